What follows belongs to an exercise in optimizing a design on an open flow for a short achievable clock period and few clock cycles; a production flow would make more cautious choices. Function was checked by simulation only, so behaviour that the tests miss may differ from the original. Order is by start time. A run may have started before the one above it ended, and the first run may already hold edits. Not every run is shown, and edits may drop behaviour that the tests do not exercise. Power is estimated from default activity; no workload was simulated.

<file path="flow/run.sh">
#!/bin/bash
# synth_recipe.tcl (not shown) runs the flow's synth.tcl, then flattens the netlist and writes it again
# the make line also repeats each setting of config.mk as NAME=value (left out here)
make -C /OpenROAD-flow-scripts/flow DESIGN_CONFIG=/design/flow/config.mk WORK_HOME=/design/flow/orfs CLKGATE_MAP_FILE= SYNTH_SCRIPT=/design/flow/synth_recipe.tcl finish
</file>
<file path="flow/config.mk">
export PLATFORM = sky130hd
export DESIGN_NAME = rv_core
export DESIGN_NICKNAME = rv_core
export VERILOG_FILES = /design/flow/design.v
export SDC_FILE = /design/flow/constraint.sdc
export NUM_CORES = 4
export LEC_CHECK = 0
export CAP_MARGIN = 20
export CORE_MARGIN = 2
export CORE_UTILIZATION = 40
export SLEW_MARGIN = 20
</file>
<file path="flow/constraint.sdc">
create_clock -name core_clock -period 7.5 [get_ports {clk_b}]
set_input_delay 1.5000 -clock core_clock [delete_from_list [all_inputs] [get_ports {clk_b}]]
set_output_delay 1.5000 -clock core_clock [all_outputs]
set_load 0.01 [all_outputs]
</file>
<file path="flow/design.v">
package rv_core_pkg;
    typedef logic [31:0] word_t;
    typedef logic [4:0]  reg_addr_t;
    typedef enum logic [4:0] {
        ALU_ADD,
        ALU_SUB,
        ALU_AND,
        ALU_OR,
        ALU_XOR,
        ALU_SLL,
        ALU_SRL,
        ALU_SRA,
        ALU_SLT,
        ALU_SLTU,
        ALU_BEQ,
        ALU_BNE,
        ALU_BLT,
        ALU_BGE,
        ALU_BLTU,
        ALU_BGEU,
        ALU_NONE
    } alu_op_e;
    typedef enum logic [1:0] {
        OP1_RS1,
        OP1_PC,
        OP1_ZERO
    } op1_sel_e;
    typedef enum logic [2:0] {
        OP2_RS2,
        OP2_IMM_I,
        OP2_IMM_S,
        OP2_IMM_J,
        OP2_IMM_U
    } op2_sel_e;
    typedef enum logic [1:0] {
        WB_ALU,
        WB_MEM,
        WB_PC_PLUS4,
        WB_NONE
    } wb_sel_e;
    localparam word_t START_ADDR  = 32'h0000_0000;
    localparam word_t PROGRAM_END = 32'd512;
    localparam word_t BUBBLE = 32'h0000_0013;
    localparam logic [6:0] OPC_LUI    = 7'b0110111;
    localparam logic [6:0] OPC_AUIPC  = 7'b0010111;
    localparam logic [6:0] OPC_JAL    = 7'b1101111;
    localparam logic [6:0] OPC_JALR   = 7'b1100111;
    localparam logic [6:0] OPC_BRANCH = 7'b1100011;
    localparam logic [6:0] OPC_LOAD   = 7'b0000011;
    localparam logic [6:0] OPC_STORE  = 7'b0100011;
    localparam logic [6:0] OPC_OP_IMM = 7'b0010011;
    localparam logic [6:0] OPC_OP     = 7'b0110011;
endpackage
`timescale 1ns/1ns
module fetch_stage (
    input  logic               clk_b,
    input  logic               reset,
    input  logic               redirect,
    input  rv_core_pkg::word_t redirect_pc,
    input  logic               stall,
    input  rv_core_pkg::word_t imem_inst,
    output rv_core_pkg::word_t imem_addr,
    output rv_core_pkg::word_t id_pc,
    output rv_core_pkg::word_t id_inst,
    output logic               exit
);
    rv_core_pkg::word_t pc;
    rv_core_pkg::word_t pc_next;
    assign imem_addr = pc;
    assign exit      = (pc == rv_core_pkg::PROGRAM_END);
    always_comb begin
        if (redirect) begin
            pc_next = redirect_pc;
        end else if (stall || exit) begin
            pc_next = pc;
        end else begin
            pc_next = pc + 32'd4;
        end
    end
    always_ff @(posedge clk_b or posedge reset) begin
        if (reset) begin
            pc <= rv_core_pkg::START_ADDR;
        end else begin
            pc <= pc_next;
        end
    end
    always_ff @(posedge clk_b or posedge reset) begin
        if (reset) begin
            id_inst <= rv_core_pkg::BUBBLE;
        end else if (redirect) begin
            id_inst <= rv_core_pkg::BUBBLE;
        end else if (!stall) begin
            id_inst <= imem_inst;
        end
    end
    always_ff @(posedge clk_b) begin
        if (!stall) begin
            id_pc <= pc;
        end
    end
endmodule
`timescale 1ns/1ns
module decode_stage (
    input  logic                   clk_b,
    input  logic                   reset,
    input  rv_core_pkg::word_t     id_pc,
    input  rv_core_pkg::word_t     id_inst,
    input  logic                   redirect,
    input  rv_core_pkg::word_t     rs1_rdata,
    input  rv_core_pkg::word_t     rs2_rdata,
    input  rv_core_pkg::reg_addr_t mem_rd,
    input  logic                   mem_rf_wen,
    input  rv_core_pkg::word_t     mem_wb_data,
    input  rv_core_pkg::reg_addr_t wb_rd,
    input  logic                   wb_rf_wen,
    input  rv_core_pkg::word_t     wb_data,
    output logic                   stall,
    output rv_core_pkg::reg_addr_t rs1_addr,
    output rv_core_pkg::reg_addr_t rs2_addr,
    output rv_core_pkg::word_t     ex_pc,
    output rv_core_pkg::word_t     ex_op1,
    output rv_core_pkg::word_t     ex_op2,
    output rv_core_pkg::word_t     ex_rs2_data,
    output rv_core_pkg::word_t     ex_imm_b,
    output rv_core_pkg::reg_addr_t ex_rd,
    output logic                   ex_rf_wen,
    output logic                   ex_mem_wen,
    output rv_core_pkg::wb_sel_e   ex_wb_sel,
    output rv_core_pkg::alu_op_e   ex_alu_op
);
    rv_core_pkg::word_t   inst;
    rv_core_pkg::word_t   imm_i;
    rv_core_pkg::word_t   imm_s;
    rv_core_pkg::word_t   imm_b;
    rv_core_pkg::word_t   imm_j;
    rv_core_pkg::word_t   imm_u;
    rv_core_pkg::word_t   rs1_data;
    rv_core_pkg::word_t   rs2_data;
    rv_core_pkg::word_t   op1;
    rv_core_pkg::word_t   op2;
    rv_core_pkg::alu_op_e arith_op;
    rv_core_pkg::alu_op_e branch_op;
    rv_core_pkg::alu_op_e alu_op;
    rv_core_pkg::op1_sel_e op1_sel;
    rv_core_pkg::op2_sel_e op2_sel;
    rv_core_pkg::wb_sel_e wb_sel;
    logic                 mem_wen;
    assign stall = ex_rf_wen && (ex_rd != '0) &&
                   ((ex_rd == id_inst[19:15]) || (ex_rd == id_inst[24:20]));
    assign inst     = (redirect || stall) ? rv_core_pkg::BUBBLE : id_inst;
    assign rs1_addr = inst[19:15];
    assign rs2_addr = inst[24:20];
    assign imm_i = {{20{inst[31]}}, inst[31:20]};
    assign imm_s = {{20{inst[31]}}, inst[31:25], inst[11:7]};
    assign imm_b = {{20{inst[31]}}, inst[7], inst[30:25], inst[11:8], 1'b0};
    assign imm_j = {{12{inst[31]}}, inst[19:12], inst[20], inst[30:21], 1'b0};
    assign imm_u = {inst[31:12], 12'b0};
    function automatic rv_core_pkg::word_t bypass(input rv_core_pkg::reg_addr_t addr,
                                                  input rv_core_pkg::word_t rf_data);
        if (addr == 5'd0) begin
            bypass = 32'd0;
        end else if (mem_rf_wen && (mem_rd == addr)) begin
            bypass = mem_wb_data;
        end else if (wb_rf_wen && (wb_rd == addr)) begin
            bypass = wb_data;
        end else begin
            bypass = rf_data;
        end
    endfunction
    always_comb begin
        rs1_data = bypass(rs1_addr, rs1_rdata);
        rs2_data = bypass(rs2_addr, rs2_rdata);
    end
    always_comb begin
        case (inst[14:12])
            3'b000:  arith_op = (inst[6:0] == rv_core_pkg::OPC_OP && inst[30]) ?
                                rv_core_pkg::ALU_SUB : rv_core_pkg::ALU_ADD;
            3'b001:  arith_op = rv_core_pkg::ALU_SLL;
            3'b010:  arith_op = rv_core_pkg::ALU_SLT;
            3'b011:  arith_op = rv_core_pkg::ALU_SLTU;
            3'b100:  arith_op = rv_core_pkg::ALU_XOR;
            3'b101:  arith_op = inst[30] ? rv_core_pkg::ALU_SRA : rv_core_pkg::ALU_SRL;
            3'b110:  arith_op = rv_core_pkg::ALU_OR;
            default: arith_op = rv_core_pkg::ALU_AND;
        endcase
        case (inst[14:12])
            3'b000:  branch_op = rv_core_pkg::ALU_BEQ;
            3'b001:  branch_op = rv_core_pkg::ALU_BNE;
            3'b100:  branch_op = rv_core_pkg::ALU_BLT;
            3'b101:  branch_op = rv_core_pkg::ALU_BGE;
            3'b110:  branch_op = rv_core_pkg::ALU_BLTU;
            3'b111:  branch_op = rv_core_pkg::ALU_BGEU;
            default: branch_op = rv_core_pkg::ALU_NONE;
        endcase
    end
    always_comb begin
        alu_op  = rv_core_pkg::ALU_NONE;
        op1_sel = rv_core_pkg::OP1_RS1;
        op2_sel = rv_core_pkg::OP2_RS2;
        wb_sel  = rv_core_pkg::WB_NONE;
        mem_wen = 1'b0;
        case (inst[6:0])
            rv_core_pkg::OPC_LUI, rv_core_pkg::OPC_AUIPC: begin
                alu_op  = rv_core_pkg::ALU_ADD;
                op1_sel = inst[5] ? rv_core_pkg::OP1_ZERO : rv_core_pkg::OP1_PC;
                op2_sel = rv_core_pkg::OP2_IMM_U;
                wb_sel  = rv_core_pkg::WB_ALU;
            end
            rv_core_pkg::OPC_JAL: begin
                alu_op  = rv_core_pkg::ALU_ADD;
                op1_sel = rv_core_pkg::OP1_PC;
                op2_sel = rv_core_pkg::OP2_IMM_J;
                wb_sel  = rv_core_pkg::WB_PC_PLUS4;
            end
            rv_core_pkg::OPC_JALR: begin
                alu_op  = rv_core_pkg::ALU_ADD;
                op2_sel = rv_core_pkg::OP2_IMM_I;
                wb_sel  = rv_core_pkg::WB_PC_PLUS4;
            end
            rv_core_pkg::OPC_BRANCH: alu_op = branch_op;
            rv_core_pkg::OPC_LOAD: begin
                alu_op  = rv_core_pkg::ALU_ADD;
                op2_sel = rv_core_pkg::OP2_IMM_I;
                wb_sel  = rv_core_pkg::WB_MEM;
            end
            rv_core_pkg::OPC_STORE: begin
                alu_op  = rv_core_pkg::ALU_ADD;
                op2_sel = rv_core_pkg::OP2_IMM_S;
                mem_wen = 1'b1;
            end
            rv_core_pkg::OPC_OP_IMM: begin
                alu_op  = arith_op;
                op2_sel = rv_core_pkg::OP2_IMM_I;
                wb_sel  = rv_core_pkg::WB_ALU;
            end
            rv_core_pkg::OPC_OP: begin
                alu_op  = arith_op;
                wb_sel  = rv_core_pkg::WB_ALU;
            end
            default: ;
        endcase
    end
    always_comb begin
        case (op1_sel)
            rv_core_pkg::OP1_PC:   op1 = id_pc;
            rv_core_pkg::OP1_ZERO: op1 = '0;
            default:               op1 = rs1_data;
        endcase
        case (op2_sel)
            rv_core_pkg::OP2_IMM_I: op2 = imm_i;
            rv_core_pkg::OP2_IMM_S: op2 = imm_s;
            rv_core_pkg::OP2_IMM_J: op2 = imm_j;
            rv_core_pkg::OP2_IMM_U: op2 = imm_u;
            default:                op2 = rs2_data;
        endcase
    end
    always_ff @(posedge clk_b or posedge reset) begin
        if (reset) begin
            ex_rf_wen  <= 1'b0;
            ex_mem_wen <= 1'b0;
            ex_wb_sel  <= rv_core_pkg::WB_NONE;
            ex_alu_op  <= rv_core_pkg::ALU_NONE;
        end else begin
            ex_rf_wen  <= (wb_sel != rv_core_pkg::WB_NONE);
            ex_mem_wen <= mem_wen;
            ex_wb_sel  <= wb_sel;
            ex_alu_op  <= alu_op;
        end
    end
    always_ff @(posedge clk_b) begin
        ex_pc       <= id_pc;
        ex_op1      <= op1;
        ex_op2      <= op2;
        ex_rs2_data <= rs2_data;
        ex_imm_b    <= imm_b;
        ex_rd       <= inst[11:7];
    end
endmodule
`timescale 1ns/1ns
module register_file (
    input  logic                   clk_b,
    input  rv_core_pkg::reg_addr_t rs1_addr,
    input  rv_core_pkg::reg_addr_t rs2_addr,
    input  rv_core_pkg::reg_addr_t wb_rd,
    input  logic                   wb_rf_wen,
    input  rv_core_pkg::word_t     wb_data,
    output rv_core_pkg::word_t     rs1_rdata,
    output rv_core_pkg::word_t     rs2_rdata
);
    rv_core_pkg::word_t regs [1:31];
    always_ff @(posedge clk_b) begin
        if (wb_rf_wen) begin
            regs[wb_rd] <= wb_data;
        end
    end
    assign rs1_rdata = (rs1_addr == '0) ? '0 : regs[rs1_addr];
    assign rs2_rdata = (rs2_addr == '0) ? '0 : regs[rs2_addr];
endmodule
`timescale 1ns/1ns
module execute_stage (
    input  logic                   clk_b,
    input  logic                   reset,
    input  rv_core_pkg::word_t     ex_pc,
    input  rv_core_pkg::word_t     ex_op1,
    input  rv_core_pkg::word_t     ex_op2,
    input  rv_core_pkg::word_t     ex_rs2_data,
    input  rv_core_pkg::word_t     ex_imm_b,
    input  rv_core_pkg::reg_addr_t ex_rd,
    input  logic                   ex_rf_wen,
    input  logic                   ex_mem_wen,
    input  rv_core_pkg::wb_sel_e   ex_wb_sel,
    input  rv_core_pkg::alu_op_e   ex_alu_op,
    output logic                   redirect,
    output rv_core_pkg::word_t     redirect_pc,
    output rv_core_pkg::word_t     mem_pc,
    output rv_core_pkg::word_t     mem_alu_out,
    output rv_core_pkg::word_t     mem_rs2_data,
    output rv_core_pkg::reg_addr_t mem_rd,
    output logic                   mem_rf_wen,
    output logic                   mem_mem_wen,
    output rv_core_pkg::wb_sel_e   mem_wb_sel
);
    rv_core_pkg::word_t alu_out;
    logic               br_taken;
    logic               jump;
    always_comb begin
        alu_out  = '0;
        br_taken = 1'b0;
        case (ex_alu_op)
            rv_core_pkg::ALU_ADD:  alu_out = ex_op1 + ex_op2;
            rv_core_pkg::ALU_SUB:  alu_out = ex_op1 - ex_op2;
            rv_core_pkg::ALU_AND:  alu_out = ex_op1 & ex_op2;
            rv_core_pkg::ALU_OR:   alu_out = ex_op1 | ex_op2;
            rv_core_pkg::ALU_XOR:  alu_out = ex_op1 ^ ex_op2;
            rv_core_pkg::ALU_SLL:  alu_out = ex_op1 << ex_op2[4:0];
            rv_core_pkg::ALU_SRL:  alu_out = ex_op1 >> ex_op2[4:0];
            rv_core_pkg::ALU_SRA:  alu_out = $signed(ex_op1) >>> ex_op2[4:0];
            rv_core_pkg::ALU_SLT:  alu_out = {31'b0, $signed(ex_op1) < $signed(ex_op2)};
            rv_core_pkg::ALU_SLTU: alu_out = {31'b0, ex_op1 < ex_op2};
            rv_core_pkg::ALU_BEQ:  br_taken = (ex_op1 == ex_op2);
            rv_core_pkg::ALU_BNE:  br_taken = (ex_op1 != ex_op2);
            rv_core_pkg::ALU_BLT:  br_taken = ($signed(ex_op1) < $signed(ex_op2));
            rv_core_pkg::ALU_BGE:  br_taken = ($signed(ex_op1) >= $signed(ex_op2));
            rv_core_pkg::ALU_BLTU: br_taken = (ex_op1 < ex_op2);
            rv_core_pkg::ALU_BGEU: br_taken = (ex_op1 >= ex_op2);
            default: ;
        endcase
    end
    assign jump        = (ex_wb_sel == rv_core_pkg::WB_PC_PLUS4);
    assign redirect    = jump || br_taken;
    assign redirect_pc = jump ? {alu_out[31:1], 1'b0} : ex_pc + ex_imm_b;
    always_ff @(posedge clk_b or posedge reset) begin
        if (reset) begin
            mem_rf_wen  <= 1'b0;
            mem_mem_wen <= 1'b0;
            mem_wb_sel  <= rv_core_pkg::WB_NONE;
        end else begin
            mem_rf_wen  <= ex_rf_wen;
            mem_mem_wen <= ex_mem_wen;
            mem_wb_sel  <= ex_wb_sel;
        end
    end
    always_ff @(posedge clk_b) begin
        mem_pc       <= ex_pc;
        mem_alu_out  <= alu_out;
        mem_rs2_data <= ex_rs2_data;
        mem_rd       <= ex_rd;
    end
endmodule
`timescale 1ns/1ns
module memory_stage (
    input  logic                   clk_b,
    input  logic                   reset,
    input  rv_core_pkg::word_t     mem_pc,
    input  rv_core_pkg::word_t     mem_alu_out,
    input  rv_core_pkg::word_t     mem_rs2_data,
    input  rv_core_pkg::reg_addr_t mem_rd,
    input  logic                   mem_rf_wen,
    input  logic                   mem_mem_wen,
    input  rv_core_pkg::wb_sel_e   mem_wb_sel,
    input  rv_core_pkg::word_t     dmem_rdata,
    output rv_core_pkg::word_t     dmem_addr,
    output rv_core_pkg::word_t     dmem_wdata,
    output logic                   dmem_wen,
    output rv_core_pkg::word_t     mem_wb_data,
    output rv_core_pkg::reg_addr_t wb_rd,
    output logic                   wb_rf_wen,
    output rv_core_pkg::word_t     wb_data
);
    assign dmem_addr  = mem_alu_out;
    assign dmem_wdata = mem_rs2_data;
    assign dmem_wen   = mem_mem_wen;
    always_comb begin
        case (mem_wb_sel)
            rv_core_pkg::WB_MEM:      mem_wb_data = dmem_rdata;
            rv_core_pkg::WB_PC_PLUS4: mem_wb_data = mem_pc + 32'd4;
            default:                  mem_wb_data = mem_alu_out;
        endcase
    end
    always_ff @(posedge clk_b or posedge reset) begin
        if (reset) begin
            wb_rf_wen <= 1'b0;
        end else begin
            wb_rf_wen <= mem_rf_wen && (mem_rd != '0);
        end
    end
    always_ff @(posedge clk_b) begin
        wb_rd   <= mem_rd;
        wb_data <= mem_wb_data;
    end
endmodule
`timescale 1ns/1ns
module rv_core (
    input  logic               clk_b,
    input  logic               reset,
    input  rv_core_pkg::word_t imem_inst,
    input  rv_core_pkg::word_t dmem_rdata,
    output rv_core_pkg::word_t imem_addr,
    output rv_core_pkg::word_t dmem_addr,
    output rv_core_pkg::word_t dmem_wdata,
    output logic               dmem_wen,
    output logic               exit
);
    logic                   redirect;
    rv_core_pkg::word_t     redirect_pc;
    logic                   stall;
    rv_core_pkg::word_t     id_pc;
    rv_core_pkg::word_t     id_inst;
    rv_core_pkg::reg_addr_t rs1_addr;
    rv_core_pkg::reg_addr_t rs2_addr;
    rv_core_pkg::word_t     rs1_rdata;
    rv_core_pkg::word_t     rs2_rdata;
    rv_core_pkg::word_t     ex_pc;
    rv_core_pkg::word_t     ex_op1;
    rv_core_pkg::word_t     ex_op2;
    rv_core_pkg::word_t     ex_rs2_data;
    rv_core_pkg::word_t     ex_imm_b;
    rv_core_pkg::reg_addr_t ex_rd;
    logic                   ex_rf_wen;
    logic                   ex_mem_wen;
    rv_core_pkg::wb_sel_e   ex_wb_sel;
    rv_core_pkg::alu_op_e   ex_alu_op;
    rv_core_pkg::word_t     mem_pc;
    rv_core_pkg::word_t     mem_alu_out;
    rv_core_pkg::word_t     mem_rs2_data;
    rv_core_pkg::reg_addr_t mem_rd;
    logic                   mem_rf_wen;
    logic                   mem_mem_wen;
    rv_core_pkg::wb_sel_e   mem_wb_sel;
    rv_core_pkg::word_t     mem_wb_data;
    rv_core_pkg::reg_addr_t wb_rd;
    logic                   wb_rf_wen;
    rv_core_pkg::word_t     wb_data;
    fetch_stage   fetch_stage_i   (.*);
    decode_stage  decode_stage_i  (.*);
    register_file register_file_i (.*);
    execute_stage execute_stage_i (.*);
    memory_stage  memory_stage_i  (.*);
endmodule
</file>
==> flow_summary.toml, run 1 <==
[finish]
syn2layout_area_growth_pct = 13.6
fin_area_sq_um = 81600
final_common_cell = "edfxtp_1"
finalCoreUtilization_pct = 45.7
final_cell_mix = "edfxtp_1 (1024), mux2i_1 (569), nand2_1 (530), nor2_1 (406), a21oi_1 (356)"
fin_nets = 6691
drive_above_1_share_pct = 12.1

[timing]
worst_pin_slew_ns = 1.24
hold_viol = 0
final.setup.tns_ns = 0
rsz0062_at_grt = "no"
finalSetupViolations = 0
hold-worst-slack_ns = 0.328
clock_skew_ns = 0.0548
finalMaxSlewViolations = 0
period_needed_ns = 7.11
max_freq_ghz = 0.141
slew_headroom_pct = 16.8
post-route-period-util_pct = 94.8

[clock_network]
postCtsSetupBuffers = 0
cts_tree = "built"
cts-htree-levels = 4
cts_resized = 0
root_buffer = "clkbuf_16"
clockBufferDepth = 3
clk_pin_slew_ns = 0.06
numCtsBuffers = 149
clock_sinks = 1380
cts_hold_buf = 0
clock_latency_ns = 0.84

[logic_synthesis]
synth.area.top_cells = "edfxtp_1 (43%), mux2i_1 (7.9%), dfxtp_1 (7.8%)"
synthArstFlopShare_pct = 5.65
yosysWarningCount = 5
seq_area_frac_synth_pct = 53.3
ys_types = 109
syn_nets = 6638
synth_edf_count = 1024
synthesis.area_sq_um = 71800
syn-instance-count = 6436
synth-seq-cells = 1380
synth_top_area_share_pct = 42.8
syn_area_per_cell_sq_um = 11.2
yosysTopAreaCell = "edfxtp_1"
ys.flop_type = "edfxtp_1"

[setup_path]
crit_start = "decode_stage_i.ex_op1[3]$_DFF_P_"
endpoint_kind = "flip-flop"
cp_num_buf_inv = 3
crit_type = "reg -> reg"
critical_path.top_delay_family = "compound AO/OA/AOI/OAI gates"
ff2ff_path_depth = 16
start_kind = "flip-flop"
rr_startpoint = "decode_stage_i.ex_op1[3]$_DFF_P_"
crit_fanout = 26
crit_arrival_ns = 7.78
required_ns = 8.17
reg2reg_slack_ns = 0.39
cp-endpoint = "decode_stage_i.ex_op2[4]$_DFF_P_"
critPathMaxStageDelay_ns = 0.95
r2r_end = "decode_stage_i.ex_op2[4]$_DFF_P_"
critPathSlowestCell = "and3_2"
worst-path-stages = 16
cp_cell_sequence = "inv_1 > ha_1 > nor3b_1 > o31ai_2 > a31oi_2 > o31ai_1 > a31oi_2 > and2_1 > buf_4 > and3_2 > buf_4 > o22a_1 > o2111ai_1 > a311oi_1 > a21oi_2 > o221ai_1"

[status]
status = "timing/DRC/antenna clean"

[floorplan]
rows = 155
ios = 164
die_w_um = 428
die_y_um = 428
start_util_pct = 40.2
die_area_sq_um = 183000
core_sq_um = 178000

[place]
dpl.hpwl_um = 214000
routabilityCongestion = 0.999
io_buffers = 163
placed_cell_area_sq_um = 76700

[grt]
grt_pass1_vias = 57500
grt_pass1_wl_um = 452000
antenna_found_initial = 27
grt_start_max_net_pins = 120
grt-ovfl-total = 0
grt_usage_pct = 35.1

[route]
wirelength_um = 330000
drc = 0
drt-initial-drc-count = 10700
viasPerCell = 6.85
vias = 61600
antenna_left = 0
drt_first_pass_iters = 8
wire_per_inst_um = 36.7

[power]
irDropWorstVdd_mv = 0.313
power.density_nw_per_um2 = 491
power.leakage_uw = 0.0288

[job]
maxCapViolCount = 0

[min_path]
hold_class = "reg -> reg"
registers in the layout, indices dropped and copies added, names as in the netlist, 2 cells and up:
signal and cells:
execute_stage_i.mem_wb_sel 2, fetch_stage_i.id_pc 32, fetch_stage_i.pc 32, execute_stage_i.mem_pc 32
decode_stage_i.ex_imm_b 8, execute_stage_i.mem_rd 5, memory_stage_i.wb_data 32, execute_stage_i.mem_rs2_data 32
decode_stage_i.ex_rs2_data 32, memory_stage_i.wb_rd 5, decode_stage_i.ex_alu_op 5, decode_stage_i.ex_wb_sel 2
decode_stage_i.ex_op1 32, decode_stage_i.ex_pc 32, register_file_i.regs 992, fetch_stage_i.id_inst 32
execute_stage_i.mem_alu_out 32, decode_stage_i.ex_op2 32, decode_stage_i.ex_rd 4
how the worst min path moves through the flow:
stage / cells after the start / slack, ns / end / startpoint
global placement: 0 / 0.31 / execute_stage_i.mem_rs2_data[14]$_DFF_P_ / decode_stage_i.ex_rs2_data[14]$_DFF_P_
global route: 0 / 0.33 / execute_stage_i.mem_rs2_data[14]$_DFF_P_ / decode_stage_i.ex_rs2_data[14]$_DFF_P_
CTS: 0 / 0.33 / execute_stage_i.mem_rs2_data[14]$_DFF_P_ / decode_stage_i.ex_rs2_data[14]$_DFF_P_
finish: 0 / 0.33 / execute_stage_i.mem_rs2_data[14]$_DFF_P_ / decode_stage_i.ex_rs2_data[14]$_DFF_P_
detailed placement: 0 / 0.32 / execute_stage_i.mem_rs2_data[7]$_DFF_P_ / decode_stage_i.ex_rs2_data[7]$_DFF_P_
floorplan: 0 / 0.31 / execute_stage_i.mem_rs2_data[0]$_DFF_P_ / decode_stage_i.ex_rs2_data[0]$_DFF_P_
logic make-up after synthesis:
| group | Yosys count | synth area share, % |
|---|---|---|
| xor gates and xnor gates | 112 | 1.37 |
| adders and majority gates | 136 | 2.40 |
| DFF | 1380 | 53.3 |
| AOI/OAI and AO/OA | 1794 | 17.1 |
| buffers and inverters | 655 | 3.84 |
| and+or+nand+nor | 1620 | 10.4 |
| muxes | 739 | 11.5 |
per-layer routing:
layer / part of all wire, % / global-route usage (%) / vias up
li1: - / - / 24800
met1: 36 / 43.9 / 30300
met2: 42 / 51.9 / 5107
met3: 13 / 9.82 / 1277
met4: 8.7 / 25.8 / 28
met5: 0.068 / 0 / -
cell usage after synthesis (21+ instances only):
cell	count
a22o_1	34
nor2_1	447
a221oi_1	153
nor3_1	131
a21o_1	34
xor2_1	42
nor2b_1	95
mux2i_1	569
a31oi_1	91
dfxtp_1	278
o31ai_1	25
o21ai_1	21
mux4_2	57
o221ai_1	62
and3_1	36
a22oi_1	76
ha_1	133
o21ai_0	318
a21oi_1	358
a311oi_1	22
xnor2_1	70
a211oi_1	143
inv_1	149
a211o_1	21
a221o_1	72
buf_1	71
and2_1	25
nand2b_1	21
clkbuf_1	296
edfxtp_1	1024
buf_2	104
nand4_1	29
dfrtp_1	70
o211ai_1	54
nand3_1	171
mux2_2	113
or3_1	41
nand2_1	537
o22ai_1	122
power breakdown:
| group | internal (uW) | switching (uW) |
|---|---|---|
| clock network | 4130 | 3270 |
| logic | 6470 | 13900 |
| registers | 10100 | 2190 |
cell type report:
| cell class | instances | area [sq um] |
|---|---|---|
| Inverter | 154 | 579 |
| Fill cell | 16200 | 96900 |
| Sequential cell | 1380 | 38300 |
| Multi-Input combinational cell | 4401 | 31200 |
| Tap cell | 2355 | 2950 |
| Antenna cell | 15 | 37.5 |
| Timing Repair Buffer | 403 | 3680 |
| Clock buffer | 191 | 3970 |
| Clock inverter | 84 | 832 |
metrics by stage:
| stage | instances | worst slack (ns) | total power (uW) |
|---|---|---|---|
| floorplan | 6436 | 1.22 | 22600 |
| global placement | 8690 | 0.523 | 31600 |
| detailed placement | 8692 | 0.893 | 31700 |
| CTS | 8967 | 0.807 | 39000 |
| global route | 8973 | 0.543 | 40900 |
| finish | 8983 | 0.388 | 40000 |
Testbench counts, summed over its fixed seeds: cycles 46,685.
==> run 2, diff against run 1 <==
==> flow/design.v (replaced) <==
package rv_core_pkg;
    typedef logic [31:0] word_t;
    typedef logic [4:0]  reg_addr_t;
    localparam word_t START_ADDR  = 32'h0000_0000;
    localparam word_t PROGRAM_END = 32'd512;
    localparam logic [6:0] OPC_LUI    = 7'b0110111;
    localparam logic [6:0] OPC_AUIPC  = 7'b0010111;
    localparam logic [6:0] OPC_JAL    = 7'b1101111;
    localparam logic [6:0] OPC_JALR   = 7'b1100111;
    localparam logic [6:0] OPC_BRANCH = 7'b1100011;
    localparam logic [6:0] OPC_LOAD   = 7'b0000011;
    localparam logic [6:0] OPC_STORE  = 7'b0100011;
    localparam logic [6:0] OPC_OP_IMM = 7'b0010011;
    localparam logic [6:0] OPC_OP     = 7'b0110011;
    localparam int R_ADD  = 0;   
    localparam int R_AND  = 1;
    localparam int R_OR   = 2;
    localparam int R_XOR  = 3;
    localparam int R_SLL  = 4;
    localparam int R_SR   = 5;   
    localparam int R_SLT  = 6;
    localparam int R_SLTU = 7;
    localparam int R_LINK = 8;   
    localparam int R_N    = 9;
endpackage
`timescale 1ns/1ns
module decode_stage (
    input  rv_core_pkg::word_t          inst,
    output logic                        uses_rs1,
    output logic                        uses_rs2,
    output logic                        writes_rd,
    output logic                        is_load,
    output logic                        is_store,
    output logic                        is_branch,
    output logic                        jalr0,      
    output logic                        jalr_e,     
    output logic                        pred_taken,
    output rv_core_pkg::word_t          offset,     
    output logic                        a_pc,       
    output logic                        a_zero,     
    output logic                        b_imm,      
    output logic                        b_four,     
    output rv_core_pkg::word_t          imm,        
    output logic                        sub,
    output logic                        sra,
    output logic [rv_core_pkg::R_N-1:0] rsel
);
    logic [6:0] opc;
    logic [2:0] f3;
    logic       is_lui, is_auipc, is_opimm, is_op, is_jal, is_jalr;
    logic [rv_core_pkg::R_N-1:0] arith;
    assign opc = inst[6:0];
    assign f3  = inst[14:12];
    assign is_lui    = (opc == rv_core_pkg::OPC_LUI);
    assign is_auipc  = (opc == rv_core_pkg::OPC_AUIPC);
    assign is_jal    = (opc == rv_core_pkg::OPC_JAL);
    assign is_jalr   = (opc == rv_core_pkg::OPC_JALR);
    assign is_branch = (opc == rv_core_pkg::OPC_BRANCH);
    assign is_load   = (opc == rv_core_pkg::OPC_LOAD);
    assign is_store  = (opc == rv_core_pkg::OPC_STORE);
    assign is_opimm  = (opc == rv_core_pkg::OPC_OP_IMM);
    assign is_op     = (opc == rv_core_pkg::OPC_OP);
    assign jalr0  = is_jalr && (inst[19:15] == 5'd0);
    assign jalr_e = is_jalr && (inst[19:15] != 5'd0);
    assign pred_taken = is_jal | jalr0 | (is_branch & inst[31]);
    always_comb begin
        if (is_jal)      offset = {{12{inst[31]}}, inst[19:12], inst[20], inst[30:21], 1'b0};
        else if (jalr0)  offset = {{20{inst[31]}}, inst[31:21], 1'b0};
        else             offset = {{20{inst[31]}}, inst[7], inst[30:25], inst[11:8], 1'b0};
    end
    assign uses_rs1  = jalr_e | is_branch | is_load | is_store | is_opimm | is_op;
    assign uses_rs2  = is_branch | is_store | is_op;
    assign writes_rd = (is_lui | is_auipc | is_jal | is_jalr | is_load | is_opimm | is_op) &&
                       (inst[11:7] != 5'd0);
    assign a_pc   = is_auipc | is_jal | jalr0;
    assign a_zero = is_lui;
    assign b_imm  = ~(is_op | is_branch);
    assign b_four = is_jal | jalr0;
    always_comb begin
        if (is_lui | is_auipc)   imm = {inst[31:12], 12'b0};
        else if (is_store)       imm = {{20{inst[31]}}, inst[31:25], inst[11:7]};
        else if (is_jal | jalr0) imm = 32'd4;
        else                     imm = {{20{inst[31]}}, inst[31:20]};
    end
    assign sub = is_op && (f3 == 3'b000) && inst[30];
    assign sra = inst[30];
    always_comb begin
        arith = '0;
        case (f3)
            3'b000:  arith[rv_core_pkg::R_ADD]  = 1'b1;
            3'b001:  arith[rv_core_pkg::R_SLL]  = 1'b1;
            3'b010:  arith[rv_core_pkg::R_SLT]  = 1'b1;
            3'b011:  arith[rv_core_pkg::R_SLTU] = 1'b1;
            3'b100:  arith[rv_core_pkg::R_XOR]  = 1'b1;
            3'b101:  arith[rv_core_pkg::R_SR]   = 1'b1;
            3'b110:  arith[rv_core_pkg::R_OR]   = 1'b1;
            default: arith[rv_core_pkg::R_AND]  = 1'b1;
        endcase
        rsel = '0;
        if (is_opimm | is_op) begin
            rsel = arith;
        end else if (is_lui | is_auipc | is_jal | jalr0 | is_load | is_store) begin
            rsel[rv_core_pkg::R_ADD] = 1'b1;
        end else if (jalr_e) begin
            rsel[rv_core_pkg::R_LINK] = 1'b1;
        end
    end
endmodule
`timescale 1ns/1ns
module register_file (
    input  logic                   clk_b,
    input  rv_core_pkg::reg_addr_t rs1_addr,
    input  rv_core_pkg::reg_addr_t rs2_addr,
    input  rv_core_pkg::reg_addr_t wr_addr,
    input  logic                   wr_en,
    input  rv_core_pkg::word_t     wr_data,
    output rv_core_pkg::word_t     rs1_rdata,
    output rv_core_pkg::word_t     rs2_rdata
);
    rv_core_pkg::word_t regs [1:31];
    always_ff @(posedge clk_b) begin
        if (wr_en) begin
            regs[wr_addr] <= wr_data;
        end
    end
    assign rs1_rdata = (rs1_addr == '0) ? '0 : regs[rs1_addr];
    assign rs2_rdata = (rs2_addr == '0) ? '0 : regs[rs2_addr];
endmodule
`timescale 1ns/1ns
module execute_stage (
    input  rv_core_pkg::word_t         a,
    input  rv_core_pkg::word_t         b,
    input  logic                       sub,
    input  logic                       sra,
    input  logic [rv_core_pkg::R_N-1:0] rsel,
    input  rv_core_pkg::word_t         link,
    input  logic [2:0]                 br_f3,
    output rv_core_pkg::word_t         sum,
    output rv_core_pkg::word_t         result,
    output logic                       br_taken
);
    logic eq, lt, ltu;
    rv_core_pkg::word_t sll_out, sr_out;
    assign sum = sub ? (a - b) : (a + b);
    assign eq  = (a == b);
    assign lt  = ($signed(a) < $signed(b));
    assign ltu = (a < b);
    assign sll_out = a << b[4:0];
    assign sr_out  = $signed({sra & a[31], a}) >>> b[4:0];
    always_comb begin
        result = '0;
        if (rsel[rv_core_pkg::R_ADD])  result = result | sum;
        if (rsel[rv_core_pkg::R_AND])  result = result | (a & b);
        if (rsel[rv_core_pkg::R_OR])   result = result | (a | b);
        if (rsel[rv_core_pkg::R_XOR])  result = result | (a ^ b);
        if (rsel[rv_core_pkg::R_SLL])  result = result | sll_out;
        if (rsel[rv_core_pkg::R_SR])   result = result | sr_out;
        if (rsel[rv_core_pkg::R_SLT])  result = result | {31'b0, lt};
        if (rsel[rv_core_pkg::R_SLTU]) result = result | {31'b0, ltu};
        if (rsel[rv_core_pkg::R_LINK]) result = result | link;
    end
    assign br_taken = br_f3[2] ? ((br_f3[1] ? ltu : lt) ^ br_f3[0]) : (eq ^ br_f3[0]);
endmodule
`timescale 1ns/1ns
module rv_core (
    input  logic               clk_b,
    input  logic               reset,
    input  rv_core_pkg::word_t imem_inst,
    input  rv_core_pkg::word_t dmem_rdata,
    output rv_core_pkg::word_t imem_addr,
    output rv_core_pkg::word_t dmem_addr,
    output rv_core_pkg::word_t dmem_wdata,
    output logic               dmem_wen,
    output logic               exit
);
    rv_core_pkg::word_t      pc;
    logic                    exit_r;
    logic                    d_valid, d_btb;
    rv_core_pkg::word_t      d_pc, d_pc4, d_base, d_off, d_imm;
    rv_core_pkg::reg_addr_t  d_rs1, d_rs2, d_rd;
    logic [2:0]              d_f3;
    logic                    d_pred, d_uses_rs1, d_uses_rs2, d_writes_rd, d_load, d_store;
    logic                    d_branch, d_jalr_e, d_a_pc, d_a_zero, d_b_imm, d_sub, d_sra;
    logic [rv_core_pkg::R_N-1:0] d_rsel;
    logic                    e_wrf, e_load, e_store, e_branch, e_jalr, e_pred;
    rv_core_pkg::reg_addr_t  e_rd;
    logic                    e_fa, e_fb, e_fsd;
    rv_core_pkg::word_t      e_a, e_b, e_sd, e_alt;
    logic                    e_sub, e_sra;
    logic [rv_core_pkg::R_N-1:0] e_rsel;
    logic [2:0]              e_f3;
    logic                    m_wrf, m_load, m_wen, m_redirect;
    rv_core_pkg::reg_addr_t  m_rd;
    rv_core_pkg::word_t      m_alu, m_addr, m_wdata, m_target;
    rv_core_pkg::word_t m_result;
    assign dmem_addr  = m_addr;
    assign dmem_wdata = m_wdata;
    assign dmem_wen   = m_wen;
    assign m_result   = m_load ? dmem_rdata : m_alu;
    rv_core_pkg::word_t ea, eb, esd, e_sum, e_result, target_e;
    logic               e_taken, redirect_e;
    assign ea  = e_fa  ? m_alu : e_a;
    assign eb  = e_fb  ? m_alu : e_b;
    assign esd = e_fsd ? m_alu : e_sd;
    execute_stage alu_i (
        .a        (ea),
        .b        (eb),
        .sub      (e_sub),
        .sra      (e_sra),
        .rsel     (e_rsel),
        .link     (e_alt),
        .br_f3    (e_f3),
        .sum      (e_sum),
        .result   (e_result),
        .br_taken (e_taken)
    );
    assign redirect_e = e_jalr | (e_branch & (e_taken != e_pred));
    assign target_e   = e_jalr ? {e_sum[31:1], 1'b0} : e_alt;
    always_ff @(posedge clk_b or posedge reset) begin
        if (reset) begin
            m_wrf      <= 1'b0;
            m_load     <= 1'b0;
            m_wen      <= 1'b0;
            m_redirect <= 1'b0;
        end else begin
            m_wrf      <= e_wrf && !m_redirect;
            m_load     <= e_load && !m_redirect;
            m_wen      <= e_store && !m_redirect;
            m_redirect <= redirect_e && !m_redirect;
        end
    end
    always_ff @(posedge clk_b) begin
        m_rd     <= e_rd;
        m_alu    <= e_result;
        m_target <= target_e;
        if (e_load || e_store) begin
            m_addr <= e_sum;
        end
        if (e_store) begin
            m_wdata <= esd;
        end
    end
    rv_core_pkg::word_t rf_rs1, rf_rs2, rs1v, rs2v, d_target;
    logic               stall, advance_d, redirect_d;
    register_file rf_i (
        .clk_b     (clk_b),
        .rs1_addr  (d_rs1),
        .rs2_addr  (d_rs2),
        .wr_addr   (m_rd),
        .wr_en     (m_wrf),
        .wr_data   (m_result),
        .rs1_rdata (rf_rs1),
        .rs2_rdata (rf_rs2)
    );
    assign rs1v = (m_wrf && m_rd == d_rs1) ? m_result : rf_rs1;
    assign rs2v = (m_wrf && m_rd == d_rs2) ? m_result : rf_rs2;
    assign d_target = d_base + d_off;
    assign stall = d_valid && e_load &&
                   ((d_uses_rs1 && d_rs1 == e_rd) || (d_uses_rs2 && d_rs2 == e_rd));
    assign advance_d  = d_valid && !stall && !m_redirect;
    assign redirect_d = advance_d && (d_pred != d_btb);
    always_ff @(posedge clk_b or posedge reset) begin
        if (reset) begin
            e_wrf    <= 1'b0;
            e_load   <= 1'b0;
            e_store  <= 1'b0;
            e_branch <= 1'b0;
            e_jalr   <= 1'b0;
        end else begin
            e_wrf    <= advance_d && d_writes_rd;
            e_load   <= advance_d && d_load && (d_rd != 5'd0);
            e_store  <= advance_d && d_store;
            e_branch <= advance_d && d_branch;
            e_jalr   <= advance_d && d_jalr_e;
        end
    end
    always_ff @(posedge clk_b) begin
        e_pred <= d_pred;
        e_rd   <= d_rd;
        e_f3   <= d_f3;
        e_sub  <= d_sub;
        e_sra  <= d_sra;
        e_rsel <= d_rsel;
        e_fa   <= e_wrf && (d_rs1 == e_rd) && !(d_a_pc || d_a_zero);
        e_fb   <= e_wrf && (d_rs2 == e_rd) && !d_b_imm;
        e_fsd  <= e_wrf && (d_rs2 == e_rd);
        e_a    <= d_a_pc ? d_pc : (d_a_zero ? 32'd0 : rs1v);
        e_b    <= d_b_imm ? d_imm : rs2v;
        e_sd   <= rs2v;
        e_alt  <= (d_branch && !d_pred) ? d_target : d_pc4;
    end
    logic  f_uses_rs1, f_uses_rs2, f_writes_rd, f_load, f_store, f_branch, f_jalr0, f_jalr_e;
    logic  f_pred, f_a_pc, f_a_zero, f_b_imm, f_sub, f_sra;
    logic [rv_core_pkg::R_N-1:0] f_rsel;
    rv_core_pkg::word_t f_off, f_imm, pc4;
    logic  at_end, at_last;
    decode_stage dec_i (
        .inst       (imem_inst),
        .uses_rs1   (f_uses_rs1),
        .uses_rs2   (f_uses_rs2),
        .writes_rd  (f_writes_rd),
        .is_load    (f_load),
        .is_store   (f_store),
        .is_branch  (f_branch),
        .jalr0      (f_jalr0),
        .jalr_e     (f_jalr_e),
        .pred_taken (f_pred),
        .offset     (f_off),
        .a_pc       (f_a_pc),
        .a_zero     (f_a_zero),
        .b_imm      (f_b_imm),
        .b_four     (),
        .imm        (f_imm),
        .sub        (f_sub),
        .sra        (f_sra),
        .rsel       (f_rsel)
    );
    assign imem_addr = pc;
    assign exit      = exit_r;
    assign pc4       = pc + 32'd4;
    assign at_end    = (pc == rv_core_pkg::PROGRAM_END);
    assign at_last   = (pc == rv_core_pkg::PROGRAM_END - 32'd4);
    always_ff @(posedge clk_b or posedge reset) begin
        if (reset) begin
            pc      <= rv_core_pkg::START_ADDR;
            exit_r  <= 1'b0;
            d_valid <= 1'b0;
        end else begin
            if (m_redirect) begin
                pc <= m_target;
            end else if (redirect_d) begin
                pc <= d_pred ? d_target : d_pc4;
            end else if (!stall && !at_end) begin
                pc <= btb_hit ? {btb_target, 1'b0} : pc4;
            end
            exit_r  <= !m_redirect && !redirect_d &&
                       ((stall || at_end) ? at_end : (at_last && !btb_hit));
            if (m_redirect || redirect_d) begin
                d_valid <= 1'b0;
            end else if (!stall) begin
                d_valid <= !at_end;
            end
        end
    end
    always_ff @(posedge clk_b) begin
        if (!stall) begin
            d_pc       <= pc;
            d_pc4      <= pc4;
            d_base     <= f_jalr0 ? 32'd0 : pc;
            d_off      <= f_off;
            d_imm      <= f_imm;
            d_btb      <= btb_hit && !at_end;
            d_rs1      <= imem_inst[19:15];
            d_rs2      <= imem_inst[24:20];
            d_rd       <= imem_inst[11:7];
            d_f3       <= imem_inst[14:12];
            d_pred     <= f_pred;
            d_uses_rs1 <= f_uses_rs1;
            d_uses_rs2 <= f_uses_rs2;
            d_writes_rd <= f_writes_rd;
            d_load     <= f_load;
            d_store    <= f_store;
            d_branch   <= f_branch;
            d_jalr_e   <= f_jalr_e;
            d_a_pc     <= f_a_pc;
            d_a_zero   <= f_a_zero;
            d_b_imm    <= f_b_imm;
            d_sub      <= f_sub;
            d_sra      <= f_sra;
            d_rsel     <= f_rsel;
        end
    end
    localparam int BTB_N = 4;
    logic [BTB_N-1:0]  btb_valid;
    logic [31:1]       btb_tag [BTB_N];
    logic [31:1]       btb_tgt [BTB_N];
    logic [BTB_N-1:0]  btb_match;
    logic [1:0]        btb_ptr;
    logic              btb_hit;
    logic [31:1]       btb_target;
    logic              btb_fill;
    always_comb begin
        btb_target = '0;
        for (int k = 0; k < BTB_N; k++) begin
            btb_match[k] = btb_valid[k] && (btb_tag[k] == pc[31:1]);
            if (btb_match[k]) btb_target = btb_target | btb_tgt[k];
        end
    end
    assign btb_hit = |btb_match;
    assign btb_fill = d_valid && !stall && d_pred && !d_btb;
    always_ff @(posedge clk_b or posedge reset) begin
        if (reset) begin
            btb_valid <= '0;
            btb_ptr   <= '0;
        end else if (btb_fill) begin
            btb_valid[btb_ptr] <= 1'b1;
            btb_ptr            <= btb_ptr + 2'd1;
        end
    end
    always_ff @(posedge clk_b) begin
        if (btb_fill) begin
            btb_tag[btb_ptr] <= d_pc[31:1];
            btb_tgt[btb_ptr] <= d_target[31:1];
        end
    end
endmodule
--- a/flow/config.mk
+++ b/flow/config.mk
@@ -5,7 +5,9 @@
 export SDC_FILE = /design/flow/constraint.sdc
 export NUM_CORES = 4
 export LEC_CHECK = 0
+export ABC_CLOCK_PERIOD_IN_PS = 2000
 export CAP_MARGIN = 20
 export CORE_MARGIN = 2
 export CORE_UTILIZATION = 40
+export SETUP_SLACK_MARGIN = 5
 export SLEW_MARGIN = 20
==> flow_summary.toml, run 2 <==
[status]
status = "timing/DRC/antenna clean"

[setup_path]
crit_arrival_ns = 4.58
endpoint_kind = "flip-flop"
cp_cell_sequence = "buf_12 > mux2i_4 > buf_4 > ha_4 > o21a_1 > a221o_1 > a31o_1 > a2111o_1 > a41oi_4 > nor3_2 > o211ai_1 > nand2b_4 > nand2_2"
reg2reg_slack_ns = 3.54
crit_fanout = 9
required_ns = 8.12
critPathSlowestCell = "a2111o_1"
critPathMaxStageDelay_ns = 0.55
critical_path.top_delay_family = "compound AO/OA/AOI/OAI gates"
ff2ff_path_depth = 13
r2r_end = "m_addr[30]$_DFFE_PP_"
start_kind = "flip-flop"
cp_num_buf_inv = 2
crit_type = "reg -> reg"
rr_startpoint = "e_fa$_DFF_P_"

[route]
wire_per_inst_um = 36.9
vias = 62200
wirelength_um = 354000
antenna_left = 0
drt_first_pass_iters = 6
drc = 0
drt-initial-drc-count = 9071
viasPerCell = 6.47

[logic_synthesis]
ys_types = 101
synthArstFlopShare_pct = 2.77
yosysWarningCount = 4
yosys-top-cells-count = "edfxtp_1 (1490), mux4_2 (558), mux2i_1 (316)"
yosysMostFrequentCell = "edfxtp_1"
syn_nets = 5912
synth_edf_count = 1490
ys.flop_type = "edfxtp_1"
syn_area_per_cell_sq_um = 15.0
synth-seq-cells = 1769
syn-instance-count = 5708
yosysTopAreaCell = "edfxtp_1"
seq_area_frac_synth_pct = 59.0
synthesis.area_sq_um = 85700
synth.area.top_cells = "edfxtp_1 (52%), mux4_2 (15%), dfxtp_1 (5.4%)"
synth_top_area_share_pct = 52.2

[timing]
max_freq_ghz = 0.252
period_needed_ns = 3.96
worst_pin_slew_ns = 1.23
slew_headroom_pct = 17.6
post-route-period-util_pct = 52.8
clock_skew_ns = 0.0504
final.setup.tns_ns = 0
rsz0062_at_grt = "yes"
finalSetupViolations = 0
finalMaxSlewViolations = 0
setup_ws_ns = 3.54
hold_viol = 0

[clock_network]
clockBufferDepth = 3
cts_hold_buf = 0
cts_tree = "built"
root_buffer = "clkbuf_16"
clock_sinks = 1769
numCtsBuffers = 186
clock_latency_ns = 0.86
clk_pin_slew_ns = 0.06
cts-htree-levels = 4

[floorplan]
die_y_um = 467
die_w_um = 467
start_util_pct = 40.3
die_area_sq_um = 218000
core_sq_um = 213000
ios = 164
rows = 169

[grt]
grt_pass1_vias = 59400
grt_start_max_net_pins = 76
grt_pass1_wl_um = 470000
antenna_found_initial = 11
grt-ovfl-total = 0
grt_usage_pct = 31.0

[finish]
final_common_cell = "edfxtp_1"
largest_registers = "rf_i.regs x992, btb_tag x124, btb_tgt x124"
final_cell_mix = "edfxtp_1 (1490), mux4_2 (558), buf_4 (463), nor2_1 (242), nand2_1 (229)"
top_register = "rf_i.regs"
fin_area_sq_um = 113000
fin_nets = 6826
largest_register_ffs = 992
stdcell_count = 9606
syn2layout_area_growth_pct = 32.3
drive_above_1_share_pct = 42.4

[min_path]
hold_end = "e_f3[0]$_DFF_P_"
hold_path_depth = 0
hold_class = "reg -> reg"
hold_start = "d_f3[0]$_DFFE_PN_"

[place]
placed_cell_area_sq_um = 91300
pre_cts_slack_ns = 2.64
dpl.cell_count = 8428
io_buffers = 163
routabilityCongestion = 0.956
dpl.hpwl_um = 201000

[power]
irDropWorstVdd_mv = 0.218
power.density_nw_per_um2 = 261
power.leakage_uw = 0.0404

[job]
maxCapViolCount = 0
## run 2: cell count changes after synthesis, sizes merged, moves of 72 or more
cell    previous run  this run
a21oi            359       214
a221oi           155        31
edfxtp          1024      1490
mux2i            569       319
mux4              57       558
nand2            541       280
nand3            172        48
nor2             453       296
nor3             139        44
o21ai            339       196
o22ai            123        51
xor2              42       122
## run 2: layer usage
metal | vias to the layer above | track usage, % | wire length (um)
met4 | 14 | 20.9 | 29300
li1 | 24600 | - | -
met5 | - | 0 | 113
met2 | 4539 | 46.8 | 156000
met1 | 31900 | 39.5 | 128000
met3 | 1104 | 7.65 | 40600
## run 2: cells by family after synthesis
kind of cell             Yosys count  share of synthesized area (%)
AND/OR/NAND/NOR                  942                           5.19
buffers and inverters            573                           2.86
AO/OA/AOI/OAI                   1019                           8.03
flip-flops                      1769                           59.0
adder cells (fa/ha/maj)          138                           2.04
XOR/XNOR                         223                           2.28
multiplexers                    1044                           20.6
## run 2: area by class of cell
| class | instances | area (sq um) |
|---|---|---|
| Fill cell | 16700 | 99100 |
| Sequential cell | 1769 | 50700 |
| Multi-Input combinational cell | 3374 | 38500 |
| Timing Repair Buffer | 1093 | 13500 |
| Clock buffer | 238 | 4930 |
| Tap cell | 2821 | 3530 |
| Clock inverter | 107 | 1220 |
| Inverter | 168 | 774 |
| Timing Repair inverter | 30 | 223 |
| Antenna cell | 6 | 15.0 |
## run 2: how the worst max path moves through the flow
stage / start / end / slack (ns) / depth (start not counted)
6_report: e_fa$_DFF_P_ / m_addr[30]$_DFFE_PP_ / 3.54 / 13
5_1_grt: e_fb$_DFF_P_ / m_addr[30]$_DFFE_PP_ / 3.52 / 12
4_1_cts: e_fa$_DFF_P_ / m_addr[28]$_DFFE_PP_ / 3.62 / 13
3_5_place_dp: e_fb$_DFF_P_ / m_alu[24]$_DFF_P_ / 2.64 / 12
3_3_place_gp: e_fb$_DFF_P_ / m_alu[24]$_DFF_P_ / 2.70 / 12
2_1_floorplan: d_rs1[2]$_DFFE_PN_ / d_a_pc$_DFFE_PN_ / 3.07 / 5
## run 2: per-stage QoR
step / hold slack (ns) / utilization [%] / power [uW]
floorplan: 0.323 / - / 15000
global placement: 0.326 / 43.0 / 17400
detailed placement: 0.327 / 43.0 / 17400
CTS: 0.340 / 51.0 / 28500
global route: 0.341 / 53.4 / 30200
finish: 0.340 / 53.4 / 29600
## run 2: repair_timing
item / in CTS / in global routing
cloned: 98 / 46
resized for setup: 1579 / 527
setup endpoints to repair: 2197 / 1650
pin swaps: 221 / 244
setup buffers: 444 / 239
## run 2: power by group
part	internal, uW	switching, uW	total, uW
combinational	3430	4340	7770
clock	5400	4060	9470
sequential	11500	860	12400
Testbench counts for the RTL of run 2, summed over its fixed seeds: cycles 39,618.
==> run 3, diff against run 2 <==
--- a/flow/design.v
+++ b/flow/design.v
@@ -12,7 +12,7 @@
     localparam logic [6:0] OPC_STORE  = 7'b0100011;
     localparam logic [6:0] OPC_OP_IMM = 7'b0010011;
     localparam logic [6:0] OPC_OP     = 7'b0110011;
-    localparam int R_ADD  = 0;   
+    localparam int R_ADD  = 0;
     localparam int R_AND  = 1;
     localparam int R_OR   = 2;
     localparam int R_XOR  = 3;
@@ -21,7 +21,8 @@
     localparam int R_SLT  = 6;
     localparam int R_SLTU = 7;
     localparam int R_LINK = 8;   
-    localparam int R_N    = 9;
+    localparam int R_SUB  = 9;
+    localparam int R_N    = 10;
 endpackage
 `timescale 1ns/1ns
 module decode_stage (
@@ -41,7 +42,6 @@
     output logic                        b_imm,      
     output logic                        b_four,     
     output rv_core_pkg::word_t          imm,        
-    output logic                        sub,
     output logic                        sra,
     output logic [rv_core_pkg::R_N-1:0] rsel
 );
@@ -82,12 +82,14 @@
         else if (is_jal | jalr0) imm = 32'd4;
         else                     imm = {{20{inst[31]}}, inst[31:20]};
     end
-    assign sub = is_op && (f3 == 3'b000) && inst[30];
     assign sra = inst[30];
     always_comb begin
         arith = '0;
         case (f3)
-            3'b000:  arith[rv_core_pkg::R_ADD]  = 1'b1;
+            3'b000:  begin
+                if (is_op && inst[30]) arith[rv_core_pkg::R_SUB] = 1'b1;
+                else                   arith[rv_core_pkg::R_ADD] = 1'b1;
+            end
             3'b001:  arith[rv_core_pkg::R_SLL]  = 1'b1;
             3'b010:  arith[rv_core_pkg::R_SLT]  = 1'b1;
             3'b011:  arith[rv_core_pkg::R_SLTU] = 1'b1;
@@ -128,20 +130,20 @@
 endmodule
 `timescale 1ns/1ns
 module execute_stage (
-    input  rv_core_pkg::word_t         a,
-    input  rv_core_pkg::word_t         b,
-    input  logic                       sub,
-    input  logic                       sra,
+    input  rv_core_pkg::word_t          a,
+    input  rv_core_pkg::word_t          b,
+    input  logic                        sra,
     input  logic [rv_core_pkg::R_N-1:0] rsel,
-    input  rv_core_pkg::word_t         link,
-    input  logic [2:0]                 br_f3,
-    output rv_core_pkg::word_t         sum,
-    output rv_core_pkg::word_t         result,
-    output logic                       br_taken
+    input  rv_core_pkg::word_t          link,
+    input  logic [2:0]                  br_f3,
+    output rv_core_pkg::word_t          sum,
+    output rv_core_pkg::word_t          result,
+    output logic                        br_taken
 );
     logic eq, lt, ltu;
-    rv_core_pkg::word_t sll_out, sr_out;
-    assign sum = sub ? (a - b) : (a + b);
+    rv_core_pkg::word_t diff, sll_out, sr_out;
+    assign sum  = a + b;
+    assign diff = a - b;
     assign eq  = (a == b);
     assign lt  = ($signed(a) < $signed(b));
     assign ltu = (a < b);
@@ -150,6 +152,7 @@
     always_comb begin
         result = '0;
         if (rsel[rv_core_pkg::R_ADD])  result = result | sum;
+        if (rsel[rv_core_pkg::R_SUB])  result = result | diff;
         if (rsel[rv_core_pkg::R_AND])  result = result | (a & b);
         if (rsel[rv_core_pkg::R_OR])   result = result | (a | b);
         if (rsel[rv_core_pkg::R_XOR])  result = result | (a ^ b);
@@ -175,37 +178,33 @@
 );
     rv_core_pkg::word_t      pc;
     logic                    exit_r;
-    logic                    d_valid, d_btb;
+    logic                    d_valid, d_exact;
     rv_core_pkg::word_t      d_pc, d_pc4, d_base, d_off, d_imm;
     rv_core_pkg::reg_addr_t  d_rs1, d_rs2, d_rd;
     logic [2:0]              d_f3;
     logic                    d_pred, d_uses_rs1, d_uses_rs2, d_writes_rd, d_load, d_store;
-    logic                    d_branch, d_jalr_e, d_a_pc, d_a_zero, d_b_imm, d_sub, d_sra;
+    logic                    d_branch, d_jalr_e, d_a_pc, d_a_zero, d_b_imm, d_sra;
     logic [rv_core_pkg::R_N-1:0] d_rsel;
-    logic                    e_wrf, e_load, e_store, e_branch, e_jalr, e_pred;
+    logic                    e_wrf, e_load, e_store, e_branch, e_jalr, e_pred, e_zc;
     rv_core_pkg::reg_addr_t  e_rd;
-    logic                    e_fa, e_fb, e_fsd;
     rv_core_pkg::word_t      e_a, e_b, e_sd, e_alt;
-    logic                    e_sub, e_sra;
+    logic                    e_sra;
     logic [rv_core_pkg::R_N-1:0] e_rsel;
     logic [2:0]              e_f3;
-    logic                    m_wrf, m_load, m_wen, m_redirect;
+    logic                    m_wrf, m_load, m_wen, m_redirect, m_jalr;
     rv_core_pkg::reg_addr_t  m_rd;
-    rv_core_pkg::word_t      m_alu, m_addr, m_wdata, m_target;
+    rv_core_pkg::word_t      m_alu, m_addr, m_wdata, m_alt;
     rv_core_pkg::word_t m_result;
     assign dmem_addr  = m_addr;
     assign dmem_wdata = m_wdata;
     assign dmem_wen   = m_wen;
     assign m_result   = m_load ? dmem_rdata : m_alu;
-    rv_core_pkg::word_t ea, eb, esd, e_sum, e_result, target_e;
+    rv_core_pkg::word_t e_sum, e_result;
     logic               e_taken, redirect_e;
-    assign ea  = e_fa  ? m_alu : e_a;
-    assign eb  = e_fb  ? m_alu : e_b;
-    assign esd = e_fsd ? m_alu : e_sd;
+    logic               za, zb, z_eq, z_lt, z_ltu, z_taken, redirect_z;
     execute_stage alu_i (
-        .a        (ea),
-        .b        (eb),
-        .sub      (e_sub),
+        .a        (e_a),
+        .b        (e_b),
         .sra      (e_sra),
         .rsel     (e_rsel),
         .link     (e_alt),
@@ -214,30 +213,38 @@
         .result   (e_result),
         .br_taken (e_taken)
     );
-    assign redirect_e = e_jalr | (e_branch & (e_taken != e_pred));
-    assign target_e   = e_jalr ? {e_sum[31:1], 1'b0} : e_alt;
+    assign za      = (e_a == 32'd0);
+    assign zb      = (e_b == 32'd0);
+    assign z_eq    = za & zb;
+    assign z_lt    = e_a[31] | (~e_b[31] & ~zb);
+    assign z_ltu   = za & ~zb;
+    assign z_taken = e_f3[2] ? ((e_f3[1] ? z_ltu : z_lt) ^ e_f3[0]) : (z_eq ^ e_f3[0]);
+    assign redirect_z = e_branch && e_zc && (z_taken != e_pred) && !m_redirect;
+    assign redirect_e = e_jalr | (e_branch & !e_zc & (e_taken != e_pred));
     always_ff @(posedge clk_b or posedge reset) begin
         if (reset) begin
             m_wrf      <= 1'b0;
             m_load     <= 1'b0;
             m_wen      <= 1'b0;
             m_redirect <= 1'b0;
+            m_jalr     <= 1'b0;
         end else begin
             m_wrf      <= e_wrf && !m_redirect;
             m_load     <= e_load && !m_redirect;
             m_wen      <= e_store && !m_redirect;
             m_redirect <= redirect_e && !m_redirect;
+            m_jalr     <= e_jalr;
         end
     end
     always_ff @(posedge clk_b) begin
         m_rd     <= e_rd;
         m_alu    <= e_result;
-        m_target <= target_e;
-        if (e_load || e_store) begin
+        m_alt    <= e_alt;
+        if (e_load || e_store || e_jalr) begin
             m_addr <= e_sum;
         end
         if (e_store) begin
-            m_wdata <= esd;
+            m_wdata <= e_sd;
         end
     end
     rv_core_pkg::word_t rf_rs1, rf_rs2, rs1v, rs2v, d_target;
@@ -257,8 +264,8 @@
     assign d_target = d_base + d_off;
     assign stall = d_valid && e_load &&
                    ((d_uses_rs1 && d_rs1 == e_rd) || (d_uses_rs2 && d_rs2 == e_rd));
-    assign advance_d  = d_valid && !stall && !m_redirect;
-    assign redirect_d = advance_d && (d_pred != d_btb);
+    assign advance_d  = d_valid && !stall && !m_redirect && !redirect_z;
+    assign redirect_d = advance_d && d_pred && !d_exact;
     always_ff @(posedge clk_b or posedge reset) begin
         if (reset) begin
             e_wrf    <= 1'b0;
@@ -274,26 +281,30 @@
             e_jalr   <= advance_d && d_jalr_e;
         end
     end
+    logic fwd_a, fwd_b, fwd_sd;
+    assign fwd_a  = e_wrf && (d_rs1 == e_rd) && !(d_a_pc || d_a_zero);
+    assign fwd_b  = e_wrf && (d_rs2 == e_rd) && !d_b_imm;
+    assign fwd_sd = e_wrf && (d_rs2 == e_rd);
     always_ff @(posedge clk_b) begin
         e_pred <= d_pred;
+        e_zc   <= (d_rs1 == 5'd0) || (d_rs2 == 5'd0);
         e_rd   <= d_rd;
         e_f3   <= d_f3;
-        e_sub  <= d_sub;
         e_sra  <= d_sra;
         e_rsel <= d_rsel;
-        e_fa   <= e_wrf && (d_rs1 == e_rd) && !(d_a_pc || d_a_zero);
-        e_fb   <= e_wrf && (d_rs2 == e_rd) && !d_b_imm;
-        e_fsd  <= e_wrf && (d_rs2 == e_rd);
-        e_a    <= d_a_pc ? d_pc : (d_a_zero ? 32'd0 : rs1v);
-        e_b    <= d_b_imm ? d_imm : rs2v;
-        e_sd   <= rs2v;
+        e_a    <= fwd_a  ? e_result : (d_a_pc ? d_pc : (d_a_zero ? 32'd0 : rs1v));
+        e_b    <= fwd_b  ? e_result : (d_b_imm ? d_imm : rs2v);
+        e_sd   <= fwd_sd ? e_result : rs2v;
         e_alt  <= (d_branch && !d_pred) ? d_target : d_pc4;
     end
     logic  f_uses_rs1, f_uses_rs2, f_writes_rd, f_load, f_store, f_branch, f_jalr0, f_jalr_e;
-    logic  f_pred, f_a_pc, f_a_zero, f_b_imm, f_sub, f_sra;
+    logic  f_pred, f_a_pc, f_a_zero, f_b_imm, f_sra;
     logic [rv_core_pkg::R_N-1:0] f_rsel;
-    rv_core_pkg::word_t f_off, f_imm, pc4;
+    rv_core_pkg::word_t f_off, f_imm, pc4, f_target;
     logic  at_end, at_last;
+    logic [12:0] f_off13;
+    logic [13:0] f_low;
+    logic        f_fits, f_exact;
     decode_stage dec_i (
         .inst       (imem_inst),
         .uses_rs1   (f_uses_rs1),
@@ -311,10 +322,17 @@
         .b_imm      (f_b_imm),
         .b_four     (),
         .imm        (f_imm),
-        .sub        (f_sub),
         .sra        (f_sra),
         .rsel       (f_rsel)
     );
+    assign f_off13 = imem_inst[3] ? {imem_inst[12], imem_inst[20], imem_inst[30:21], 1'b0}
+                                  : {imem_inst[31], imem_inst[7], imem_inst[30:25],
+                                     imem_inst[11:8], 1'b0};
+    assign f_low   = {1'b0, pc[12:0]} + {1'b0, f_off13};
+    assign f_fits  = !imem_inst[3] || (imem_inst[19:12] == {8{imem_inst[31]}});
+    assign f_exact = f_jalr0 || (f_fits && (f_low[13] == imem_inst[31]));
+    assign f_target = f_jalr0 ? {{20{imem_inst[31]}}, imem_inst[31:21], 1'b0}
+                              : {pc[31:13], f_low[12:0]};
     assign imem_addr = pc;
     assign exit      = exit_r;
     assign pc4       = pc + 32'd4;
@@ -327,15 +345,17 @@
             d_valid <= 1'b0;
         end else begin
             if (m_redirect) begin
-                pc <= m_target;
+                pc <= m_jalr ? {m_addr[31:1], 1'b0} : m_alt;
+            end else if (redirect_z) begin
+                pc <= e_alt;
             end else if (redirect_d) begin
-                pc <= d_pred ? d_target : d_pc4;
+                pc <= d_target;
             end else if (!stall && !at_end) begin
-                pc <= btb_hit ? {btb_target, 1'b0} : pc4;
+                pc <= f_pred ? f_target : pc4;
             end
-            exit_r  <= !m_redirect && !redirect_d &&
-                       ((stall || at_end) ? at_end : (at_last && !btb_hit));
-            if (m_redirect || redirect_d) begin
+            exit_r  <= !m_redirect && !redirect_z && !redirect_d &&
+                       ((stall || at_end) ? at_end : (at_last && !f_pred));
+            if (m_redirect || redirect_z || redirect_d) begin
                 d_valid <= 1'b0;
             end else if (!stall) begin
                 d_valid <= !at_end;
@@ -349,7 +369,7 @@
             d_base     <= f_jalr0 ? 32'd0 : pc;
             d_off      <= f_off;
             d_imm      <= f_imm;
-            d_btb      <= btb_hit && !at_end;
+            d_exact    <= f_exact;
             d_rs1      <= imem_inst[19:15];
             d_rs2      <= imem_inst[24:20];
             d_rd       <= imem_inst[11:7];
@@ -365,42 +385,8 @@
             d_a_pc     <= f_a_pc;
             d_a_zero   <= f_a_zero;
             d_b_imm    <= f_b_imm;
-            d_sub      <= f_sub;
             d_sra      <= f_sra;
             d_rsel     <= f_rsel;
         end
     end
-    localparam int BTB_N = 4;
-    logic [BTB_N-1:0]  btb_valid;
-    logic [31:1]       btb_tag [BTB_N];
-    logic [31:1]       btb_tgt [BTB_N];
-    logic [BTB_N-1:0]  btb_match;
-    logic [1:0]        btb_ptr;
-    logic              btb_hit;
-    logic [31:1]       btb_target;
-    logic              btb_fill;
-    always_comb begin
-        btb_target = '0;
-        for (int k = 0; k < BTB_N; k++) begin
-            btb_match[k] = btb_valid[k] && (btb_tag[k] == pc[31:1]);
-            if (btb_match[k]) btb_target = btb_target | btb_tgt[k];
-        end
-    end
-    assign btb_hit = |btb_match;
-    assign btb_fill = d_valid && !stall && d_pred && !d_btb;
-    always_ff @(posedge clk_b or posedge reset) begin
-        if (reset) begin
-            btb_valid <= '0;
-            btb_ptr   <= '0;
-        end else if (btb_fill) begin
-            btb_valid[btb_ptr] <= 1'b1;
-            btb_ptr            <= btb_ptr + 2'd1;
-        end
-    end
-    always_ff @(posedge clk_b) begin
-        if (btb_fill) begin
-            btb_tag[btb_ptr] <= d_pc[31:1];
-            btb_tgt[btb_ptr] <= d_target[31:1];
-        end
-    end
 endmodule
==> flow_summary.toml, run 3 <==
[status]
status = "timing/DRC/antenna clean"

[finish]
final_common_cell = "edfxtp_1"
multiInputGateArea_sq_um = 36200
final_cell_mix = "edfxtp_1 (1242), mux4_2 (613), buf_4 (368), nor2_1 (303), buf_6 (206)"
stdcell_count = 8532
seq_area_sq_um = 43200
top_register = "rf_i.regs"
syn2layout_area_growth_pct = 27.4
largest_register_ffs = 992
fin_area_sq_um = 97600
fill_cells = 15500
drive_above_1_share_pct = 41.4
fin_nets = 6107

[place]
dpl.cell_count = 7682
placed_cell_area_sq_um = 81700
pre_cts_slack_ns = 1.46
dpl.hpwl_um = 175000
io_buffers = 163
routabilityCongestion = 0.994

[setup_path]
critPathSlowestCell = "fa_2"
cp_cell_sequence = "clkinvlp_4 > buf_6 > fa_2 > o21bai_4 > a2111oi_4 > o31a_1 > a21o_1 > a31oi_4 > nor3_4 > o31ai_4 > buf_4 > o221ai_2 > a21o_4 > mux2_2"
required_ns = 8.21
critPathMaxStageDelay_ns = 0.39
crit_fanout = 4
endpoint_kind = "flip-flop"
crit_type = "reg -> reg"
crit_arrival_ns = 4.41
start_kind = "flip-flop"

[floorplan]
core_sq_um = 190000
die_area_sq_um = 195000
start_util_pct = 40.3
die_y_um = 442
rows = 160
ios = 164
die_w_um = 442

[logic_synthesis]
synth_top_area_share_pct = 48.7
synth.area.top_cells = "edfxtp_1 (49%), mux4_2 (18%), dfxtp_1 (6.0%)"
synth_edf_count = 1242
synthesis.area_sq_um = 76600
yosysMostFrequentCell = "edfxtp_1"
seq_area_frac_synth_pct = 56.1
yosysWarningCount = 4
syn-instance-count = 5278
yosys-top-cells-count = "edfxtp_1 (1242), mux4_2 (613), nor2_1 (381)"
ys.flop_type = "edfxtp_1"
synth-seq-cells = 1514
synthArstFlopShare_pct = 2.91
yosysTopAreaCell = "edfxtp_1"
syn_nets = 5489
syn_area_per_cell_sq_um = 14.5
ys_types = 93

[grt]
grt-ovfl-total = 0
grt_pass1_wl_um = 416000
grt_usage_pct = 30.3
antenna_found_initial = 5
grt_pass1_vias = 54400
grt_start_max_net_pins = 69

[timing]
final.setup.tns_ns = 0
worst_pin_slew_ns = 1.24
rsz0062_at_grt = "yes"
finalMaxSlewViolations = 0
clock_skew_ns = 0.0757
post-route-period-util_pct = 49.3
setup_ws_ns = 3.80
hold_viol = 0
slew_headroom_pct = 17.1
max_freq_ghz = 0.271
period_needed_ns = 3.70
finalSetupViolations = 0

[clock_network]
clk_pin_slew_ns = 0.06
clockBufferDepth = 3
clock_latency_ns = 0.88
cts-htree-levels = 4
clock_sinks = 1514
root_buffer = "clkbuf_16"
cts_tree = "built"
numCtsBuffers = 160

[route]
drc = 0
wire_per_inst_um = 35.3
drt-initial-drc-count = 7938
wirelength_um = 302000
drt_first_pass_iters = 8
viasPerCell = 6.58
antenna_left = 0
vias = 56100

[power]
p_int_uw = 17500
p_comb_share_pct = 26.8
clockPowerShare_pct = 31.4
p_sw_share_pct = 31.5
sequentialPowerShare_pct = 41.8
power_switching_uw = 8060
power.density_nw_per_um2 = 262
power.leakage_uw = 0.0343
irDropWorstVdd_mv = 0.270

[min_path]
hold_class = "reg -> reg"

[job]
maxCapViolCount = 0
-- run 3: what timing repair did --
action / 4_1_cts / 5_1_grt
gates cloned: 61 / 14
resized for setup: 1440 / 347
endpoints found under the setup margin: 1670 / 852
hold endpoints to repair: 0 / 0
setup buffers: 374 / 114
pin swaps: 258 / 200
hold buffers: 0 / 0
-- run 3: power groups by stage --
stage	sequential, uW	combinational, uW	clock (uW)
floorplan	10400	3020	0
global route	10700	7150	8420
global placement	11000	4410	0
CTS	10600	6120	8100
detailed placement	11000	4440	0
finish	10700	6860	8030
-- run 3: layer usage --
layer	up-vias	track usage, %	wire length [um]	part of all wire (%)
met2	3748	47.6	140000	46
li1	22400	-	-	-
met1	29000	38.3	108000	36
met4	2	19.7	24000	8.0
met5	-	0	13	0.0043
met3	927	5.89	29300	9.7
-- run 3: through the flow --
stage	utilization, %	power, uW	hold slack, ns
finish	51.3	25600	0.321
global route	51.3	26300	0.330
CTS	50.0	24900	0.325
detailed placement	43.0	15500	0.327
global placement	43.0	15400	0.323
floorplan	-	13400	0.323
-- run 3: worst max-delay path: cells and delay by family, from the launching register on --
| family | cells | cell delay, ns |
|---|---|---|
| flops | 1 | 0.37 |
| mux | 1 | 0.26 |
| buf+inv | 3 | 0.45 |
| fa+ha+maj | 1 | 0.39 |
| simple gates | 1 | 0.08 |
| compound gates | 8 | 1.95 |
-- run 3: logic make-up (layout without fill, tap and decap cells) --
family	Yosys count	in the layout	synth area share [%]
flip-flops	1514	1514	56.1
other	0	2	0
XOR/XNOR	121	121	1.38
AND/OR/NAND/NOR	948	958	5.69
buffers and inverters	577	1306	3.02
adder cells (fa/ha/maj)	145	145	2.41
multiplexers	905	905	22.0
AO/OA/AOI/OAI	1068	1070	9.44
-- run 3: path summary, 6_finish.rpt --
kind                                     startpoint            endpoint  slack (ns)  cells past startpoint
worst max-delay path                 e_a[1]$_DFF_P_    e_sd[24]$_DFF_P_        3.80                     14
worst min-delay path            d_rsel[0]$_DFFE_PN_   e_rsel[0]$_DFF_P_        0.32                      0
worst max register to register       e_a[1]$_DFF_P_    e_sd[24]$_DFF_P_        3.80                     14
worst min register to register  d_rsel[0]$_DFFE_PN_   e_rsel[0]$_DFF_P_        0.32                      0
max in group asynchronous                     reset   e_store$_DFF_PP0_        5.67                      3
min in group asynchronous                     reset  pc[21]$_DFFE_PP0P_        1.25                      3
-- run 3: cell type report --
type / instances / share of cell area [%]
inverter: 187 / 0.855
sequential: 1514 / 44.2
clock buffer: 214 / 4.44
antenna: 2 / 0.00513
multi-input combinational: 3199 / 37.1
timing repair buffer: 813 / 9.03
timing repair inverter: 21 / 0.158
tap: 2511 / 3.22
clock inverter: 71 / 0.949
Testbench counts for the RTL of run 3, summed over its fixed seeds: cycles 38,364.
==> run 4, diff against run 3 <==
--- a/flow/design.v
+++ b/flow/design.v
@@ -135,10 +135,12 @@
     input  logic                        sra,
     input  logic [rv_core_pkg::R_N-1:0] rsel,
     input  rv_core_pkg::word_t          link,
-    input  logic [2:0]                  br_f3,
+    input  logic [2:0]                  br_sel,     
+    input  logic                        br_inv,     
     output rv_core_pkg::word_t          sum,
+    output rv_core_pkg::word_t          fast,
     output rv_core_pkg::word_t          result,
-    output logic                        br_taken
+    output logic                        br_wrong
 );
     logic eq, lt, ltu;
     rv_core_pkg::word_t diff, sll_out, sr_out;
@@ -150,19 +152,20 @@
     assign sll_out = a << b[4:0];
     assign sr_out  = $signed({sra & a[31], a}) >>> b[4:0];
     always_comb begin
-        result = '0;
-        if (rsel[rv_core_pkg::R_ADD])  result = result | sum;
-        if (rsel[rv_core_pkg::R_SUB])  result = result | diff;
-        if (rsel[rv_core_pkg::R_AND])  result = result | (a & b);
-        if (rsel[rv_core_pkg::R_OR])   result = result | (a | b);
-        if (rsel[rv_core_pkg::R_XOR])  result = result | (a ^ b);
+        fast = '0;
+        if (rsel[rv_core_pkg::R_ADD])  fast = fast | sum;
+        if (rsel[rv_core_pkg::R_SUB])  fast = fast | diff;
+        if (rsel[rv_core_pkg::R_AND])  fast = fast | (a & b);
+        if (rsel[rv_core_pkg::R_OR])   fast = fast | (a | b);
+        if (rsel[rv_core_pkg::R_XOR])  fast = fast | (a ^ b);
+        if (rsel[rv_core_pkg::R_LINK]) fast = fast | link;
+        result = fast;
         if (rsel[rv_core_pkg::R_SLL])  result = result | sll_out;
         if (rsel[rv_core_pkg::R_SR])   result = result | sr_out;
         if (rsel[rv_core_pkg::R_SLT])  result = result | {31'b0, lt};
         if (rsel[rv_core_pkg::R_SLTU]) result = result | {31'b0, ltu};
-        if (rsel[rv_core_pkg::R_LINK]) result = result | link;
     end
-    assign br_taken = br_f3[2] ? ((br_f3[1] ? ltu : lt) ^ br_f3[0]) : (eq ^ br_f3[0]);
+    assign br_wrong = ((br_sel[0] & eq) | (br_sel[1] & lt) | (br_sel[2] & ltu)) ^ br_inv;
 endmodule
 `timescale 1ns/1ns
 module rv_core (
@@ -176,16 +179,23 @@
     output logic               dmem_wen,
     output logic               exit
 );
+    localparam logic [rv_core_pkg::R_N-1:0] RSEL_LINK = 1 << rv_core_pkg::R_LINK;
     rv_core_pkg::word_t      pc;
     logic                    exit_r;
-    logic                    d_valid, d_exact;
-    rv_core_pkg::word_t      d_pc, d_pc4, d_base, d_off, d_imm;
+    logic                    d_valid;
+    rv_core_pkg::word_t      d_pc, d_pc4, d_off, d_imm;
+    logic [12:0]             d_low;
+    logic [31:13]            d_hi_inc, d_hi_dec;
+    logic                    d_far, d_c13, d_fits, d_jalr0, d_pred_sign;
     rv_core_pkg::reg_addr_t  d_rs1, d_rs2, d_rd;
     logic [2:0]              d_f3;
     logic                    d_pred, d_uses_rs1, d_uses_rs2, d_writes_rd, d_load, d_store;
-    logic                    d_branch, d_jalr_e, d_a_pc, d_a_zero, d_b_imm, d_sra;
+    logic                    d_branch, d_jalr_e, d_a_pc, d_a_zero, d_b_imm, d_sra, d_slow;
     logic [rv_core_pkg::R_N-1:0] d_rsel;
-    logic                    e_wrf, e_load, e_store, e_branch, e_jalr, e_pred, e_zc;
+    logic                    e_wrf, e_load, e_store, e_branch, e_jalr, e_pred, e_zc, e_late;
+    logic                    e_kill;   
+    logic [2:0]              e_bsel;
+    logic                    e_binv;
     rv_core_pkg::reg_addr_t  e_rd;
     rv_core_pkg::word_t      e_a, e_b, e_sd, e_alt;
     logic                    e_sra;
@@ -199,8 +209,8 @@
     assign dmem_wdata = m_wdata;
     assign dmem_wen   = m_wen;
     assign m_result   = m_load ? dmem_rdata : m_alu;
-    rv_core_pkg::word_t e_sum, e_result;
-    logic               e_taken, redirect_e;
+    rv_core_pkg::word_t e_sum, e_fast, e_result;
+    logic               e_wrong, redirect_e;
     logic               za, zb, z_eq, z_lt, z_ltu, z_taken, redirect_z;
     execute_stage alu_i (
         .a        (e_a),
@@ -208,10 +218,12 @@
         .sra      (e_sra),
         .rsel     (e_rsel),
         .link     (e_alt),
-        .br_f3    (e_f3),
+        .br_sel   (e_bsel),
+        .br_inv   (e_binv),
         .sum      (e_sum),
+        .fast     (e_fast),
         .result   (e_result),
-        .br_taken (e_taken)
+        .br_wrong (e_wrong)
     );
     assign za      = (e_a == 32'd0);
     assign zb      = (e_b == 32'd0);
@@ -219,8 +231,8 @@
     assign z_lt    = e_a[31] | (~e_b[31] & ~zb);
     assign z_ltu   = za & ~zb;
     assign z_taken = e_f3[2] ? ((e_f3[1] ? z_ltu : z_lt) ^ e_f3[0]) : (z_eq ^ e_f3[0]);
-    assign redirect_z = e_branch && e_zc && (z_taken != e_pred) && !m_redirect;
-    assign redirect_e = e_jalr | (e_branch & !e_zc & (e_taken != e_pred));
+    assign redirect_z = e_branch && e_zc && (z_taken != e_pred) && !m_redirect && !e_kill;
+    assign redirect_e = e_jalr | (e_branch & !e_zc & e_wrong);
     always_ff @(posedge clk_b or posedge reset) begin
         if (reset) begin
             m_wrf      <= 1'b0;
@@ -229,10 +241,10 @@
             m_redirect <= 1'b0;
             m_jalr     <= 1'b0;
         end else begin
-            m_wrf      <= e_wrf && !m_redirect;
-            m_load     <= e_load && !m_redirect;
-            m_wen      <= e_store && !m_redirect;
-            m_redirect <= redirect_e && !m_redirect;
+            m_wrf      <= e_wrf && !m_redirect && !e_kill;
+            m_load     <= e_load && !m_redirect && !e_kill;
+            m_wen      <= e_store && !m_redirect && !e_kill;
+            m_redirect <= redirect_e && !m_redirect && !e_kill;
             m_jalr     <= e_jalr;
         end
     end
@@ -240,15 +252,18 @@
         m_rd     <= e_rd;
         m_alu    <= e_result;
         m_alt    <= e_alt;
-        if (e_load || e_store || e_jalr) begin
-            m_addr <= e_sum;
-        end
+        m_addr   <= e_sum;
         if (e_store) begin
             m_wdata <= e_sd;
         end
     end
-    rv_core_pkg::word_t rf_rs1, rf_rs2, rs1v, rs2v, d_target;
-    logic               stall, advance_d, redirect_d;
+    rv_core_pkg::word_t rf_rs1, rf_rs2, rs1v, rs2v, d_tgt;
+    logic               stall, advance_d, redirect_d, d_exact;
+    logic [31:13]       d_hi;
+    assign d_hi    = d_c13 ? (d_pred_sign ? d_pc[31:13] : d_hi_inc)
+                           : (d_pred_sign ? d_hi_dec : d_pc[31:13]);
+    assign d_tgt   = d_jalr0 ? d_off : {d_hi, d_low};
+    assign d_exact = d_jalr0 || (d_fits && (d_c13 == d_pred_sign));
     register_file rf_i (
         .clk_b     (clk_b),
         .rs1_addr  (d_rs1),
@@ -261,24 +276,27 @@
     );
     assign rs1v = (m_wrf && m_rd == d_rs1) ? m_result : rf_rs1;
     assign rs2v = (m_wrf && m_rd == d_rs2) ? m_result : rf_rs2;
-    assign d_target = d_base + d_off;
-    assign stall = d_valid && e_load &&
+    assign stall = d_valid && e_late && !e_kill &&
                    ((d_uses_rs1 && d_rs1 == e_rd) || (d_uses_rs2 && d_rs2 == e_rd));
-    assign advance_d  = d_valid && !stall && !m_redirect && !redirect_z;
-    assign redirect_d = advance_d && d_pred && !d_exact;
+    assign advance_d  = d_valid && !stall && !m_redirect;
+    assign redirect_d = advance_d && d_pred && !d_exact && !d_far;
     always_ff @(posedge clk_b or posedge reset) begin
         if (reset) begin
             e_wrf    <= 1'b0;
             e_load   <= 1'b0;
+            e_late   <= 1'b0;
+            e_kill   <= 1'b0;
             e_store  <= 1'b0;
             e_branch <= 1'b0;
             e_jalr   <= 1'b0;
         end else begin
             e_wrf    <= advance_d && d_writes_rd;
             e_load   <= advance_d && d_load && (d_rd != 5'd0);
+            e_late   <= advance_d && (d_load || d_slow) && (d_rd != 5'd0);
+            e_kill   <= redirect_z;
             e_store  <= advance_d && d_store;
             e_branch <= advance_d && d_branch;
-            e_jalr   <= advance_d && d_jalr_e;
+            e_jalr   <= advance_d && (d_jalr_e || d_far);
         end
     end
     logic fwd_a, fwd_b, fwd_sd;
@@ -291,11 +309,13 @@
         e_rd   <= d_rd;
         e_f3   <= d_f3;
         e_sra  <= d_sra;
-        e_rsel <= d_rsel;
-        e_a    <= fwd_a  ? e_result : (d_a_pc ? d_pc : (d_a_zero ? 32'd0 : rs1v));
-        e_b    <= fwd_b  ? e_result : (d_b_imm ? d_imm : rs2v);
-        e_sd   <= fwd_sd ? e_result : rs2v;
-        e_alt  <= (d_branch && !d_pred) ? d_target : d_pc4;
+        e_rsel <= d_far ? RSEL_LINK : d_rsel;
+        e_a    <= fwd_a  ? e_fast : (d_a_pc ? d_pc : (d_a_zero ? 32'd0 : rs1v));
+        e_b    <= fwd_b  ? e_fast : (d_far ? d_off : (d_b_imm ? d_imm : rs2v));
+        e_sd   <= fwd_sd ? e_fast : rs2v;
+        e_bsel <= d_f3[2] ? (d_f3[1] ? 3'b100 : 3'b010) : 3'b001;
+        e_binv <= d_f3[0] ^ d_pred;
+        e_alt  <= (d_branch && !d_pred) ? d_tgt : d_pc4;
     end
     logic  f_uses_rs1, f_uses_rs2, f_writes_rd, f_load, f_store, f_branch, f_jalr0, f_jalr_e;
     logic  f_pred, f_a_pc, f_a_zero, f_b_imm, f_sra;
@@ -304,7 +324,7 @@
     logic  at_end, at_last;
     logic [12:0] f_off13;
     logic [13:0] f_low;
-    logic        f_fits, f_exact;
+    logic        f_fits, f_far;
     decode_stage dec_i (
         .inst       (imem_inst),
         .uses_rs1   (f_uses_rs1),
@@ -330,7 +350,7 @@
                                      imem_inst[11:8], 1'b0};
     assign f_low   = {1'b0, pc[12:0]} + {1'b0, f_off13};
     assign f_fits  = !imem_inst[3] || (imem_inst[19:12] == {8{imem_inst[31]}});
-    assign f_exact = f_jalr0 || (f_fits && (f_low[13] == imem_inst[31]));
+    assign f_far   = f_pred && imem_inst[3] && !f_fits;
     assign f_target = f_jalr0 ? {{20{imem_inst[31]}}, imem_inst[31:21], 1'b0}
                               : {pc[31:13], f_low[12:0]};
     assign imem_addr = pc;
@@ -349,7 +369,7 @@
             end else if (redirect_z) begin
                 pc <= e_alt;
             end else if (redirect_d) begin
-                pc <= d_target;
+                pc <= d_tgt;
             end else if (!stall && !at_end) begin
                 pc <= f_pred ? f_target : pc4;
             end
@@ -366,10 +386,16 @@
         if (!stall) begin
             d_pc       <= pc;
             d_pc4      <= pc4;
-            d_base     <= f_jalr0 ? 32'd0 : pc;
+            d_low      <= f_low[12:0];
+            d_c13      <= f_low[13];
+            d_pred_sign <= imem_inst[31];
+            d_fits     <= f_fits;
+            d_jalr0    <= f_jalr0;
+            d_hi_inc   <= pc[31:13] + 19'd1;
+            d_hi_dec   <= pc[31:13] - 19'd1;
+            d_far      <= f_far;
             d_off      <= f_off;
             d_imm      <= f_imm;
-            d_exact    <= f_exact;
             d_rs1      <= imem_inst[19:15];
             d_rs2      <= imem_inst[24:20];
             d_rd       <= imem_inst[11:7];
@@ -387,6 +413,8 @@
             d_b_imm    <= f_b_imm;
             d_sra      <= f_sra;
             d_rsel     <= f_rsel;
+            d_slow     <= f_rsel[rv_core_pkg::R_SLL] | f_rsel[rv_core_pkg::R_SR] |
+                          f_rsel[rv_core_pkg::R_SLT] | f_rsel[rv_core_pkg::R_SLTU];
         end
     end
 endmodule
==> flow_summary.toml, run 4 <==
[setup_path]
endpoint_kind = "flip-flop"
crit_top_cell = "a21oi_4"
crit_fanout = 3
cp_num_buf_inv = 3
ff2ff_path_depth = 13
critPathSlowestCell = "or4_4"
critical_path.top_delay_family = "compound AO/OA/AOI/OAI gates"
worst-path-stages = 13
cp_cell_sequence = "clkinvlp_4 > ha_4 > o21ba_4 > or4_4 > a21oi_4 > buf_4 > o21ai_2 > a21oi_4 > a31oi_4 > mux2i_2 > a311oi_4 > buf_6 > a21oi_2"
required_ns = 8.25
start_kind = "flip-flop"
crit_type = "reg -> reg"
critPathMaxStageDelay_ns = 0.56
crit_arrival_ns = 4.07

[power]
power.leakage_uw = 0.0348
clockPowerShare_pct = 31.8
p_comb_share_pct = 25.5
power_switching_uw = 8250
sequentialPowerShare_pct = 42.7
power.density_nw_per_um2 = 263
p_int_uw = 17800
irDropWorstVdd_mv = 0.252
p_sw_share_pct = 31.6

[place]
dpl.hpwl_um = 188000
routabilityCongestion = 0.938
io_buffers = 163
dpl.cell_count = 7813

[finish]
syn2layout_area_growth_pct = 28.4
drive_above_1_share_pct = 41.1
fin_nets = 6192
stdcell_count = 8668
final_cell_mix = "edfxtp_1 (1231), mux4_2 (588), buf_4 (406), nor2_1 (266), nand2_1 (264)"
finalCoreUtilization_pct = 51.6
top_register = "rf_i.regs"
largest_register_ffs = 992
fill_cells = 15600
final_common_cell = "edfxtp_1"

[clock_network]
clock_sinks = 1541
cts_tree = "built"
clk_pin_slew_ns = 0.07
numCtsBuffers = 166
root_buffer = "clkbuf_16"
clockBufferDepth = 3
cts-htree-levels = 4
cts_hold_buf = 0
clock_latency_ns = 0.87

[timing]
hold_viol = 0
clock_skew_ns = 0.0742
final.setup.tns_ns = 0
worst_pin_slew_ns = 1.12
max_freq_ghz = 0.301
finalSetupViolations = 0
finalMaxSlewViolations = 0
period_needed_ns = 3.32
post-route-period-util_pct = 44.3
rsz0062_at_grt = "yes"
slew_headroom_pct = 24.6

[floorplan]
rows = 161
start_util_pct = 40.2
die_area_sq_um = 197000
die_y_um = 444
ios = 164
core_sq_um = 192000
die_w_um = 444

[job]
maxCapViolCount = 0

[route]
antenna_left = 0
drt_first_pass_iters = 8
wl_met1_um = 111000
vias = 56900
drc = 0
wire_per_inst_um = 36.8
dr_wl_met2_um = 149000
drt-initial-drc-count = 7364
met3_length_um = 29100
routed.top_layer = "met5"
viasPerCell = 6.56
wirelength_um = 319000

[logic_synthesis]
synthArstFlopShare_pct = 2.99
ys.flop_type = "edfxtp_1"
yosys-top-cells-count = "edfxtp_1 (1231), mux4_2 (588), a21oi_1 (351)"
syn_nets = 5618
seq_area_frac_synth_pct = 56.1
syn-instance-count = 5436
synth_edf_count = 1231
synth_top_area_share_pct = 47.8
yosysTopAreaCell = "edfxtp_1"
syn_area_per_cell_sq_um = 14.2
synth-seq-cells = 1541
ys_types = 103
synthesis.area_sq_um = 77300
synth.area.top_cells = "edfxtp_1 (48%), mux4_2 (17%), dfxtp_1 (6.8%)"
yosysWarningCount = 4
yosysMostFrequentCell = "edfxtp_1"

[grt]
grt_pass1_vias = 55300
grt_start_max_net_pins = 81
grt_usage_pct = 31.5
antenna_found_initial = 9
grt-ovfl-total = 0
grt_pass1_wl_um = 435000

[min_path]
hold_class = "reg -> reg"
hold_path_depth = 0

[status]
status = "timing/DRC/antenna clean"
-- run 4: final timing paths --
kind	from	slack, ns	to
setup / recovery	e_a[1]$_DFF_P_	4.18	e_sd[29]$_DFF_P_
hold / removal	d_rd[2]$_DFFE_PN_	0.37	e_rd[2]$_DFF_P_
setup reg to reg	e_a[1]$_DFF_P_	4.18	e_sd[29]$_DFF_P_
hold reg to reg	d_rd[2]$_DFFE_PN_	0.37	e_rd[2]$_DFF_P_
max in group asynchronous	reset	5.59	m_load$_DFF_PP0_
min in group asynchronous	reset	1.27	m_wen$_DFF_PP0_
-- run 4: final cells by class --
class	count	area, sq um	area share (%)
Antenna cell	1	2.50	0.00252
Tap cell	2526	3160	3.18
Inverter	155	722	0.727
Multi-Input combinational cell	3318	36800	37.0
Sequential cell	1541	43700	44.0
Clock buffer	207	4410	4.44
Clock inverter	92	1020	1.03
Timing Repair Buffer	814	9390	9.45
Timing Repair inverter	14	106	0.107
-- run 4: logic make-up after synthesis --
kind of cell,count (synthesis),synth area share [%]
compound gates,1149,9.77
simple gates,991,5.94
buf+inv,583,3.13
fa+ha+maj,116,1.91
flops,1541,56.1
xor+xnor,130,1.47
mux,926,21.6
-- run 4: layer usage --
layer	global-route usage, %	vias to the layer above
met3	6.34	1017
met2	49.9	3706
li1	-	22800
met5	0.0244	-
met1	37.7	29300
met4	24.7	6
-- run 4: power by group through the flow --
stage | Clock (uW) | Sequential (uW) | Combinational, uW
after CTS | 8360 | 11100 | 6140
final | 8300 | 11100 | 6640
after global placement | 0 | 11500 | 4410
after global routing | 8700 | 11200 | 6910
after floorplan | 0 | 10800 | 2970
after detailed placement | 0 | 11500 | 4430
-- run 4: timing repair --
action,CTS,global route
setup buffers,367,114
pin swaps,179,111
resized for setup,1604,244
gates cloned,64,10
setup endpoints to repair,1440,704
-- run 4: metrics by stage --
stage	setup slack (ns)	cell area [sq um]	hold WS, ns	total power, uW
after floorplan	2.84	78400	0.346	13800
after global placement	2.12	82200	0.363	15900
after detailed placement	2.10	82200	0.362	15900
after CTS	4.17	97000	0.373	25600
after global routing	4.14	99300	0.378	26800
final	4.18	99300	0.369	26100
-- run 4: worst register-to-register path: cells and delay by family (launching register included) --
| kind | cells | cell delay, ns |
|---|---|---|
| DFF | 1 | 0.36 |
| muxes | 1 | 0.21 |
| adders and majority gates | 1 | 0.27 |
| and+or+nand+nor | 1 | 0.56 |
| AOI/OAI and AO/OA | 7 | 1.35 |
| buffers and inverters | 3 | 0.46 |
Testbench counts for the RTL of run 4, summed over its fixed seeds: cycles 38,466.
==> run 5, diff against run 4 <==
--- a/flow/design.v
+++ b/flow/design.v
@@ -154,12 +154,12 @@
     always_comb begin
         fast = '0;
         if (rsel[rv_core_pkg::R_ADD])  fast = fast | sum;
-        if (rsel[rv_core_pkg::R_SUB])  fast = fast | diff;
         if (rsel[rv_core_pkg::R_AND])  fast = fast | (a & b);
         if (rsel[rv_core_pkg::R_OR])   fast = fast | (a | b);
         if (rsel[rv_core_pkg::R_XOR])  fast = fast | (a ^ b);
-        if (rsel[rv_core_pkg::R_LINK]) fast = fast | link;
         result = fast;
+        if (rsel[rv_core_pkg::R_SUB])  result = result | diff;
+        if (rsel[rv_core_pkg::R_LINK]) result = result | link;
         if (rsel[rv_core_pkg::R_SLL])  result = result | sll_out;
         if (rsel[rv_core_pkg::R_SR])   result = result | sr_out;
         if (rsel[rv_core_pkg::R_SLT])  result = result | {31'b0, lt};
@@ -230,8 +230,8 @@
     assign z_eq    = za & zb;
     assign z_lt    = e_a[31] | (~e_b[31] & ~zb);
     assign z_ltu   = za & ~zb;
-    assign z_taken = e_f3[2] ? ((e_f3[1] ? z_ltu : z_lt) ^ e_f3[0]) : (z_eq ^ e_f3[0]);
-    assign redirect_z = e_branch && e_zc && (z_taken != e_pred) && !m_redirect && !e_kill;
+    assign z_taken = (e_bsel[0] & z_eq) | (e_bsel[1] & z_lt) | (e_bsel[2] & z_ltu);
+    assign redirect_z = e_branch && e_zc && (z_taken ^ e_binv) && !m_redirect && !e_kill;
     assign redirect_e = e_jalr | (e_branch & !e_zc & e_wrong);
     always_ff @(posedge clk_b or posedge reset) begin
         if (reset) begin
@@ -364,10 +364,10 @@
             exit_r  <= 1'b0;
             d_valid <= 1'b0;
         end else begin
-            if (m_redirect) begin
-                pc <= m_jalr ? {m_addr[31:1], 1'b0} : m_alt;
-            end else if (redirect_z) begin
+            if (redirect_z) begin
                 pc <= e_alt;
+            end else if (m_redirect) begin
+                pc <= m_jalr ? {m_addr[31:1], 1'b0} : m_alt;
             end else if (redirect_d) begin
                 pc <= d_tgt;
             end else if (!stall && !at_end) begin
@@ -414,7 +414,8 @@
             d_sra      <= f_sra;
             d_rsel     <= f_rsel;
             d_slow     <= f_rsel[rv_core_pkg::R_SLL] | f_rsel[rv_core_pkg::R_SR] |
-                          f_rsel[rv_core_pkg::R_SLT] | f_rsel[rv_core_pkg::R_SLTU];
+                          f_rsel[rv_core_pkg::R_SLT] | f_rsel[rv_core_pkg::R_SLTU] |
+                          f_rsel[rv_core_pkg::R_SUB] | f_rsel[rv_core_pkg::R_LINK] | f_far;
         end
     end
 endmodule
==> flow_summary.toml, run 5 <==
[status]
status = "timing/DRC/antenna clean"

[logic_synthesis]
yosysWarningCount = 4
ys_types = 97
synth.area.top_cells = "edfxtp_1 (48%), mux4_2 (17%), dfxtp_1 (6.8%)"
yosysMostFrequentCell = "edfxtp_1"
syn-instance-count = 5398
synthArstFlopShare_pct = 2.99
synth_edf_count = 1231
syn_nets = 5580
syn_area_per_cell_sq_um = 14.3
synth-seq-cells = 1537
synth_top_area_share_pct = 48.0
yosys-top-cells-count = "edfxtp_1 (1231), mux4_2 (579), nor2_1 (379)"
synthesis.area_sq_um = 77000
seq_area_frac_synth_pct = 56.3
yosysTopAreaCell = "edfxtp_1"
ys.flop_type = "edfxtp_1"

[floorplan]
die_w_um = 443
die_y_um = 443
die_area_sq_um = 196000
rows = 161
start_util_pct = 40.1
ios = 164
core_sq_um = 192000

[route]
antenna_left = 0
viasPerCell = 6.63
wirelength_um = 327000
drt-initial-drc-count = 8591
vias = 57800
drt_first_pass_iters = 8
wire_per_inst_um = 37.5
drc = 0

[finish]
syn2layout_area_growth_pct = 28.8
largest_register_ffs = 992
fill_cells = 15800
final_cell_mix = "edfxtp_1 (1231), mux4_2 (579), buf_4 (414), nor2_1 (304), nand2_1 (237)"
fin_nets = 6218
top_register = "rf_i.regs"
final_common_cell = "edfxtp_1"
drive_above_1_share_pct = 41.4

[clock_network]
clock_latency_ns = 0.86
clk_pin_slew_ns = 0.06
numCtsBuffers = 169
cts-htree-levels = 4
root_buffer = "clkbuf_16"
clockBufferDepth = 3
clock_sinks = 1537
cts_tree = "built"

[setup_path]
endpoint_kind = "flip-flop"
required_ns = 8.24
crit_type = "reg -> reg"
crit_fanout = 10
crit_top_cell = "inv_1"
crit_arrival_ns = 4.17
cp_cell_sequence = "inv_1 > ha_2 > inv_1 > a21oi_1 > nor2_1 > o21ai_0 > a31oi_4 > and2_1 > o21a_1 > a211o_1"
critPathSlowestCell = "dfxtp_2"
critPathMaxStageDelay_ns = 0.51
cp_num_buf_inv = 2
critical_path.top_delay_family = "compound AO/OA/AOI/OAI gates"
start_kind = "flip-flop"

[job]
maxCapViolCount = 0

[grt]
antenna_found_initial = 21
grt-ovfl-total = 0
grt_pass1_vias = 55200
grt_start_max_net_pins = 83
busiest_layer = "met2"
grt_usage_pct = 32.6
globalRouteMet1Util_pct = 41.4
grt_use_met2_pct = 48.6
grt_util_met3_pct = 8.44
grt_pass1_wl_um = 447000

[timing]
clock_skew_ns = 0.0540
max_freq_ghz = 0.291
finalMaxSlewViolations = 0
setup_ws_ns = 4.06
hold_viol = 0
rsz0062_at_grt = "yes"
slew_headroom_pct = 18.7
period_needed_ns = 3.44
final.setup.tns_ns = 0
finalSetupViolations = 0
worst_pin_slew_ns = 1.22
post-route-period-util_pct = 45.8

[power]
power.density_nw_per_um2 = 263
power.leakage_uw = 0.0353
irDropWorstVdd_mv = 0.249

[place]
routabilityCongestion = 1.02
pre_cts_slack_ns = 1.98
dpl.hpwl_um = 193000
io_buffers = 163

[min_path]
hold_class = "reg -> reg"
run 5: cell count changes after synthesis, sizes merged, moves of 14 or more:
| cell | previous run | this run |
|---|---|---|
| buf | 169 | 187 |
| nor2 | 347 | 380 |
| o21a | 13 | 27 |
| o22ai | 45 | 17 |
| mux2 | 79 | 96 |
| inv | 152 | 132 |
| a211oi | 105 | 120 |
| nand2 | 292 | 265 |
| a221o | 34 | 15 |
| nand3 | 67 | 52 |
| clkbuf | 259 | 226 |
run 5: report_power, final:
group,internal [uW],switching [uW],total (uW)
sequential,10200,1110,11300
combinational,2830,3450,6270
clock,4860,3670,8530
run 5: kinds of logic (layout without fill, tap and decap cells):
| family | after synthesis | after routing | share of synthesized area [%] |
|---|---|---|---|
| adders and majority gates | 116 | 116 | 1.92 |
| AOI/OAI and AO/OA | 1117 | 1117 | 9.43 |
| buffers and inverters | 548 | 1329 | 3.01 |
| and+or+nand+nor | 1009 | 1012 | 6.09 |
| DFF | 1537 | 1537 | 56.3 |
| other | 0 | 10 | 0 |
| xor gates and xnor gates | 145 | 145 | 1.65 |
| muxes | 926 | 927 | 21.6 |
run 5: area by class of cell:
class                   count  area [sq um]  area share (%)
clock buffers             224          4690            4.74
flip-flops and latches   1537         43700            44.0
repair buffers            864          9750            9.84
repair inverters           12           113           0.114
well taps                2526          3160            3.19
clock inverters            94           941           0.949
inverters                 135           651           0.656
multi-input cells        3317         36100            36.4
diodes                     10          25.0          0.0252
run 5: through the flow:
stage | total power, uW | hold WS [ns] | util, % | cell area, sq um | cells
floorplan | 13500 | 0.339 | - | 77800 | 5398
global placement | 15700 | 0.382 | 42.7 | 81900 | 7792
detailed placement | 15700 | 0.383 | 42.7 | 81900 | 7793
CTS | 25600 | 0.372 | 50.5 | 96800 | 8585
global route | 26700 | 0.370 | 51.7 | 99100 | 8712
finish | 26100 | 0.355 | 51.7 | 99100 | 8719
run 5: worst paths after layout:
check | start | to | slack, ns | cells past startpoint
max | e_a[25]$_DFF_P_ | m_alu[0]$_DFF_P_ | 4.06 | 10
min | e_rd[2]$_DFF_P_ | m_rd[2]$_DFF_P_ | 0.36 | 0
max reg2reg | e_a[25]$_DFF_P_ | m_alu[0]$_DFF_P_ | 4.06 | 10
min reg2reg | e_rd[2]$_DFF_P_ | m_rd[2]$_DFF_P_ | 0.36 | 0
max in group asynchronous | reset | pc[7]$_DFFE_PP0P_ | 5.62 | 3
min in group asynchronous | reset | e_branch$_DFF_PP0_ | 1.21 | 3
run 5: what timing repair did:
| item | CTS | global route |
|---|---|---|
| hold buffers | 0 | 0 |
| setup buffers | 408 | 118 |
| setup endpoints to repair | 1687 | 404 |
| gates cloned | 66 | 6 |
| resized for setup | 1565 | 294 |
| pin swaps | 239 | 177 |
run 5: worst reg2reg max path: cells and delay by family (launching register included):
kind / cells / cell delay [ns]
compound gates: 5 / 1.56
flops: 1 / 0.51
buf+inv: 2 / 0.35
fa+ha+maj: 1 / 0.50
simple gates: 2 / 0.40
run 5: layer usage:
layer | part of all wire (%) | up-vias
li1 | - | 22800
met1 | 36 | 29700
met2 | 44 | 4236
met3 | 11 | 1021
met4 | 8.5 | 18
met5 | 0.036 | -
Testbench counts for the RTL of run 5, summed over its fixed seeds: cycles 38,469.
==> run 6, diff against run 5 <==
--- a/flow/design.v
+++ b/flow/design.v
@@ -135,14 +135,13 @@
     input  logic                        sra,
     input  logic [rv_core_pkg::R_N-1:0] rsel,
     input  rv_core_pkg::word_t          link,
-    input  logic [2:0]                  br_sel,     
-    input  logic                        br_inv,     
     output rv_core_pkg::word_t          sum,
     output rv_core_pkg::word_t          fast,
     output rv_core_pkg::word_t          result,
-    output logic                        br_wrong
+    output logic                        eq,
+    output logic                        lt,
+    output logic                        ltu
 );
-    logic eq, lt, ltu;
     rv_core_pkg::word_t diff, sll_out, sr_out;
     assign sum  = a + b;
     assign diff = a - b;
@@ -162,10 +161,7 @@
         if (rsel[rv_core_pkg::R_LINK]) result = result | link;
         if (rsel[rv_core_pkg::R_SLL])  result = result | sll_out;
         if (rsel[rv_core_pkg::R_SR])   result = result | sr_out;
-        if (rsel[rv_core_pkg::R_SLT])  result = result | {31'b0, lt};
-        if (rsel[rv_core_pkg::R_SLTU]) result = result | {31'b0, ltu};
     end
-    assign br_wrong = ((br_sel[0] & eq) | (br_sel[1] & lt) | (br_sel[2] & ltu)) ^ br_inv;
 endmodule
 `timescale 1ns/1ns
 module rv_core (
@@ -201,16 +197,23 @@
     logic                    e_sra;
     logic [rv_core_pkg::R_N-1:0] e_rsel;
     logic [2:0]              e_f3;
-    logic                    m_wrf, m_load, m_wen, m_redirect, m_jalr;
+    logic                    m_wrf, m_load, m_wen, m_jalr, m_brv;
+    logic                    m_eq, m_lt, m_ltu, m_binv, m_slt, m_sltu;
+    logic [2:0]              m_bsel;
     rv_core_pkg::reg_addr_t  m_rd;
     rv_core_pkg::word_t      m_alu, m_addr, m_wdata, m_alt;
-    rv_core_pkg::word_t m_result;
+    rv_core_pkg::word_t m_result, m_alu_x;
+    logic               m_redirect;
+    assign m_alu_x  = {m_alu[31:1], m_slt ? m_lt : (m_sltu ? m_ltu : m_alu[0])};
+    assign m_redirect = m_jalr ||
+                        (m_brv && (((m_bsel[0] & m_eq) | (m_bsel[1] & m_lt) |
+                                    (m_bsel[2] & m_ltu)) ^ m_binv));
     assign dmem_addr  = m_addr;
     assign dmem_wdata = m_wdata;
     assign dmem_wen   = m_wen;
-    assign m_result   = m_load ? dmem_rdata : m_alu;
+    assign m_result   = m_load ? dmem_rdata : m_alu_x;
     rv_core_pkg::word_t e_sum, e_fast, e_result;
-    logic               e_wrong, redirect_e;
+    logic               e_eq, e_lt, e_ltu;
     logic               za, zb, z_eq, z_lt, z_ltu, z_taken, redirect_z;
     execute_stage alu_i (
         .a        (e_a),
@@ -218,12 +221,12 @@
         .sra      (e_sra),
         .rsel     (e_rsel),
         .link     (e_alt),
-        .br_sel   (e_bsel),
-        .br_inv   (e_binv),
         .sum      (e_sum),
         .fast     (e_fast),
         .result   (e_result),
-        .br_wrong (e_wrong)
+        .eq       (e_eq),
+        .lt       (e_lt),
+        .ltu      (e_ltu)
     );
     assign za      = (e_a == 32'd0);
     assign zb      = (e_b == 32'd0);
@@ -232,26 +235,32 @@
     assign z_ltu   = za & ~zb;
     assign z_taken = (e_bsel[0] & z_eq) | (e_bsel[1] & z_lt) | (e_bsel[2] & z_ltu);
     assign redirect_z = e_branch && e_zc && (z_taken ^ e_binv) && !m_redirect && !e_kill;
-    assign redirect_e = e_jalr | (e_branch & !e_zc & e_wrong);
     always_ff @(posedge clk_b or posedge reset) begin
         if (reset) begin
             m_wrf      <= 1'b0;
             m_load     <= 1'b0;
             m_wen      <= 1'b0;
-            m_redirect <= 1'b0;
+            m_brv      <= 1'b0;
             m_jalr     <= 1'b0;
         end else begin
             m_wrf      <= e_wrf && !m_redirect && !e_kill;
             m_load     <= e_load && !m_redirect && !e_kill;
             m_wen      <= e_store && !m_redirect && !e_kill;
-            m_redirect <= redirect_e && !m_redirect && !e_kill;
-            m_jalr     <= e_jalr;
+            m_brv      <= e_branch && !e_zc && !m_redirect && !e_kill;
+            m_jalr     <= e_jalr && !m_redirect && !e_kill;
         end
     end
     always_ff @(posedge clk_b) begin
         m_rd     <= e_rd;
         m_alu    <= e_result;
         m_alt    <= e_alt;
+        m_eq     <= e_eq;
+        m_lt     <= e_lt;
+        m_ltu    <= e_ltu;
+        m_bsel   <= e_bsel;
+        m_binv   <= e_binv;
+        m_slt    <= e_rsel[rv_core_pkg::R_SLT];
+        m_sltu   <= e_rsel[rv_core_pkg::R_SLTU];
         m_addr   <= e_sum;
         if (e_store) begin
             m_wdata <= e_sd;
--- a/flow/config.mk
+++ b/flow/config.mk
@@ -8,6 +8,6 @@
 export ABC_CLOCK_PERIOD_IN_PS = 2000
 export CAP_MARGIN = 20
 export CORE_MARGIN = 2
-export CORE_UTILIZATION = 40
+export CORE_UTILIZATION = 30
 export SETUP_SLACK_MARGIN = 5
 export SLEW_MARGIN = 20
==> flow_summary.toml, run 6 <==
[setup_path]
endpoint_kind = "flip-flop"
start_kind = "flip-flop"
crit_top_cell = "or3_4"
crit_type = "reg -> reg"
crit_fanout = 7
ff2ff_path_depth = 11
crit_arrival_ns = 4.21
rr_startpoint = "pc[19]$_DFFE_PP0P_"
r2r_end = "pc[1]$_DFFE_PP0P_"
critPathMaxStageDelay_ns = 0.54
cp_cell_sequence = "or4_4 > or3_4 > or4_4 > or3_4 > nor3_4 > buf_6 > nor2_4 > or3_4 > buf_8 > o21ai_2 > o22ai_1"
required_ns = 8.21
reg2reg_slack_ns = 4.00
critPathSlowestCell = "or4_4"

[finish]
final_common_cell = "edfxtp_1"
final_cell_mix = "edfxtp_1 (1231), mux4_2 (611), buf_4 (493), nor2_1 (333), buf_6 (245)"
drive_above_1_share_pct = 44.7
top_register = "rf_i.regs"
fin_area_sq_um = 103000
syn2layout_area_growth_pct = 34.2
stdcell_count = 9664
largest_register_ffs = 992
fill_cells = 22900
fin_nets = 6332

[grt]
grt_pass1_vias = 56300
grt_pass1_wl_um = 460000
grt_start_max_net_pins = 103
antenna_found_initial = 26
grt_usage_pct = 25.4
grt-ovfl-total = 0

[power]
clockPowerShare_pct = 30.8
p_sw_share_pct = 32.2
irDropWorstVdd_mv = 0.181
power_switching_uw = 8590
power.density_nw_per_um2 = 259
p_int_uw = 18100
p_comb_share_pct = 26.8
sequentialPowerShare_pct = 42.4
power.leakage_uw = 0.0363

[route]
wire_per_inst_um = 35.3
vias = 58600
drt_first_pass_iters = 10
drc = 0
viasPerCell = 6.06
antenna_left = 0
drt-initial-drc-count = 8397
wirelength_um = 341000

[logic_synthesis]
synth_comb_area_leader = "multiplexers"
yosys.area_share.simple_pct = 5.98
synthAdderAreaFrac_pct = 1.92
yosysWarningCount = 4
synth-xor-area-share_pct = 1.64
syn-instance-count = 5336
synthesis.area_sq_um = 76700
yosysTopAreaCell = "edfxtp_1"
synth-seq-cells = 1546
synth-compound-area-share_pct = 8.96
seq_area_frac_synth_pct = 56.7
yosysMostFrequentCell = "edfxtp_1"
synth_top_area_share_pct = 48.2
synthMuxAreaShare_pct = 22.0
syn_nets = 5518
synth_edf_count = 1231
yosys-top-cells-count = "edfxtp_1 (1231), mux4_2 (611), nor2_1 (420)"
syn_area_per_cell_sq_um = 14.4
ys.flop_type = "edfxtp_1"
synth.area.top_cells = "edfxtp_1 (48%), mux4_2 (18%), dfxtp_1 (7.0%)"
ys_types = 81
synthArstFlopShare_pct = 2.98

[timing]
clock_skew_ns = 0.0481
period_needed_ns = 3.50
max_freq_ghz = 0.285
rsz0062_at_grt = "yes"
setup_ws_ns = 4.00
finalSetupViolations = 0
hold-worst-slack_ns = 0.328
final.setup.tns_ns = 0
slew_headroom_pct = 19.4
worst_pin_slew_ns = 1.21
post-route-period-util_pct = 46.7
hold_viol = 0
finalMaxSlewViolations = 0

[min_path]
hold_end = "m_slt$_DFF_P_"
hold_start = "e_rsel[6]$_SDFF_PP0_"
hold_class = "reg -> reg"
hold_path_depth = 0

[clock_network]
cts-htree-levels = 4
clock_latency_ns = 0.85
cts_tree = "built"
clock_sinks = 1546
clockBufferDepth = 3
root_buffer = "clkbuf_16"
numCtsBuffers = 163
cts_hold_buf = 0
clk_pin_slew_ns = 0.07

[place]
routabilityCongestion = 0.983
dpl.hpwl_um = 201000
io_buffers = 163
pre_cts_slack_ns = 2.07
dpl.cell_count = 8586
placed_cell_area_sq_um = 82900

[job]
maxCapViolCount = 0

[status]
status = "timing/DRC/antenna clean"

[floorplan]
die_y_um = 510
die_area_sq_um = 260000
core_sq_um = 254000
rows = 185
ios = 164
die_w_um = 510
start_util_pct = 30.2
run 6: timing repair:
| item | in CTS | in global routing |
|---|---|---|
| endpoints found under the setup margin | 1602 | 607 |
| gates cloned | 70 | 13 |
| setup buffers | 500 | 181 |
| pin swaps | 265 | 268 |
| hold endpoints to repair | 0 | 0 |
| gates resized for setup | 1735 | 400 |
run 6: how the worst max path moves through the flow:
stage / start / endpoint / slack [ns] / cells after the start
final: pc[19]$_DFFE_PP0P_ / pc[1]$_DFFE_PP0P_ / 4.00 / 11
after global routing: pc[19]$_DFFE_PP0P_ / pc[4]$_DFFE_PP0P_ / 3.94 / 11
after CTS: pc[19]$_DFFE_PP0P_ / pc[24]$_DFFE_PP0P_ / 3.99 / 12
after detailed placement: imem_inst[4] / pc[19]$_DFFE_PP0P_ / 2.07 / 9
after global placement: imem_inst[31] / pc[31]$_DFFE_PP0P_ / 2.12 / 9
after floorplan: imem_inst[3] / pc[12]$_DFFE_PP0P_ / 3.45 / 14
run 6: area by class of cell:
cell class,instances,area [sq um],area share (%)
diodes,15,37.5,0.0365
flip-flops and latches,1546,43800,42.6
clock buffers,214,4420,4.30
clock inverters,84,942,0.915
repair inverters,13,108,0.105
repair buffers,1044,12100,11.8
multi-input cells,3235,36500,35.4
well taps,3366,4210,4.09
inverters,147,763,0.741
run 6: critical path: cells and delay by family (launching register included):
family	cells	cell delay (ns)
compound gates	2	0.13
buf+inv	2	0.33
flops	1	0.43
simple gates	7	2.47
run 6: cells by family (layout without fill, tap and decap cells):
logic type      count (synthesis)  in the layout
compound gates               1052           1052
xor+xnor                      144            144
fa+ha+maj                     116            116
buf+inv                       557           1502
flops                        1546           1546
mux                           912            914
other cells                     0             15
simple gates                 1009           1009
run 6: power by group through the flow:
stage	clock network, uW	logic [uW]	registers [uW]
global route	8630	7390	11300
global placement	0	4290	11700
detailed placement	0	4310	11700
finish	8230	7150	11300
floorplan	0	2810	10800
CTS	8290	6380	11300
run 6: per-stage QoR:
| stage | util (%) | total power, uW |
|---|---|---|
| floorplan | - | 13600 |
| global placement | 32.6 | 16000 |
| detailed placement | 32.6 | 16000 |
| CTS | 39.1 | 25900 |
| global route | 40.5 | 27300 |
| finish | 40.5 | 26700 |
run 6: routing by layer:
metal / track usage (%) / wire (um)
met3: 6.01 / 35300
met5: 0 / 35
met4: 18.0 / 29200
met2: 40.1 / 157000
met1: 30.4 / 119000
Testbench counts for the RTL of run 6, summed over its fixed seeds: cycles 38,469.
==> run 7, diff against run 6 <==
--- a/flow/config.mk
+++ b/flow/config.mk
@@ -8,6 +8,6 @@
 export ABC_CLOCK_PERIOD_IN_PS = 2000
 export CAP_MARGIN = 20
 export CORE_MARGIN = 2
-export CORE_UTILIZATION = 30
+export CORE_UTILIZATION = 40
 export SETUP_SLACK_MARGIN = 5
 export SLEW_MARGIN = 20
==> flow_summary.toml, run 7 <==
[clock_network]
clk_pin_slew_ns = 0.06
clock_sinks = 1546
cts_tree = "built"
cts-htree-levels = 4
root_buffer = "clkbuf_16"
numCtsBuffers = 166
clock_latency_ns = 0.85
clockBufferDepth = 3

[finish]
drive_above_1_share_pct = 42.8
finalCoreUtilization_pct = 52.6
fill_cells = 15300
final_cell_mix = "edfxtp_1 (1231), mux4_2 (611), buf_4 (460), nor2_1 (333), buf_6 (209)"
largest_register_ffs = 992
top_register = "rf_i.regs"
final_common_cell = "edfxtp_1"
syn2layout_area_growth_pct = 30.6
fin_nets = 6250

[setup_path]
critPathMaxStageDelay_ns = 0.55
crit_top_cell = "or3_4"
crit_type = "reg -> reg"
crit_fanout = 7
cp_cell_sequence = "or4_4 > or3_4 > or4_4 > or3_4 > nor3_4 > nor2_4 > or3_4 > buf_8 > o22ai_1"
critPathSlowestCell = "or4_4"
crit_arrival_ns = 4.20
required_ns = 8.24
endpoint_kind = "flip-flop"
start_kind = "flip-flop"

[logic_synthesis]
synth-compound-area-share_pct = 8.96
syn_nets = 5518
synth_edf_count = 1231
synth_top_area_share_pct = 48.2
synthArstFlopShare_pct = 2.98
synth.area.top_cells = "edfxtp_1 (48%), mux4_2 (18%), dfxtp_1 (7.0%)"
yosys-top-cells-count = "edfxtp_1 (1231), mux4_2 (611), nor2_1 (420)"
seq_area_frac_synth_pct = 56.7
synthesis.area_sq_um = 76700
syn_area_per_cell_sq_um = 14.4
synthAdderAreaFrac_pct = 1.92
synth_comb_area_leader = "multiplexers"
yosysTopAreaCell = "edfxtp_1"
yosys.area_share.simple_pct = 5.98
syn-instance-count = 5336
ys.flop_type = "edfxtp_1"
yosysWarningCount = 4
ys_types = 81
synth-xor-area-share_pct = 1.64
synth-seq-cells = 1546
yosysMostFrequentCell = "edfxtp_1"
synthMuxAreaShare_pct = 22.0

[timing]
hold_viol = 0
rsz0062_at_grt = "yes"
post-route-period-util_pct = 46.2
clock_skew_ns = 0.0478
max_freq_ghz = 0.289
worst_pin_slew_ns = 1.14
finalSetupViolations = 0
slew_headroom_pct = 24.1
setup_ws_ns = 4.03
period_needed_ns = 3.47
final.setup.tns_ns = 0
finalMaxSlewViolations = 0

[route]
antenna_left = 0
wirelength_um = 328000
viasPerCell = 6.62
vias = 57800
drt_first_pass_iters = 9
drt-initial-drc-count = 8209
drc = 0
wire_per_inst_um = 37.6

[place]
dpl.hpwl_um = 194000
io_buffers = 163
routabilityCongestion = 1.00
pre_cts_slack_ns = 2.24

[floorplan]
die_area_sq_um = 195000
core_sq_um = 190000
ios = 164
die_y_um = 442
start_util_pct = 40.3
rows = 160
die_w_um = 442

[min_path]
hold_class = "reg -> reg"

[grt]
antenna_found_initial = 18
grt_usage_pct = 32.6
grt_pass1_vias = 54900
grt-ovfl-total = 0
grt_pass1_wl_um = 446000
grt_start_max_net_pins = 61

[power]
p_comb_share_pct = 25.4
clockPowerShare_pct = 31.9
p_int_uw = 18100
irDropWorstVdd_mv = 0.265
power_switching_uw = 8270
power.density_nw_per_um2 = 263
power.leakage_uw = 0.0357
p_sw_share_pct = 31.4
sequentialPowerShare_pct = 42.7

[status]
status = "timing/DRC/antenna clean"

[job]
maxCapViolCount = 0
[run 7: cell counts after synthesis]
Identical to the previous run, type by type.
[run 7: layer usage]
metal / wire, um / up-vias / global-route usage, %
met1: 118000 / 29800 / 41.2
met3: 34500 / 959 / 7.51
met4: 28400 / 14 / 23.4
met2: 147000 / 4149 / 49.5
met5: 111 / - / 0
li1: - / 22800 / -
[run 7: cells by family after synthesis]
family                   Yosys count
XOR/XNOR                         144
AO/OA/AOI/OAI                   1052
buffers and inverters            557
AND/OR/NAND/NOR                 1009
adder cells (fa/ha/maj)          116
multiplexers                     912
flip-flops                      1546
[run 7: path summary, 6_finish.rpt]
check / start / to / slack [ns] / cells after the start
setup reg to reg: pc[19]$_DFFE_PP0P_ / pc[3]$_DFFE_PP0P_ / 4.03 / 9
hold / removal: e_rsel[7]$_SDFF_PP0_ / m_sltu$_DFF_P_ / 0.33 / 0
min in group asynchronous: reset / m_wen$_DFF_PP0_ / 1.19 / 3
setup / recovery: pc[19]$_DFFE_PP0P_ / pc[3]$_DFFE_PP0P_ / 4.03 / 9
max in group asynchronous: reset / pc[3]$_DFFE_PP0P_ / 5.66 / 3
hold reg to reg: e_rsel[7]$_SDFF_PP0_ / m_sltu$_DFF_P_ / 0.33 / 0
[run 7: cell type report]
type | count | area, sq um | area share (%)
multi-input cells | 3235 | 36000 | 35.9
flip-flops and latches | 1546 | 43800 | 43.7
diodes | 9 | 22.5 | 0.0225
well taps | 2511 | 3140 | 3.14
clock inverters | 81 | 892 | 0.890
clock buffers | 227 | 4600 | 4.59
inverters | 147 | 754 | 0.753
repair buffers | 958 | 10900 | 10.9
repair inverters | 14 | 113 | 0.112
[run 7: worst max-delay path, delay by kind of cell (launching register included)]
family,cells,cell delay [ns]
and+or+nand+nor,7,2.59
buffers and inverters,1,0.17
AOI/OAI and AO/OA,1,0.19
DFF,1,0.41
[run 7: power groups by stage]
stage / registers, uW / clock network (uW) / logic, uW
after floorplan: 10800 / 0 / 2810
after global placement: 11600 / 0 / 4230
after detailed placement: 11600 / 0 / 4250
after CTS: 11200 / 8450 / 6060
after global routing: 11200 / 8800 / 6920
final: 11200 / 8410 / 6690
[run 7: through the flow]
stage               hold WS, ns  cells  area (sq um)  total power (uW)
finish                    0.333   8728        100000             26300
global route              0.345   8720        100000             26900
CTS                       0.333   8551         97400             25700
detailed placement        0.320   7732         81800             15800
global placement          0.313   7731         81800             15800
floorplan                 0.310   5336         77700             13600
[run 7: repair_timing]
item / 4_1_cts / 5_1_grt
hold buffers: 0 / 0
pin swaps: 240 / 190
gates cloned: 73 / 10
gates resized for setup: 1623 / 325
setup buffers: 438 / 156
endpoints found under the setup margin: 1599 / 634

-- static timing again, ports no longer ideal --
No port has a modelled driver above. Below, the same layouts with a new extraction and two added sets of constraints.
Step 1 sets driving cells, clkbuf_16 on the clock port and buf_2 on the other inputs (assumed; they add their load-dependent delay and slew).
Step 2 moves the port delays by t, midway between the first and last clock arrival at a register: inputs arrive t later, outputs are due t later. That takes back most of the time a late clock gives input paths.
a / b / c = no drivers / after step 1 / after step 2; a / b = the first two.
run	t, ns	setup slack, ns	worst setup path after step 2	cell pins on the clock port's net
run 1	0.899	0.388 / 0.388 / 0.388	register to register	1
run 2	0.944	3.538 / 3.538 / 3.538	register to register	1
run 3	0.932	3.804 / 3.804 / 3.275	input to register	1
run 4	0.914	4.181 / 4.181 / 3.404	input to register	1
run 5	0.925	4.063 / 4.063 / 3.369	input to register	1
run 6	0.920	3.996 / 3.996 / 3.272	input to register	1
run 7	0.907	4.035 / 4.035 / 3.216	input to register	1
After both steps setup and hold are still met in every run listed. For run 7, which loses most, drivers alone change the setup slack by 0.000 ns; drivers and shift together by -0.819 ns.
